Context: an optimization exercise on an open-source flow, tuned for a short achievable clock period and few clock cycles. The choices shown serve that exercise and are no tape-out recipe.
RTL that was checked went through simulation tests only; none was proved equivalent to the original.
The runs stand in the order in which they began. Some may have run side by side, so a run need not build on the results above it, and the first need not be the original design.
Not every run is shown, and edits may drop behaviour that the tests do not exercise.
For run 3, only the layout was checked, not whether the RTL still works.
Power and IR drop assume default switching activity.

==> flow/design.v <==
package subleq_pkg;
    localparam int OP_W   = 2;
    localparam int COND_W = 64;
    typedef enum logic [1:0] {
        OP_SUB = 2'b00,
        OP_IMM = 2'b01,
        OP_IN  = 2'b10,
        OP_OUT = 2'b11
    } op_e;
    typedef enum logic [2:0] {
        ST_FETCH,
        ST_RD_A,
        ST_RD_B,
        ST_EXEC,
        ST_WAIT_IN,
        ST_WAIT_OUT,
        ST_HALT
    } state_e;
    function automatic int instr_width(input int addr_w, input int iaddr_w);
        instr_width = OP_W + 2 * addr_w + iaddr_w;
    endfunction
    function automatic int field_c_lsb();
        field_c_lsb = 0;
    endfunction
    function automatic int field_b_lsb(input int iaddr_w);
        field_b_lsb = iaddr_w;
    endfunction
    function automatic int field_a_lsb(input int addr_w, input int iaddr_w);
        field_a_lsb = iaddr_w + addr_w;
    endfunction
    function automatic int field_op_lsb(input int addr_w, input int iaddr_w);
        field_op_lsb = iaddr_w + 2 * addr_w;
    endfunction
    function automatic logic branch_taken(input logic signed [COND_W-1:0] r);
        branch_taken = (r <= 0);
    endfunction
endpackage
module subleq_dmem #(
    parameter int DATA_W = 8,
    parameter int ADDR_W = 8
) (
    input  logic              clk,
    input  logic              we,
    input  logic [ADDR_W-1:0] addr,
    input  logic [DATA_W-1:0] d,
    output logic [DATA_W-1:0] q
);
    logic [DATA_W-1:0] mem [2**ADDR_W];
    always_ff @(posedge clk) begin
        if (we) begin
            mem[addr] <= d;
        end
        q <= mem[addr];
    end
endmodule
module subleq_mc_core #(
    parameter int DATA_W  = 8,
    parameter int ADDR_W  = 8,
    parameter int IADDR_W = 8
) (
    input  logic                              clk,
    input  logic                              rst,
    output logic [IADDR_W-1:0]                imem_addr,
    input  logic [2+2*ADDR_W+IADDR_W-1:0]     imem_data,
    input  logic [DATA_W-1:0]                 in_data,
    input  logic                              in_valid,
    output logic                              in_ready,
    output logic [DATA_W-1:0]                 out_data,
    output logic                              out_valid,
    input  logic                              out_ready,
    output logic                              halted
);
    localparam int INSTR_W = subleq_pkg::instr_width(ADDR_W, IADDR_W);
    localparam int C_LSB   = subleq_pkg::field_c_lsb();
    localparam int B_LSB   = subleq_pkg::field_b_lsb(IADDR_W);
    localparam int A_LSB   = subleq_pkg::field_a_lsb(ADDR_W, IADDR_W);
    localparam int OP_LSB  = subleq_pkg::field_op_lsb(ADDR_W, IADDR_W);
    subleq_pkg::state_e               state;
    logic [IADDR_W-1:0]   pc;
    logic [INSTR_W-1:0]   ir;
    logic [DATA_W-1:0]    a_q;
    logic [DATA_W-1:0]    b_q;
    subleq_pkg::op_e                  ir_op;
    logic [ADDR_W-1:0]    ir_a;
    logic [ADDR_W-1:0]    ir_b;
    logic [IADDR_W-1:0]   ir_c;
    logic [ADDR_W-1:0]    fetch_a;
    logic signed [ADDR_W-1:0] imm_s;
    logic [DATA_W-1:0]    imm_ext;
    logic [DATA_W-1:0]    exec_r;
    logic [IADDR_W-1:0]   pc_inc;
    logic                 br_take;
    logic [ADDR_W-1:0]    ram_addr;
    logic [DATA_W-1:0]    ram_d;
    logic [DATA_W-1:0]    ram_q;
    logic                 ram_we;
    assign imem_addr = pc;
    assign ir_op     = subleq_pkg::op_e'(ir[OP_LSB +: subleq_pkg::OP_W]);
    assign ir_a      = ir[A_LSB +: ADDR_W];
    assign ir_b      = ir[B_LSB +: ADDR_W];
    assign ir_c      = ir[C_LSB +: IADDR_W];
    assign fetch_a   = imem_data[A_LSB +: ADDR_W];
    assign imm_s     = signed'(ir_b);
    assign imm_ext   = DATA_W'(imm_s);
    assign exec_r    = (ir_op == subleq_pkg::OP_IMM) ? (a_q - imm_ext) : (b_q - a_q);
    assign pc_inc    = pc + IADDR_W'(1);
    always_comb begin
        br_take = 1'b0;
        if (state == subleq_pkg::ST_EXEC) begin
            br_take = subleq_pkg::branch_taken(subleq_pkg::COND_W'(signed'(exec_r)));
        end else if (state == subleq_pkg::ST_WAIT_IN) begin
            br_take = subleq_pkg::branch_taken(subleq_pkg::COND_W'(signed'(in_data)));
        end
    end
    always_comb begin
        ram_addr = ir_a;
        ram_d    = exec_r;
        ram_we   = 1'b0;
        case (state)
            subleq_pkg::ST_FETCH:   ram_addr = fetch_a;
            subleq_pkg::ST_RD_A:    ram_addr = ir_b;
            subleq_pkg::ST_EXEC: begin
                ram_addr = (ir_op == subleq_pkg::OP_IMM) ? ir_a : ir_b;
                ram_we   = 1'b1;
            end
            subleq_pkg::ST_WAIT_IN: begin
                ram_addr = ir_b;
                ram_d    = in_data;
                ram_we   = in_valid;
            end
            default: ;
        endcase
        if (rst) begin
            ram_we = 1'b0;
        end
    end
    subleq_dmem #(
        .DATA_W (DATA_W),
        .ADDR_W (ADDR_W)
    ) u_dmem (
        .clk  (clk),
        .we   (ram_we),
        .addr (ram_addr),
        .d    (ram_d),
        .q    (ram_q)
    );
    always_ff @(posedge clk) begin
        if (rst) begin
            state     <= subleq_pkg::ST_FETCH;
            pc        <= '0;
            out_valid <= 1'b0;
            out_data  <= '0;
            in_ready  <= 1'b0;
            halted    <= 1'b0;
        end else begin
            case (state)
                subleq_pkg::ST_FETCH: begin
                    ir    <= imem_data;
                    state <= subleq_pkg::ST_RD_A;
                end
                subleq_pkg::ST_RD_A: begin
                    a_q <= ram_q;
                    if (ir_op == subleq_pkg::OP_OUT) begin
                        out_data  <= ram_q;
                        out_valid <= 1'b1;
                        state     <= subleq_pkg::ST_WAIT_OUT;
                    end else begin
                        state <= subleq_pkg::ST_RD_B;
                    end
                end
                subleq_pkg::ST_RD_B: begin
                    b_q <= ram_q;
                    if (ir_op == subleq_pkg::OP_IN) begin
                        in_ready <= 1'b1;
                        state    <= subleq_pkg::ST_WAIT_IN;
                    end else begin
                        state <= subleq_pkg::ST_EXEC;
                    end
                end
                subleq_pkg::ST_EXEC, subleq_pkg::ST_WAIT_IN: begin
                    if (state == subleq_pkg::ST_EXEC || in_valid) begin
                        in_ready <= 1'b0;
                        if (br_take && ir_c == pc) begin
                            halted <= 1'b1;
                            state  <= subleq_pkg::ST_HALT;
                        end else begin
                            pc    <= br_take ? ir_c : pc_inc;
                            state <= subleq_pkg::ST_FETCH;
                        end
                    end
                end
                subleq_pkg::ST_WAIT_OUT: begin
                    if (out_ready) begin
                        out_valid <= 1'b0;
                        pc        <= pc_inc;
                        state     <= subleq_pkg::ST_FETCH;
                    end
                end
                subleq_pkg::ST_HALT: ;
                default: state <= subleq_pkg::ST_FETCH;
            endcase
        end
    end
endmodule
==> flow/run.sh <==
#!/bin/bash
# synth_recipe.tcl (not shown) runs the flow's synth.tcl, then flattens the netlist and writes it again
# the make line also repeats each setting of config.mk as NAME=value (left out here)
make -C /OpenROAD-flow-scripts/flow DESIGN_CONFIG=/design/flow/config.mk WORK_HOME=/design/flow/orfs CLKGATE_MAP_FILE= SYNTH_SCRIPT=/design/flow/synth_recipe.tcl finish
==> flow/config.mk <==
export PLATFORM = sky130hd
export DESIGN_NAME = subleq_mc_core
export DESIGN_NICKNAME = subleq_mc_core
export VERILOG_FILES = /design/flow/design.v
export SDC_FILE = /design/flow/constraint.sdc
export NUM_CORES = 4
export LEC_CHECK = 0
export CAP_MARGIN = 20
export CORE_MARGIN = 2
export CORE_UTILIZATION = 40
export SLEW_MARGIN = 20
==> flow/constraint.sdc <==
create_clock -name core_clock -period 6.0 [get_ports {clk}]
set_input_delay 1.2000 -clock core_clock [delete_from_list [all_inputs] [get_ports {clk}]]
set_output_delay 1.2000 -clock core_clock [all_outputs]
set_load 0.01 [all_outputs]
==> notes.md, run 1 <==
status complete, no violations; combinational share of power about a quarter; number of violations of the max-capacitance limit 0; Achievable Freq 190 MHz; relative slew slack 24.1%; number of synthesized flops with an enable pin 2090; master of the slowest instance on the critical path sky130_fd_sc_hd__dfxtp_1; proportion of layout cells with a drive suffix above 1 between 15 and 20%; area enclosed by the die boundary 213000 µm²; Cells after DPL around 7600; number of stages on the worst hold path 2; clock tree buffer depth 3; via count of the first global-routing pass 45100; proportion of total power due to net switching 30.7%; share of flip-flops with an asynchronous set or reset after synthesis 0%; detailed-routing iteration count for the pre-antenna-repair pass 6; min-delay worst type reg2reg; buffers plus inverters on the worst setup path 4; sequential cell fraction of total power roughly 45%; final worst-path cycle share between 80% and 90%; area share of the largest cell type after synthesis about 75%; category of the worst setup path launch point flop; Power per Cell Area 421 nW/µm²; Peak supply drop 0.381 mV; Total Nets Final 5105; final worst slack 0.739 ns; quantity of I/O buffers inserted on ports 56; area leader, netlist sky130_fd_sc_hd__edfxtp_1; number of endpoints with negative hold slack in the final report 0; CP Data Arrival Time 5.94 ns; post-detailed-route DRC marker count 0; mean instance size in the synthesized netlist ~18 µm²; most common cell after layout, fill and taps aside sky130_fd_sc_hd__edfxtp_1; Clock Pin Slew Worst Setup and Hold Paths ~0.06 ns; Clk Latency, worst-skew pair 0.86 ns; standard cell area after detailed placement a little under 90000 µm²; fin. max-slew vios 0; root cell of the clock tree sky130_fd_sc_hd__clkbuf_16; global routing usage summed across all routing layers 20.9%; required time worst endpoint ~6.7 ns; DR vias/cell between 5 and 6; crit path cell chain inv_1 > o211ai_1 > nand4_1 > buf_12 > nand3_1 > buf_4 > buf_4 > o22ai_1 > o41ai_1 > o21ai_0 > o21ai_0 > nand4b_1; Total Negative Setup Slacks 0 ns; internal power component 27.9 mW; RD Place Congestion 0.912; final cell area excluding filler cells 95800 µm²; setup violation total in the final timing report 0; pin count of the biggest net entering global routing 207; post-CTS setup buffer count 0; synthesized netlist cell count ~4800; Power, Total 40.3 mW; PostCTS Resize Cnt 0; Max Clock Skew 0.0363 ns; Worst Max-Slew Pin Slew 1.14 ns; worst-path maximum fanout 29; clock tree sinks about 2100; hold-fix buffers at CTS 0; Post-Syn Area 83800 µm²; hold path startpoint halted$_SDFFE_PP0P_; total vias in the final route 46200; r2r setup slk 0.74 ns; RSZ-0062 raised after global routing false; routed length per placed instance 28.0 µm; depth of the most critical reg-to-reg path 12; remaining global-route overflow 0; leading post-synthesis cells by cell area sky130_fd_sc_hd__edfxtp_1 75%, sky130_fd_sc_hd__mux4_2 6.8%, sky130_fd_sc_hd__mux2i_1 4.1%; worst reg2reg startpoint state[0]$_SDFFE_PP0P_; number of placement rows 167; reg2reg end u_dmem.q[2]$_DFF_P_; warning count from the yosys run 2; count of nets left with antenna violations after detail routing 0; total half-perimeter wirelength after legalization and detailed placement 139000 µm; #FFs+latches synth 2120; Total Routed Length 225000 µm; end point of the worst hold path halted$_SDFFE_PP0P_; number of antenna violations at the first check in global routing 11; worst setup path category reg2reg; flip-flop cell with the highest count after synthesis sky130_fd_sc_hd__edfxtp_1; width of the die 462 µm; Leak 31.1 nW; Die Ht around 460 µm; portion of the post-synthesis area used by sequential elements ~76%; kind of end point of the critical path flop; Cell Count, Final, Fillers Out 8021; Syn Nets 4822; largest stage delay on the critical path 0.83 ns; starting utilization of the core area 40.3%; CTS tree done; clock period minus worst slack 5.26 ns; count of cell types in the netlist 90; placement-stage worst setup slack 0.184 ns; family with the most delay on the worst path compound AO/OA/AOI/OAI gates; fraction of power consumed by the clock network roughly a third; Core ar. slightly above 200000 µm²; first-pass GRT wire length 324000 µm; initial drt markers 5824; clock buffers created by TritonCTS 208; H-Tree Depth 4; switching pwr 12.3 mW; Top Ports 57; leading cell types in the layout, fill and taps excluded 2090 x sky130_fd_sc_hd__edfxtp_1, 450 x sky130_fd_sc_hd__nand2_1, 361 x sky130_fd_sc_hd__nor2_1, 347 x sky130_fd_sc_hd__mux2i_1, 254 x sky130_fd_sc_hd__mux4_2; Area growth, synth to finish 14.3%
==> power groups by stage <==
stage          Combinational, mW  Sequential [mW]  Clock (mW)
2_1_floorplan               5.43             18.6           0
3_3_place_gp                9.26             18.4           0
3_5_place_dp                9.40             18.4           0
4_1_cts                     9.42             18.1        12.9
5_1_grt                     9.90             18.1        13.5
6_report                    9.43             18.1        12.7
==> how the worst max path moves through the flow <==
| stage | startpoint | endpoint | slack, ns | cells past startpoint |
|---|---|---|---|---|
| floorplan | in_data[1] | u_dmem.mem[0][1]$_DFFE_PP_ | -2.54 | 2 |
| global placement | imem_data[16] | u_dmem.q[2]$_DFF_P_ | 0.19 | 11 |
| detailed placement | imem_data[16] | u_dmem.q[2]$_DFF_P_ | 0.18 | 11 |
| finish | state[0]$_SDFFE_PP0P_ | u_dmem.q[2]$_DFF_P_ | 0.74 | 12 |
| global route | state[0]$_SDFFE_PP0P_ | u_dmem.q[2]$_DFF_P_ | 0.43 | 11 |
| CTS | state[0]$_SDFFE_PP0P_ | u_dmem.q[2]$_DFF_P_ | 0.77 | 11 |
==> cells by family (layout without fill, tap and decap cells) <==
family / after synthesis / after routing / synth area share (%)
AOI/OAI and AO/OA: 516 / 516 / 4.49
xor gates and xnor gates: 12 / 12 / 0.125
adders and majority gates: 17 / 17 / 0.272
buffers and inverters: 301 / 764 / 1.93
DFF: 2120 / 2120 / 75.6
muxes: 610 / 610 / 11.3
other: 0 / 3 / 0
and+or+nand+nor: 1191 / 1191 / 6.28
==> layer usage <==
layer  vias to the layer above  part of all wire (%)  global-route usage, %
met2                      2027                    46                   32.1
met1                     24200                    42                   30.0
li1                      19700                     -                      -
met5                         -                 0.036                      0
met4                        12                   3.0                   6.40
met3                       365                   8.5                   4.22
==> area by class of cell <==
class	instances	area (µm²)
tap	2788	3490
fill	17700	112000
antenna	3	7.51
clock buffer	269	5490
timing repair buffer	342	3240
inverter	32	120
clock inverter	121	1120
multi-input combinational	2346	18900
sequential	2120	63400
==> state kept, by name, indices dropped and copies added (netlist names) <==
signal	count
halted	1
u_dmem.q	8
pc	8
out_valid	1
in_ready	1
a_q	8
b_q	8
out_data	8
u_dmem.mem	2048
ir	26
state	3
==> synth_stat cells, types with 4 or more instances <==
master / number
sky130_fd_sc_hd__a211oi_1: 11
sky130_fd_sc_hd__a221o_1: 8
sky130_fd_sc_hd__a31oi_1: 43
sky130_fd_sc_hd__a41oi_1: 4
sky130_fd_sc_hd__o21ai_0: 57
sky130_fd_sc_hd__nor2_1: 373
sky130_fd_sc_hd__nand4b_1: 8
sky130_fd_sc_hd__or3_1: 4
sky130_fd_sc_hd__clkbuf_1: 101
sky130_fd_sc_hd__mux4_1: 9
sky130_fd_sc_hd__inv_1: 31
sky130_fd_sc_hd__buf_6: 18
sky130_fd_sc_hd__dfxtp_1: 30
sky130_fd_sc_hd__a32o_1: 8
sky130_fd_sc_hd__nor4_1: 39
sky130_fd_sc_hd__ha_1: 15
sky130_fd_sc_hd__nand4_1: 49
sky130_fd_sc_hd__edfxtp_1: 2090
sky130_fd_sc_hd__nand3_1: 132
sky130_fd_sc_hd__nand2b_1: 11
sky130_fd_sc_hd__buf_2: 73
sky130_fd_sc_hd__o221ai_1: 6
sky130_fd_sc_hd__o311a_1: 7
sky130_fd_sc_hd__a311oi_1: 13
sky130_fd_sc_hd__nor2b_1: 10
sky130_fd_sc_hd__o41ai_1: 20
sky130_fd_sc_hd__a31o_2: 12
sky130_fd_sc_hd__a21oi_1: 33
sky130_fd_sc_hd__and3_1: 52
sky130_fd_sc_hd__buf_12: 5
sky130_fd_sc_hd__a32oi_1: 33
sky130_fd_sc_hd__buf_4: 35
sky130_fd_sc_hd__a221oi_1: 24
sky130_fd_sc_hd__o211ai_1: 19
sky130_fd_sc_hd__nor4bb_1: 4
sky130_fd_sc_hd__a22oi_1: 36
sky130_fd_sc_hd__mux2i_1: 347
sky130_fd_sc_hd__a22o_1: 6
sky130_fd_sc_hd__buf_1: 33
sky130_fd_sc_hd__xnor2_1: 10
sky130_fd_sc_hd__mux4_2: 254
sky130_fd_sc_hd__nor3_1: 37
sky130_fd_sc_hd__nand2_1: 450
sky130_fd_sc_hd__o22ai_1: 136
==> stage by stage <==
step	utilization, %	hold slack, ns
2_1_floorplan	-	0.425
5_1_grt	46.1	0.507
6_report	46.1	0.485
3_3_place_gp	42.9	0.468
4_1_cts	46.1	0.488
3_5_place_dp	42.9	0.480
==> worst reg2reg max path: stages, from the launching register on <==
cell and delay, ns:
sky130_fd_sc_hd__dfxtp_1 0.83, sky130_fd_sc_hd__inv_1 0.23, sky130_fd_sc_hd__o211ai_1 0.30, sky130_fd_sc_hd__nand4_1 0.59, sky130_fd_sc_hd__buf_12 0.43, sky130_fd_sc_hd__nand3_1 0.17, sky130_fd_sc_hd__buf_4 0.30, sky130_fd_sc_hd__buf_4 0.34
sky130_fd_sc_hd__o22ai_1 0.17, sky130_fd_sc_hd__o41ai_1 0.54, sky130_fd_sc_hd__o21ai_0 0.16, sky130_fd_sc_hd__o21ai_0 0.83, sky130_fd_sc_hd__nand4b_1 0.20
Testbench counts, summed over its fixed seeds: cycles 116,280.
==> run 2, diff against run 1 <==
==> flow/design.v (replaced) <==
package subleq_pkg;
    localparam int OP_W   = 2;
    localparam int COND_W = 64;
    typedef enum logic [1:0] {
        OP_SUB = 2'b00,
        OP_IMM = 2'b01,
        OP_IN  = 2'b10,
        OP_OUT = 2'b11
    } op_e;
    typedef enum logic [2:0] {
        ST_FETCH,
        ST_RD_A,
        ST_RD_B,
        ST_EXEC,
        ST_WAIT_IN,
        ST_WAIT_OUT,
        ST_HALT
    } state_e;
    function automatic int instr_width(input int addr_w, input int iaddr_w);
        instr_width = OP_W + 2 * addr_w + iaddr_w;
    endfunction
    function automatic int field_c_lsb();
        field_c_lsb = 0;
    endfunction
    function automatic int field_b_lsb(input int iaddr_w);
        field_b_lsb = iaddr_w;
    endfunction
    function automatic int field_a_lsb(input int addr_w, input int iaddr_w);
        field_a_lsb = iaddr_w + addr_w;
    endfunction
    function automatic int field_op_lsb(input int addr_w, input int iaddr_w);
        field_op_lsb = iaddr_w + 2 * addr_w;
    endfunction
    function automatic logic branch_taken(input logic signed [COND_W-1:0] r);
        branch_taken = (r <= 0);
    endfunction
endpackage
module subleq_dmem #(
    parameter int DATA_W = 8,
    parameter int ADDR_W = 8
) (
    input  logic              clk,
    input  logic              we,
    input  logic [ADDR_W-1:0] waddr,
    input  logic [DATA_W-1:0] d,
    input  logic [ADDR_W-1:0] raddr_a,
    output logic [DATA_W-1:0] qa,
    input  logic [ADDR_W-1:0] raddr_b,
    output logic [DATA_W-1:0] qb
);
    logic [DATA_W-1:0] mem [2**ADDR_W];
    always_ff @(posedge clk) begin
        if (we) begin
            mem[waddr] <= d;
        end
    end
    assign qa = mem[raddr_a];
    assign qb = mem[raddr_b];
endmodule
module subleq_mc_core #(
    parameter int DATA_W  = 8,
    parameter int ADDR_W  = 8,
    parameter int IADDR_W = 8
) (
    input  logic                              clk,
    input  logic                              rst,
    output logic [IADDR_W-1:0]                imem_addr,
    input  logic [2+2*ADDR_W+IADDR_W-1:0]     imem_data,
    input  logic [DATA_W-1:0]                 in_data,
    input  logic                              in_valid,
    output logic                              in_ready,
    output logic [DATA_W-1:0]                 out_data,
    output logic                              out_valid,
    input  logic                              out_ready,
    output logic                              halted
);
    localparam int C_LSB   = subleq_pkg::field_c_lsb();
    localparam int B_LSB   = subleq_pkg::field_b_lsb(IADDR_W);
    localparam int A_LSB   = subleq_pkg::field_a_lsb(ADDR_W, IADDR_W);
    localparam int OP_LSB  = subleq_pkg::field_op_lsb(ADDR_W, IADDR_W);
    logic [IADDR_W-1:0]   pc;
    logic                 first;      
    subleq_pkg::op_e      op;
    logic [ADDR_W-1:0]    fa;
    logic [ADDR_W-1:0]    fb;
    logic [IADDR_W-1:0]   fc;
    logic [DATA_W-1:0]    ma;
    logic [DATA_W-1:0]    mb;
    logic [DATA_W-1:0]    r;
    logic                 take;
    logic                 out_busy;   
    logic                 halt_cand;  
    logic                 go;         
    logic                 ram_we;
    logic [ADDR_W-1:0]    ram_waddr;
    assign imem_addr = pc;
    assign op        = subleq_pkg::op_e'(imem_data[OP_LSB +: subleq_pkg::OP_W]);
    assign fa        = imem_data[A_LSB +: ADDR_W];
    assign fb        = imem_data[B_LSB +: ADDR_W];
    assign fc        = imem_data[C_LSB +: IADDR_W];
    subleq_dmem #(
        .DATA_W (DATA_W),
        .ADDR_W (ADDR_W)
    ) u_dmem (
        .clk     (clk),
        .we      (ram_we),
        .waddr   (ram_waddr),
        .d       (r),
        .raddr_a (fa),
        .qa      (ma),
        .raddr_b (fb),
        .qb      (mb)
    );
    always_comb begin
        case (op)
            subleq_pkg::OP_SUB: r = mb - ma;
            subleq_pkg::OP_IMM: r = ma - fb;
            default:            r = in_data;
        endcase
    end
    assign take      = (op != subleq_pkg::OP_OUT) &&
                       subleq_pkg::branch_taken(subleq_pkg::COND_W'(signed'(r)));
    assign out_busy  = out_valid && !out_ready;
    assign halt_cand = (op != subleq_pkg::OP_OUT) && (fc == pc);
    assign in_ready  = !halted && !first && (op == subleq_pkg::OP_IN) && !(halt_cand && out_busy);
    always_comb begin
        case (op)
            subleq_pkg::OP_IN:  go = in_ready && in_valid;
            subleq_pkg::OP_OUT: go = !halted && !out_busy;
            default:            go = !halted && !(halt_cand && out_busy);
        endcase
    end
    assign ram_we    = go && !rst && (op != subleq_pkg::OP_OUT);
    assign ram_waddr = (op == subleq_pkg::OP_IMM) ? fa : fb;
    always_ff @(posedge clk) begin
        if (rst) begin
            pc        <= '0;
            first     <= 1'b1;
            halted    <= 1'b0;
            out_valid <= 1'b0;
            out_data  <= '0;
        end else begin
            first <= 1'b0;
            if (out_valid && out_ready) begin
                out_valid <= 1'b0;
            end
            if (go) begin
                if (op == subleq_pkg::OP_OUT) begin
                    out_valid <= 1'b1;
                    out_data  <= ma;
                end
                if (take && fc == pc) begin
                    halted <= 1'b1;
                end else begin
                    pc <= take ? fc : pc + IADDR_W'(1);
                end
            end
        end
    end
endmodule
==> run 2 against run 1 <==
  * Now fails the layout checks on setup timing
  * Clock-buffer cell count down 22
  * Maximum frequency shrank 15%
  * Global-route usage up 4.9 points
  * Clock power rose by 6%
  * Via count grew 21%
  * Highest routed layer unchanged
==> notes.md, run 2 <==
status finished with violations; layout violations setup timing; area leader, netlist sky130_fd_sc_hd__edfxtp_1; relative slew slack 25.2%; share of synthesized cell area in full adder, half adder and majority cells 0.260%; portion of the post-synthesis area used by sequential elements 63.7%; pin count of the biggest net entering global routing ~160; first-pass GRT wire length 441000 µm; Syn Nets approximately 4600; number of antenna violations at the first check in global routing 26; cell seen most often among critical-path stages sky130_fd_sc_hd__mux4_2; Clk Latency, worst-skew pair ~0.90 ns; DR vias/cell 6.39; share of flip-flops with an asynchronous set or reset after synthesis 0%; mean instance size in the synthesized netlist 21.4 µm²; count of cell types in the netlist 66; Die Ht ~500 µm; total half-perimeter wirelength after legalization and detailed placement 225000 µm; post-synthesis mux area share 30.7%; Power per Cell Area 303 nW/µm²; RSZ-0062 raised after global routing true; leading cell types in the layout, fill and taps excluded 2048 x sky130_fd_sc_hd__edfxtp_1, 1286 x sky130_fd_sc_hd__mux4_2, 731 x sky130_fd_sc_hd__buf_4, 291 x sky130_fd_sc_hd__nor2_1, 218 x sky130_fd_sc_hd__clkbuf_16; H-Tree Depth 4; width of the die roughly 500 µm; area enclosed by the die boundary 247000 µm²; area share of the largest cell type after synthesis 63.3%; largest stage delay on the critical path 0.63 ns; number of violations of the max-capacitance limit 0; wl on met1 123000 µm; setup violation total in the final timing report roughly 230; root cell of the clock tree sky130_fd_sc_hd__clkbuf_16; Area growth, synth to finish 20.2%; post-detailed-route DRC marker count 0; via count of the first global-routing pass between 50000 and 60000; category of the worst setup path launch point input pin; worst-path maximum fanout 8; most frequent cell after synthesis sky130_fd_sc_hd__edfxtp_1; clock tree sinks 2067; Most flops, register u_dmem.mem; clock period minus worst slack between 6 and 7 ns; total vias in the final route 55800; kind of end point of the critical path flop; proportion of layout cells with a drive suffix above 1 a little under half; CTS tree done; routed length per placed instance between 30 and 40 µm; synthesized netlist cell count 4533; final worst-path cycle share 104%; crit path cell chain buf_16 > buf_16 > buf_12 > buf_12 > buf_6 > mux4_2 > mux4_2 > mux4_2 > mux4_2 > ha_4 > o21ai_2 > a21oi_2 > o41ai_2 > xnor2_1 > or4_4 > a32oi_4 > o211ai_4 > and3b_2 > buf_4 > a221o_1 > a21oi_2; post-synthesis share of cell area spent on xor and xnor gates 0.195%; starting utilization of the core area around two fifths; clock tree buffer depth 3; remaining global-route overflow 0; number of fill cells between 15000 and 20000; Total Nets Final 5416; global routing usage summed across all routing layers 25.8%; number of synthesized flops with an enable pin 2048; Total Routed Length roughly 320000 µm; #FFs+latches synth 2067; required time worst endpoint a little under 7 ns; number of endpoints with negative hold slack in the final report 0; Cell Count, Final, Fillers Out 8735; Final Core Density between 40 and 50%; min-delay worst type reg2reg; Compound-Gate Fraction of Synth Area under 10%; Post-Syn Area roughly 97000 µm²; most common cell after layout, fill and taps aside sky130_fd_sc_hd__edfxtp_1; top cells by count, synth 2048 x sky130_fd_sc_hd__edfxtp_1, 1286 x sky130_fd_sc_hd__mux4_2, 299 x sky130_fd_sc_hd__nor2_1, 222 x sky130_fd_sc_hd__clkbuf_1, 114 x sky130_fd_sc_hd__nand2_1; met2 layer wire length in the routed design 152000 µm; Largest register FFs 2048; Peak supply drop 0.301 mV; Leak between 30 and 40 nW; detailed-routing iteration count for the pre-antenna-repair pass 7; leading post-synthesis cells by cell area sky130_fd_sc_hd__edfxtp_1 63%, sky130_fd_sc_hd__mux4_2 30%, sky130_fd_sc_hd__nor2_1 1.2%; Regs by FF count u_dmem.mem x2048, out_data x8, pc x8; share of synthesized cell area in and, or, nand and nor gates 2.15%; count of nets left with antenna violations after detail routing 0; Core ar. roughly 240000 µm²; Clock Pin Slew Worst Setup and Hold Paths 0.06 ns; final worst slack -0.213 ns; CP Data Arrival Time approximately 7.0 ns; fin. max-slew vios 0; Max Clock Skew 0.0459 ns; clock buffers created by TritonCTS 210; Achievable Freq 161 MHz; Worst Max-Slew Pin Slew approximately 1.1 ns; largest family of logic cells by synthesized area multiplexers; initial drt markers 8083; Power, Total 35.4 mW; warning count from the yosys run 2; quantity of I/O buffers inserted on ports between 50 and 60; number of placement rows 180; met3 layer wire length in the routed design 31400 µm; master of the slowest instance on the critical path sky130_fd_sc_hd__mux4_2; Cells after DPL 8256; hold-fix buffers at CTS 0; RD Place Congestion 0.941; flip-flop cell with the highest count after synthesis sky130_fd_sc_hd__edfxtp_1; worst setup path category in2reg; Top Ports 57; top layer used by detailed routing met5
==> run 2: layout make-up <==
class,count,area (µm²),area share (%)
clock inverter,147,1540,1.32
inverter,31,155,0.133
clock buffer,247,5440,4.66
timing repair buffer,969,9710,8.32
sequential,2067,61900,53.0
multi-input combinational,2080,34000,29.1
tap,3185,3990,3.42
antenna,9,22.5,0.0193
==> run 2: repair_timing <==
item / 4_1_cts / 5_1_grt
cloned: 7 / 7
setup buffers: 23 / 40
pin swaps: 23 / 11
setup endpoints to repair: 452 / 534
resized for setup: 72 / 43
==> run 2: per-layer routing <==
metal | track usage [%] | vias to the layer above
met1 | 35.4 | 30300
met2 | 40.6 | 3338
met4 | 9.97 | 20
met3 | 5.28 | 554
li1 | - | 21600
met5 | 0 | -
==> run 2: worst max-delay path, delay by kind of cell <==
kind | cells | cell delay [ns]
multiplexers | 4 | 2.29
AO/OA/AOI/OAI | 7 | 1.43
buffers and inverters | 6 | 0.92
AND/OR/NAND/NOR | 2 | 0.73
adder cells (fa/ha/maj) | 1 | 0.26
XOR/XNOR | 1 | 0.14
==> run 2: where the power goes <==
part | internal [mW] | switching (mW) | total (mW)
combinational | 1.95 | 3.14 | 5.09
clock | 7.58 | 5.81 | 13.4
sequential | 16.9 | 0.0285 | 16.9
==> run 2: final timing paths <==
check	cells after the start	end	slack [ns]	start
hold / removal	2	out_data[2]$_SDFFE_PP0P_	0.46	out_data[2]$_SDFFE_PP0P_
setup / recovery	21	pc[4]$_SDFFE_PP0P_	-0.21	imem_data[16]
setup reg to reg	22	pc[4]$_SDFFE_PP0P_	0.24	u_dmem.mem[135][0]$_DFFE_PP_
hold reg to reg	2	out_data[2]$_SDFFE_PP0P_	0.46	out_data[2]$_SDFFE_PP0P_
==> run 2: cells by family (layout without fill, tap and decap cells) <==
kind of cell | count (synthesis) | count (layout)
fa+ha+maj | 19 | 19
xor+xnor | 20 | 20
buf+inv | 386 | 1394
simple gates | 504 | 504
other cells | 0 | 9
flops | 2067 | 2067
mux | 1370 | 1370
compound gates | 167 | 167
==> run 2: stage by stage <==
step | area [µm²] | hold slack [ns] | setup TNS (ns) | setup slack (ns)
after CTS | 116000 | 0.459 | -0.241 | -0.0742
final | 117000 | 0.458 | -13.07 | -0.213
after floorplan | 98100 | 0.481 | -4840.16 | -3.19
after global routing | 117000 | 0.484 | -9.33 | -0.244
after detailed placement | 108000 | 0.450 | -1317.69 | -1.37
after global placement | 108000 | 0.450 | -1211.57 | -1.39
Testbench counts for the RTL of run 2, summed over its fixed seeds: cycles 31,044.
==> run 3, diff against run 2 <==
==> flow/design.v (replaced) <==
package subleq_pkg;
    localparam int OP_W   = 2;
    localparam int COND_W = 64;
    typedef enum logic [1:0] {
        OP_SUB = 2'b00,
        OP_IMM = 2'b01,
        OP_IN  = 2'b10,
        OP_OUT = 2'b11
    } op_e;
    typedef enum logic [2:0] {
        ST_FETCH,
        ST_RD_A,
        ST_RD_B,
        ST_EXEC,
        ST_WAIT_IN,
        ST_WAIT_OUT,
        ST_HALT
    } state_e;
    function automatic int instr_width(input int addr_w, input int iaddr_w);
        instr_width = OP_W + 2 * addr_w + iaddr_w;
    endfunction
    function automatic int field_c_lsb();
        field_c_lsb = 0;
    endfunction
    function automatic int field_b_lsb(input int iaddr_w);
        field_b_lsb = iaddr_w;
    endfunction
    function automatic int field_a_lsb(input int addr_w, input int iaddr_w);
        field_a_lsb = iaddr_w + addr_w;
    endfunction
    function automatic int field_op_lsb(input int addr_w, input int iaddr_w);
        field_op_lsb = iaddr_w + 2 * addr_w;
    endfunction
    function automatic logic branch_taken(input logic signed [COND_W-1:0] r);
        branch_taken = (r <= 0);
    endfunction
endpackage
module subleq_dmem #(
    parameter int DATA_W = 8,
    parameter int ADDR_W = 8
) (
    input  logic                 clk,
    input  logic                 we,
    input  logic [2**ADDR_W-1:0] wsel,
    input  logic [DATA_W-1:0]    d,
    input  logic [2**ADDR_W-1:0] rsel0,
    output logic [DATA_W-1:0]    q0,
    input  logic [2**ADDR_W-1:0] rsel1,
    output logic [DATA_W-1:0]    q1,
    input  logic [2**ADDR_W-1:0] rsel2,
    output logic [DATA_W-1:0]    q2,
    input  logic [2**ADDR_W-1:0] rsel3,
    output logic [DATA_W-1:0]    q3
);
    localparam int WORDS = 2**ADDR_W;
    logic [WORDS-1:0][DATA_W-1:0] mem;
    for (genvar i = 0; i < WORDS; i++) begin : g_word
        always_ff @(posedge clk) begin
            if (we && wsel[i]) begin
                mem[i] <= d;
            end
        end
    end
    always_comb begin
        q0 = '0;
        q1 = '0;
        q2 = '0;
        q3 = '0;
        for (int i = 0; i < WORDS; i++) begin
            q0 = q0 | (mem[i] & {DATA_W{rsel0[i]}});
            q1 = q1 | (mem[i] & {DATA_W{rsel1[i]}});
            q2 = q2 | (mem[i] & {DATA_W{rsel2[i]}});
            q3 = q3 | (mem[i] & {DATA_W{rsel3[i]}});
        end
    end
endmodule
module subleq_mc_core #(
    parameter int DATA_W  = 8,
    parameter int ADDR_W  = 8,
    parameter int IADDR_W = 8
) (
    input  logic                              clk,
    input  logic                              rst,
    output logic [IADDR_W-1:0]                imem_addr,
    input  logic [2+2*ADDR_W+IADDR_W-1:0]     imem_data,
    input  logic [DATA_W-1:0]                 in_data,
    input  logic                              in_valid,
    output logic                              in_ready,
    output logic [DATA_W-1:0]                 out_data,
    output logic                              out_valid,
    input  logic                              out_ready,
    output logic                              halted
);
    localparam int INSTR_W = subleq_pkg::instr_width(ADDR_W, IADDR_W);
    localparam int C_LSB   = subleq_pkg::field_c_lsb();
    localparam int B_LSB   = subleq_pkg::field_b_lsb(IADDR_W);
    localparam int A_LSB   = subleq_pkg::field_a_lsb(ADDR_W, IADDR_W);
    localparam int OP_LSB  = subleq_pkg::field_op_lsb(ADDR_W, IADDR_W);
    localparam int WORDS   = 2**ADDR_W;
    localparam int IC_W    = 6;               
    localparam int ICN     = 2**IC_W;
    localparam int TAG_W   = IADDR_W - IC_W;
    function automatic logic [255:0] dec8(input logic [7:0] x);
        logic [15:0] lo, hi;
        lo = 16'b0;
        hi = 16'b0;
        for (int j = 0; j < 16; j++) begin
            lo[j] = (x[3:0] == 4'(j));
            hi[j] = (x[7:4] == 4'(j));
        end
        for (int j = 0; j < 256; j++) begin
            dec8[j] = hi[j / 16] & lo[j % 16];
        end
    endfunction
    function automatic logic [8:0] sub8(input logic [7:0] x, input logic [7:0] y);
        logic [7:0] g, p, gg, pp, gn, pn;
        logic [7:0] c;
        g  = x & ~y;
        p  = ~(x ^ y);
        gg = g;
        pp = p;
        gg[0] = g[0] | p[0];     
        for (int d = 1; d < 8; d = d * 2) begin
            gn = gg;
            pn = pp;
            for (int i = d; i < 8; i++) begin
                gn[i] = gg[i] | (pp[i] & gg[i - d]);
                pn[i] = pp[i] & pp[i - d];
            end
            gg = gn;
            pp = pn;
        end
        c    = {gg[6:0], 1'b1};
        sub8 = {&p, p ^ c};
    endfunction
    function automatic logic [8:0] exec(input logic [1:0] op, input logic [7:0] ma, input logic [7:0] mb,
                                        input logic [7:0] imm, input logic [7:0] din);
        logic [8:0] rs, ri;
        rs = sub8(mb, ma);
        ri = sub8(ma, imm);
        case (op)
            subleq_pkg::OP_SUB: exec = {rs[8] | rs[7], rs[7:0]};
            subleq_pkg::OP_IMM: exec = {ri[8] | ri[7], ri[7:0]};
            subleq_pkg::OP_IN:  exec = {subleq_pkg::branch_taken(subleq_pkg::COND_W'(signed'(din))), din};
            default:            exec = {1'b0, din};
        endcase
    endfunction
    logic [IADDR_W-1:0]   fpc;        
    logic                 iv;         
    logic                 use_a;      
    logic                 hp;         
    logic [1:0]           bs_op, ba_op;
    logic [ADDR_W-1:0]    bs_b, ba_b;
    logic [IADDR_W-1:0]   bs_c, ba_c;
    logic [IADDR_W-1:0]   bs_pc, ba_pc;
    logic                 bs_hc, ba_hc;
    logic                 bs_sq, ba_sq;
    logic [WORDS-1:0]     bs_sa, ba_sa;
    logic [WORDS-1:0]     bs_sb, ba_sb;
    logic [WORDS-1:0]     bs_sd, ba_sd;
    logic [ICN-1:0]       bs_sc, ba_sc;
    logic [ICN-1:0][INSTR_W-1:0]    ic;
    logic [ICN-1:0][TAG_W-1:0]      ict;
    logic [ICN-1:0]                 icv;
    logic [ICN-1:0]                 fsel;
    logic [INSTR_W-1:0]             icq_s, icq_a, icq;
    logic [TAG_W-1:0]               tag_s, tag_a;
    logic                           v_s, v_a;
    logic                           hit_s, hit_a, hit;
    logic [DATA_W-1:0]    ma_s, mb_s, ma_a, mb_a;
    logic [8:0]           ex_s, ex_a;
    logic [1:0]           op;
    logic [IADDR_W-1:0]   cur_c;
    logic [IADDR_W-1:0]   cur_pc;
    logic                 cur_hc;
    logic                 cur_sq;
    logic [DATA_W-1:0]    r;
    logic                 take;
    logic                 out_busy;
    logic                 out_next;
    logic                 go;
    logic                 halt;
    logic                 jump;
    logic                 adv;        
    logic                 bank_en;    
    logic                 nx_use_a;
    logic                 ram_we;
    assign imem_addr = fpc;
    subleq_dmem #(
        .DATA_W (DATA_W),
        .ADDR_W (ADDR_W)
    ) u_dmem (
        .clk   (clk),
        .we    (ram_we),
        .wsel  (use_a ? ba_sd : bs_sd),
        .d     (r),
        .rsel0 (bs_sa),
        .q0    (ma_s),
        .rsel1 (bs_sb),
        .q1    (mb_s),
        .rsel2 (ba_sa),
        .q2    (ma_a),
        .rsel3 (ba_sb),
        .q3    (mb_a)
    );
    assign ex_s   = exec(bs_op, ma_s, mb_s, bs_b, in_data);
    assign ex_a   = exec(ba_op, ma_a, mb_a, ba_b, in_data);
    assign op     = use_a ? ba_op : bs_op;
    assign cur_c  = use_a ? ba_c  : bs_c;
    assign cur_pc = use_a ? ba_pc : bs_pc;
    assign cur_hc = use_a ? ba_hc : bs_hc;
    assign cur_sq = use_a ? ba_sq : bs_sq;
    assign r      = use_a ? ex_a[7:0] : ex_s[7:0];
    assign take   = use_a ? ex_a[8]   : ex_s[8];
    assign out_busy = out_valid && !out_ready;
    always_comb begin
        case (op)
            subleq_pkg::OP_IN:  go = iv && in_valid;
            subleq_pkg::OP_OUT: go = iv && !out_busy;
            default:            go = iv;
        endcase
    end
    assign halt     = take && cur_hc;
    assign jump     = take && !cur_hc && !cur_sq;
    assign ram_we   = go && !rst && (op != subleq_pkg::OP_OUT);
    assign out_next = out_busy || (go && op == subleq_pkg::OP_OUT);
    always_comb begin
        icq_s = '0;
        icq_a = '0;
        tag_s = '0;
        tag_a = '0;
        v_s   = 1'b0;
        v_a   = 1'b0;
        for (int i = 0; i < ICN; i++) begin
            icq_s = icq_s | (ic[i] & {INSTR_W{bs_sc[i]}});
            icq_a = icq_a | (ic[i] & {INSTR_W{ba_sc[i]}});
            tag_s = tag_s | (ict[i] & {TAG_W{bs_sc[i]}});
            tag_a = tag_a | (ict[i] & {TAG_W{ba_sc[i]}});
            v_s   = v_s | (icv[i] & bs_sc[i]);
            v_a   = v_a | (icv[i] & ba_sc[i]);
        end
        fsel = '0;
        fsel[fpc[IC_W-1:0]] = 1'b1;
    end
    assign hit_s = v_s && (tag_s == bs_c[IADDR_W-1:IC_W]);
    assign hit_a = v_a && (tag_a == ba_c[IADDR_W-1:IC_W]);
    assign icq   = use_a ? icq_a : icq_s;
    assign hit   = use_a ? hit_a : hit_s;
    for (genvar i = 0; i < ICN; i++) begin : g_ic
        always_ff @(posedge clk) begin
            if (!rst && fsel[i]) begin
                ic[i]  <= imem_data;
                ict[i] <= fpc[IADDR_W-1:IC_W];
            end
        end
    end
    always_ff @(posedge clk) begin
        if (rst) begin
            icv <= '0;
        end else begin
            icv <= icv | fsel;
        end
    end
    assign adv      = !hp && (!iv || (go && !halt && !(jump && !hit)));
    assign nx_use_a = iv && jump && hit;
    assign bank_en  = !hp && (!iv || go);
    subleq_cand #(
        .ADDR_W  (ADDR_W),
        .IADDR_W (IADDR_W),
        .IC_W    (IC_W)
    ) u_bank_s (
        .clk (clk),
        .en  (bank_en),
        .ins (imem_data),
        .pc  (fpc),
        .op  (bs_op),
        .b   (bs_b),
        .c   (bs_c),
        .pcq (bs_pc),
        .hc  (bs_hc),
        .sq  (bs_sq),
        .sa  (bs_sa),
        .sb  (bs_sb),
        .sd  (bs_sd),
        .sc  (bs_sc)
    );
    subleq_cand #(
        .ADDR_W  (ADDR_W),
        .IADDR_W (IADDR_W),
        .IC_W    (IC_W)
    ) u_bank_a (
        .clk (clk),
        .en  (bank_en),
        .ins (icq),
        .pc  (cur_c),
        .op  (ba_op),
        .b   (ba_b),
        .c   (ba_c),
        .pcq (ba_pc),
        .hc  (ba_hc),
        .sq  (ba_sq),
        .sa  (ba_sa),
        .sb  (ba_sb),
        .sd  (ba_sd),
        .sc  (ba_sc)
    );
    always_ff @(posedge clk) begin
        if (rst) begin
            fpc       <= '0;
            iv        <= 1'b0;
            use_a     <= 1'b0;
            in_ready  <= 1'b0;
            hp        <= 1'b0;
            halted    <= 1'b0;
            out_valid <= 1'b0;
            out_data  <= '0;
        end else begin
            out_valid <= out_next;
            if (go && op == subleq_pkg::OP_OUT) begin
                out_data <= use_a ? ma_a : ma_s;
            end
            if (adv) begin
                iv       <= 1'b1;
                use_a    <= nx_use_a;
                in_ready <= (nx_use_a ? icq[OP_LSB +: 2] : imem_data[OP_LSB +: 2]) == subleq_pkg::OP_IN;
                fpc      <= nx_use_a ? cur_c + IADDR_W'(1) : fpc + IADDR_W'(1);
            end else if (go) begin
                iv       <= 1'b0;
                use_a    <= 1'b0;
                in_ready <= 1'b0;
                fpc      <= halt ? cur_pc : cur_c;
                hp       <= halt;
            end
            if ((hp || (go && halt)) && !out_next) begin
                halted <= 1'b1;
            end
        end
    end
endmodule
module subleq_cand #(
    parameter int ADDR_W  = 8,
    parameter int IADDR_W = 8,
    parameter int IC_W    = 6
) (
    input  logic                          clk,
    input  logic                          en,
    input  logic [2+2*ADDR_W+IADDR_W-1:0] ins,
    input  logic [IADDR_W-1:0]            pc,
    output logic [1:0]                    op,
    output logic [ADDR_W-1:0]             b,      
    output logic [IADDR_W-1:0]            c,
    output logic [IADDR_W-1:0]            pcq,
    output logic                          hc,     
    output logic                          sq,     
    output logic [2**ADDR_W-1:0]          sa,     
    output logic [2**ADDR_W-1:0]          sb,     
    output logic [2**ADDR_W-1:0]          sd,     
    output logic [2**IC_W-1:0]            sc      
);
    localparam int C_LSB  = subleq_pkg::field_c_lsb();
    localparam int B_LSB  = subleq_pkg::field_b_lsb(IADDR_W);
    localparam int A_LSB  = subleq_pkg::field_a_lsb(ADDR_W, IADDR_W);
    localparam int OP_LSB = subleq_pkg::field_op_lsb(ADDR_W, IADDR_W);
    function automatic logic [255:0] dec8(input logic [7:0] x);
        logic [15:0] lo, hi;
        lo = 16'b0;
        hi = 16'b0;
        for (int j = 0; j < 16; j++) begin
            lo[j] = (x[3:0] == 4'(j));
            hi[j] = (x[7:4] == 4'(j));
        end
        for (int j = 0; j < 256; j++) begin
            dec8[j] = hi[j / 16] & lo[j % 16];
        end
    endfunction
    logic [1:0]         i_op;
    logic [ADDR_W-1:0]  i_a;
    logic [ADDR_W-1:0]  i_b;
    logic [IADDR_W-1:0] i_c;
    assign i_op = ins[OP_LSB +: 2];
    assign i_a  = ins[A_LSB +: ADDR_W];
    assign i_b  = ins[B_LSB +: ADDR_W];
    assign i_c  = ins[C_LSB +: IADDR_W];
    always_ff @(posedge clk) begin
        if (en) begin
            op  <= i_op;
            b   <= i_b;
            c   <= i_c;
            pcq <= pc;
            hc  <= (i_c == pc);
            sq  <= (i_c == pc + IADDR_W'(1));
            sa  <= dec8(i_a);
            sb  <= dec8(i_b);
            sd  <= dec8((i_op == subleq_pkg::OP_IMM) ? i_a : i_b);
            for (int j = 0; j < 2**IC_W; j++) begin
                sc[j] <= (i_c[IC_W-1:0] == IC_W'(j));
            end
        end
    end
endmodule
--- a/flow/config.mk
+++ b/flow/config.mk
@@ -5,7 +5,10 @@
 export SDC_FILE = /design/flow/constraint.sdc
 export NUM_CORES = 4
 export LEC_CHECK = 0
+export ABC_CLOCK_PERIOD_IN_PS = 2000
 export CAP_MARGIN = 20
 export CORE_MARGIN = 2
-export CORE_UTILIZATION = 40
+export CORE_UTILIZATION = 55
+export SETUP_SLACK_MARGIN = 3.0
 export SLEW_MARGIN = 20
+export TNS_END_PERCENT = 100
==> run 3 against run 2 <==
  * The run now fails in global routing (5_1_grt)
  * Synthesized area rose to 2.6 times the previous value
  * Synthesized cell count rose to 4.0 times the previous value
==> notes.md, run 3 <==
number of placement rows 247; RD Place Congestion ~2.7; remaining global-route overflow between 150k and 200k; #FFs+latches synth 5646; mean instance size in the synthesized netlist 13.9 µm²; total half-perimeter wirelength after legalization and detailed placement 2470000 µm; quantity of I/O buffers inserted on ports between 50 and 60; stage where the flow stopped global routing (5_1_grt); share of synthesized cell area in and, or, nand and nor gates roughly 7.5%; Syn Nets 18000; area share of the largest cell type after synthesis 66.7%; most frequent cell after synthesis sky130_fd_sc_hd__edfxtp_1; first-pass GRT wire length 4280000 µm; via count of the first global-routing pass 316000; flip-flop cell with the highest count after synthesis sky130_fd_sc_hd__edfxtp_1; clock buffers created by TritonCTS 565; largest family of logic cells by synthesized area compound AO/OA/AOI/OAI gates; area leader, netlist sky130_fd_sc_hd__edfxtp_1; Post-Syn Area 250000 µm²; global routing usage summed across all routing layers 150%; standard cell area after detailed placement 305000 µm²; Compound-Gate Fraction of Synth Area 20.4%; stop err [ERROR GRT-0116] Global routing finished with congestion. Check the congestion regions in the DRC Viewer.; clock tree buffer depth 4; warning count from the yosys run 3; portion of the post-synthesis area used by sequential elements ~67%; clock tree sinks roughly 5600; hold-fix buffers at CTS 0; starting utilization of the core area 55.2%; H-Tree Depth 6; share of flip-flops with an asynchronous set or reset after synthesis 0%; share of synthesized cell area in full adder, half adder and majority cells 0.202%; synthesized netlist cell count ~18000; top cells by count, synth 5560 x sky130_fd_sc_hd__edfxtp_1, 2035 x sky130_fd_sc_hd__a221oi_1, 2008 x sky130_fd_sc_hd__a22o_1, 2007 x sky130_fd_sc_hd__nor2_1, 1806 x sky130_fd_sc_hd__a22oi_1; placement-stage worst setup slack -1.19 ns; post-synthesis share of cell area spent on xor and xnor gates less than 1%; leading post-synthesis cells by cell area sky130_fd_sc_hd__edfxtp_1 67%, sky130_fd_sc_hd__a221oi_1 7.1%, sky130_fd_sc_hd__a22o_1 7.0%; status stopped before the end; Die Ht about 680 µm; root cell of the clock tree sky130_fd_sc_hd__clkbuf_16; count of cell types in the netlist 75; width of the die 678 µm; Top Ports 57; pin count of the biggest net entering global routing roughly 160; number of synthesized flops with an enable pin 5560; post-synthesis mux area share 1.30%
[run 3: worst max-delay path by stage]
stage / startpoint / to / slack [ns]
4_1_cts: u_dmem.mem[521]$_DFFE_PP_ / fpc[2]$_SDFFE_PP0P_ / 0.05
2_1_floorplan: out_ready / fpc[0]$_SDFFE_PP0P_ / -26.68
3_5_place_dp: u_dmem.mem[521]$_DFFE_PP_ / u_dmem.mem[1615]$_DFFE_PP_ / -1.19
3_3_place_gp: u_dmem.mem[521]$_DFFE_PP_ / u_dmem.mem[135]$_DFFE_PP_ / -1.65
[run 3: power groups by stage]
| stage | sequential [mW] | clock, mW | combinational [mW] |
|---|---|---|---|
| 3_5_place_dp | 56.1 | 0 | 63.7 |
| 4_1_cts | 55.2 | 36.5 | 65.8 |
| 2_1_floorplan | 50.2 | 0 | 9.85 |
| 3_3_place_gp | 55.9 | 0 | 63.6 |
[run 3: logic make-up after synthesis]
kind of cell | after synthesis
compound gates | 6137
simple gates | 3934
buf+inv | 1802
xor+xnor | 77
mux | 321
fa+ha+maj | 38
flops | 5646
[run 3: layer usage]
metal | overflow | global-route usage [%]
met1 | 41900 | 138
met3 | 18300 | 120
met5 | 2104 | 112
met2 | 95500 | 200
met4 | 14500 | 130
[run 3: timing repair]
item                                    in CTS
endpoints found under the setup margin    8697
resized for setup                          215
cloned                                       5
pin swaps                                   52
setup buffers                              113
[run 3: stage by stage]
| step | std cells | hold WS [ns] |
|---|---|---|
| 3_3_place_gp | 28100 | 0.458 |
| 2_1_floorplan | 18000 | 0.450 |
| 4_1_cts | 29300 | 0.460 |
| 3_5_place_dp | 28100 | 0.467 |
==> run 4, diff against run 3 <==
==> flow/design.v (replaced) <==
package subleq_pkg;
    localparam int OP_W   = 2;
    localparam int COND_W = 64;
    typedef enum logic [1:0] {
        OP_SUB = 2'b00,
        OP_IMM = 2'b01,
        OP_IN  = 2'b10,
        OP_OUT = 2'b11
    } op_e;
    typedef enum logic [2:0] {
        ST_FETCH,
        ST_RD_A,
        ST_RD_B,
        ST_EXEC,
        ST_WAIT_IN,
        ST_WAIT_OUT,
        ST_HALT
    } state_e;
    function automatic int instr_width(input int addr_w, input int iaddr_w);
        instr_width = OP_W + 2 * addr_w + iaddr_w;
    endfunction
    function automatic int field_c_lsb();
        field_c_lsb = 0;
    endfunction
    function automatic int field_b_lsb(input int iaddr_w);
        field_b_lsb = iaddr_w;
    endfunction
    function automatic int field_a_lsb(input int addr_w, input int iaddr_w);
        field_a_lsb = iaddr_w + addr_w;
    endfunction
    function automatic int field_op_lsb(input int addr_w, input int iaddr_w);
        field_op_lsb = iaddr_w + 2 * addr_w;
    endfunction
    function automatic logic branch_taken(input logic signed [COND_W-1:0] r);
        branch_taken = (r <= 0);
    endfunction
endpackage
module subleq_dmem #(
    parameter int DATA_W = 8
) (
    input  logic              clk,
    input  logic              we,
    input  logic [15:0]       whi,
    input  logic [15:0]       wlo,
    input  logic [DATA_W-1:0] d,
    input  logic [15:0]       hi0,
    input  logic [15:0]       lo0,
    output logic [4*DATA_W-1:0] q0,
    input  logic [15:0]       hi1,
    input  logic [15:0]       lo1,
    output logic [4*DATA_W-1:0] q1
);
    logic [255:0][DATA_W-1:0] mem;
    for (genvar i = 0; i < 256; i++) begin : g_word
        always_ff @(posedge clk) begin
            if (we && whi[i / 16] && wlo[i % 16]) begin
                mem[i] <= d;
            end
        end
    end
    function automatic logic [4*DATA_W-1:0] rd(input logic [255:0][DATA_W-1:0] m, input logic [15:0] hi,
                                               input logic [15:0] lo);
        logic [DATA_W-1:0] g;
        rd = '0;
        for (int h = 0; h < 16; h++) begin
            g = '0;
            for (int l = 0; l < 16; l++) begin
                g = g | (m[16 * h + l] & {DATA_W{lo[l]}});
            end
            rd[DATA_W * (h / 4) +: DATA_W] = rd[DATA_W * (h / 4) +: DATA_W] | (g & {DATA_W{hi[h]}});
        end
    endfunction
    assign q0 = rd(mem, hi0, lo0);
    assign q1 = rd(mem, hi1, lo1);
endmodule
module subleq_mc_core #(
    parameter int DATA_W  = 8,
    parameter int ADDR_W  = 8,
    parameter int IADDR_W = 8
) (
    input  logic                              clk,
    input  logic                              rst,
    output logic [IADDR_W-1:0]                imem_addr,
    input  logic [2+2*ADDR_W+IADDR_W-1:0]     imem_data,
    input  logic [DATA_W-1:0]                 in_data,
    input  logic                              in_valid,
    output logic                              in_ready,
    output logic [DATA_W-1:0]                 out_data,
    output logic                              out_valid,
    input  logic                              out_ready,
    output logic                              halted
);
    localparam int INSTR_W = subleq_pkg::instr_width(ADDR_W, IADDR_W);
    localparam int C_LSB   = subleq_pkg::field_c_lsb();
    localparam int B_LSB   = subleq_pkg::field_b_lsb(IADDR_W);
    localparam int A_LSB   = subleq_pkg::field_a_lsb(ADDR_W, IADDR_W);
    localparam int OP_LSB  = subleq_pkg::field_op_lsb(ADDR_W, IADDR_W);
    function automatic logic [7:0] fwd(input logic [31:0] p, input logic f1, input logic f2,
                                       input logic [7:0] r1, input logic [7:0] r2);
        fwd = p[7:0] | p[15:8] | p[23:16] | p[31:24] | (r1 & {8{f1}}) | (r2 & {8{f2}});
    endfunction
    function automatic logic [15:0] dec4(input logic [3:0] x);
        dec4 = '0;
        for (int j = 0; j < 16; j++) begin
            dec4[j] = (x == 4'(j));
        end
    endfunction
    function automatic logic [4:0] add4(input logic [3:0] x, input logic [3:0] y, input logic ci);
        logic [3:0] g, p;
        logic [4:0] c;
        g    = x & y;
        p    = x | y;
        c[0] = ci;
        c[1] = g[0] | (p[0] & ci);
        c[2] = g[1] | (p[1] & g[0]) | (p[1] & p[0] & ci);
        c[3] = g[2] | (p[2] & g[1]) | (p[2] & p[1] & g[0]) | (p[2] & p[1] & p[0] & ci);
        c[4] = g[3] | (p[3] & g[2]) | (p[3] & p[2] & g[1]) | (p[3] & p[2] & p[1] & g[0]) |
               (p[3] & p[2] & p[1] & p[0] & ci);
        for (int i = 0; i < 4; i++) begin
            add4[i] = (x[i] ^ c[i]) ^ y[i];
        end
        add4[4] = c[4];
    endfunction
    function automatic logic [7:0] sub8(input logic [7:0] x, input logic [7:0] y);
        logic [4:0] lo, hi0, hi1;
        lo   = add4(x[3:0], ~y[3:0], 1'b1);
        hi0  = add4(x[7:4], ~y[7:4], 1'b0);
        hi1  = add4(x[7:4], ~y[7:4], 1'b1);
        sub8 = {lo[4] ? hi1[3:0] : hi0[3:0], lo[3:0]};
    endfunction
    logic [IADDR_W-1:0]   fpc;        
    logic                 iv;         
    logic                 hp;         
    logic [1:0]           bs_op;
    logic [ADDR_W-1:0]    bs_b;
    logic [IADDR_W-1:0]   bs_c;
    logic [IADDR_W-1:0]   bs_c1;
    logic [IADDR_W-1:0]   bs_pc;
    logic                 bs_hc;
    logic                 bs_sq;
    logic [ADDR_W-1:0]    bs_d;
    logic [4*DATA_W-1:0]  bs_ma, bs_mb;
    logic                 bs_fa1, bs_fa2, bs_fb1, bs_fb2;
    logic [15:0]          s_ahi, s_alo, s_bhi, s_blo;
    logic [4*DATA_W-1:0]  s_ma, s_mb;
    logic [DATA_W-1:0]    ma, mb;
    logic [DATA_W-1:0]    x, y;
    logic                 take;
    logic                 out_busy;
    logic                 out_next;
    logic                 go;
    logic                 ex;         
    logic                 ram_we;
    logic                 wq_v;
    logic [DATA_W-1:0]    wq_d;
    logic [ADDR_W-1:0]    wq_a;
    logic [15:0]          wq_hi;
    logic [15:0]          wq_lo;
    logic [DATA_W-1:0]    wq2_d;
    logic                 t_iv, n_iv;
    logic                 t_hp, n_hp;
    logic                 t_inr, n_inr;
    logic [IADDR_W-1:0]   t_fpc, n_fpc;
    logic                 bank_en;
    logic                 nx_hp;
    assign imem_addr = fpc;
    assign s_ahi = dec4(imem_data[A_LSB + 4 +: 4]);
    assign s_alo = dec4(imem_data[A_LSB +: 4]);
    assign s_bhi = dec4(imem_data[B_LSB + 4 +: 4]);
    assign s_blo = dec4(imem_data[B_LSB +: 4]);
    subleq_dmem #(
        .DATA_W (DATA_W)
    ) u_dmem (
        .clk (clk),
        .we  (wq_v),
        .whi (wq_hi),
        .wlo (wq_lo),
        .d   (wq_d),
        .hi0 (s_ahi),
        .lo0 (s_alo),
        .q0  (s_ma),
        .hi1 (s_bhi),
        .lo1 (s_blo),
        .q1  (s_mb)
    );
    assign ma = fwd(bs_ma, bs_fa1, bs_fa2, wq_d, wq2_d);
    assign mb = fwd(bs_mb, bs_fb1, bs_fb2, wq_d, wq2_d);
    subleq_exec #(
        .DATA_W (DATA_W)
    ) u_exec (
        .op   (bs_op),
        .ma   (ma),
        .mb   (mb),
        .imm  (bs_b),
        .din  (in_data),
        .x    (x),
        .y    (y),
        .take (take)
    );
    assign out_busy = out_valid && !out_ready;
    always_comb begin
        case (bs_op)
            subleq_pkg::OP_IN:  go = in_valid;
            subleq_pkg::OP_OUT: go = !out_busy;
            default:            go = 1'b1;
        endcase
    end
    assign ex       = iv && go;
    assign ram_we   = ex && !rst && (bs_op != subleq_pkg::OP_OUT);
    assign out_next = out_busy || (ex && bs_op == subleq_pkg::OP_OUT);
    always_ff @(posedge clk) begin
        if (rst || !iv || go) begin
            wq_v   <= ram_we;
            wq_d   <= sub8(x, y);
            wq_a   <= bs_d;
            wq2_d  <= wq_d;
            wq_hi  <= dec4(bs_d[7:4]);
            wq_lo  <= dec4(bs_d[3:0]);
        end
    end
    always_comb begin
        n_iv  = !hp;
        n_hp  = hp;
        n_inr = !hp && (imem_data[OP_LSB +: 2] == subleq_pkg::OP_IN);
        n_fpc = hp ? fpc : fpc + IADDR_W'(1);
        if (iv && !go) begin
            n_iv  = 1'b1;
            n_inr = in_ready;
            n_fpc = fpc;
        end
    end
    always_comb begin
        t_iv  = n_iv;
        t_hp  = n_hp;
        t_inr = n_inr;
        t_fpc = n_fpc;
        if (ex) begin
            if (bs_hc) begin
                t_iv  = 1'b0;
                t_hp  = 1'b1;
                t_inr = 1'b0;
                t_fpc = bs_pc;
            end else if (!bs_sq) begin
                t_iv  = 1'b0;
                t_inr = 1'b0;
                t_fpc = bs_c;
            end
        end
    end
    assign nx_hp   = take ? t_hp : n_hp;
    assign bank_en = !hp && (!iv || go);
    subleq_cand #(
        .ADDR_W  (ADDR_W),
        .IADDR_W (IADDR_W)
    ) u_bank_s (
        .clk     (clk),
        .en      (bank_en),
        .ins     (imem_data),
        .pc      (fpc),
        .ma_in   (s_ma),
        .mb_in   (s_mb),
        .wen1    (ram_we),
        .wd1     (bs_d),
        .wen2    (wq_v),
        .wd2     (wq_a),
        .op      (bs_op),
        .b       (bs_b),
        .c       (bs_c),
        .c1      (bs_c1),
        .pcq     (bs_pc),
        .hc      (bs_hc),
        .sq      (bs_sq),
        .d       (bs_d),
        .ma      (bs_ma),
        .mb      (bs_mb),
        .fa1     (bs_fa1),
        .fa2     (bs_fa2),
        .fb1     (bs_fb1),
        .fb2     (bs_fb2)
    );
    always_ff @(posedge clk) begin
        if (rst) begin
            fpc       <= '0;
            iv        <= 1'b0;
            in_ready  <= 1'b0;
            hp        <= 1'b0;
            halted    <= 1'b0;
            out_valid <= 1'b0;
            out_data  <= '0;
        end else begin
            out_valid <= out_next;
            if (ex && bs_op == subleq_pkg::OP_OUT) begin
                out_data <= ma;
            end
            iv       <= take ? t_iv  : n_iv;
            hp       <= nx_hp;
            in_ready <= take ? t_inr : n_inr;
            fpc      <= take ? t_fpc : n_fpc;
            if (nx_hp && !out_next) begin
                halted <= 1'b1;
            end
        end
    end
endmodule
module subleq_cand #(
    parameter int ADDR_W  = 8,
    parameter int IADDR_W = 8
) (
    input  logic                          clk,
    input  logic                          en,
    input  logic [2+2*ADDR_W+IADDR_W-1:0] ins,
    input  logic [IADDR_W-1:0]            pc,
    input  logic [31:0]                   ma_in,   
    input  logic [31:0]                   mb_in,
    input  logic                          wen1,   
    input  logic [ADDR_W-1:0]             wd1,
    input  logic                          wen2,   
    input  logic [ADDR_W-1:0]             wd2,
    output logic [1:0]                    op,
    output logic [ADDR_W-1:0]             b,      
    output logic [IADDR_W-1:0]            c,
    output logic [IADDR_W-1:0]            c1,     
    output logic [IADDR_W-1:0]            pcq,
    output logic                          hc,     
    output logic                          sq,     
    output logic [ADDR_W-1:0]             d,      
    output logic [31:0]                   ma,      
    output logic [31:0]                   mb,      
    output logic                          fa1,    
    output logic                          fa2,    
    output logic                          fb1,
    output logic                          fb2
);
    localparam int C_LSB  = subleq_pkg::field_c_lsb();
    localparam int B_LSB  = subleq_pkg::field_b_lsb(IADDR_W);
    localparam int A_LSB  = subleq_pkg::field_a_lsb(ADDR_W, IADDR_W);
    localparam int OP_LSB = subleq_pkg::field_op_lsb(ADDR_W, IADDR_W);
    logic [1:0]          i_op;
    logic [ADDR_W-1:0]   i_a;
    logic [ADDR_W-1:0]   i_b;
    logic [IADDR_W-1:0]  i_c;
    logic                a1, a2, b1, b2;
    assign i_op = ins[OP_LSB +: 2];
    assign i_a  = ins[A_LSB +: ADDR_W];
    assign i_b  = ins[B_LSB +: ADDR_W];
    assign i_c  = ins[C_LSB +: IADDR_W];
    assign a1   = wen1 && (i_a == wd1);
    assign a2   = wen2 && (i_a == wd2);
    assign b1   = wen1 && (i_b == wd1);
    assign b2   = wen2 && (i_b == wd2);
    always_ff @(posedge clk) begin
        if (en) begin
            op   <= i_op;
            b    <= i_b;
            c    <= i_c;
            c1   <= i_c + IADDR_W'(1);
            pcq  <= pc;
            hc   <= (i_c == pc);
            sq   <= (i_c == pc + IADDR_W'(1));
            d    <= (i_op == subleq_pkg::OP_IMM) ? i_a : i_b;
            ma   <= (a1 || a2) ? '0 : ma_in;
            mb   <= (b1 || b2) ? '0 : mb_in;
            fa1  <= a1;
            fa2  <= a2 && !a1;
            fb1  <= b1;
            fb2  <= b2 && !b1;
        end
    end
endmodule
module subleq_exec #(
    parameter int DATA_W = 8
) (
    input  logic [1:0]        op,
    input  logic [DATA_W-1:0] ma,
    input  logic [DATA_W-1:0] mb,
    input  logic [DATA_W-1:0] imm,
    input  logic [DATA_W-1:0] din,
    output logic [DATA_W-1:0] x,      
    output logic [DATA_W-1:0] y,
    output logic              take
);
    function automatic logic le_wrap(input logic [7:0] x, input logic [7:0] y);
        logic [6:0] gt, lt, gtn, ltn;
        gt = x[6:0] & ~y[6:0];
        lt = ~x[6:0] & y[6:0];
        for (int d = 1; d < 7; d = d * 2) begin
            gtn = gt;
            ltn = lt;
            for (int i = d; i < 7; i++) begin
                gtn[i] = gt[i] | (~lt[i] & gt[i - d]);
                ltn[i] = lt[i] | (~gt[i] & lt[i - d]);
            end
            gt = gtn;
            lt = ltn;
        end
        le_wrap = (~x[7] & ~y[7] & ~gt[6]) | (x[7] & y[7] & ~gt[6]) |
                  (x[7] & ~y[7] & ~lt[6]) | (~x[7] & y[7] & ~lt[6]);
    endfunction
    always_comb begin
        case (op)
            subleq_pkg::OP_SUB: begin x = mb;  y = ma;  take = le_wrap(mb, ma); end
            subleq_pkg::OP_IMM: begin x = ma;  y = imm; take = le_wrap(ma, imm); end
            subleq_pkg::OP_IN:  begin x = din; y = '0;  take = subleq_pkg::branch_taken(subleq_pkg::COND_W'(signed'(din))); end
            default:            begin x = din; y = '0;  take = 1'b0; end
        endcase
    end
endmodule
--- a/flow/config.mk
+++ b/flow/config.mk
@@ -5,10 +5,10 @@
 export SDC_FILE = /design/flow/constraint.sdc
 export NUM_CORES = 4
 export LEC_CHECK = 0
-export ABC_CLOCK_PERIOD_IN_PS = 2000
+export ABC_CLOCK_PERIOD_IN_PS = 1000
 export CAP_MARGIN = 20
 export CORE_MARGIN = 2
-export CORE_UTILIZATION = 55
+export CORE_UTILIZATION = 40
 export SETUP_SLACK_MARGIN = 3.0
 export SLEW_MARGIN = 20
 export TNS_END_PERCENT = 100
==> run 4 against run 3 <==
  * Now clean on timing, DRC and antenna
  * Synthesized area decreased by 62%
  * Synthesized cell count fell by 65%
==> notes.md, run 4 <==
status complete, no violations; number of endpoints with negative hold slack in the final report 0; root cell of the clock tree sky130_fd_sc_hd__clkbuf_16; RSZ-0062 raised after global routing true; clock tree buffer depth 3; setup violation total in the final timing report 0; CTS tree done; category of the worst setup path launch point flop; Power per Cell Area around 360 nW/µm²; Peak supply drop 0.416 mV; fin. max-slew vios 0; Regs by FF count u_dmem.mem x2048, u_bank_s.ma x32, u_bank_s.mb x32; Achievable Freq roughly 290 MHz; share of flip-flops with an asynchronous set or reset after synthesis 0%; final worst-path cycle share 57.3%; number of violations of the max-capacitance limit 0; number of synthesized flops with an enable pin approximately 2200; Top Ports 57; top cells by count, synth 2209 x sky130_fd_sc_hd__edfxtp_1, 788 x sky130_fd_sc_hd__a22oi_1, 645 x sky130_fd_sc_hd__a221oi_1, 642 x sky130_fd_sc_hd__a22o_1, 458 x sky130_fd_sc_hd__and3_1; initial drt markers 18800; routed length per placed instance 44.0 µm; clock tree sinks 2230; Area growth, synth to finish 17.9%; remaining global-route overflow 0; #FFs+latches synth 2230; H-Tree Depth 4; Clk Latency, worst-skew pair ~0.9 ns; detailed-routing iteration count for the pre-antenna-repair pass 10; Post-Syn Area between 90000 and 100000 µm²; most frequent cell after synthesis sky130_fd_sc_hd__edfxtp_1; top layer used by detailed routing met5; number of placement rows between 150 and 200; Total Routed Length 436000 µm; kind of end point of the critical path flop; DR vias/cell between 7 and 8; required time worst endpoint 6.63 ns; leading post-synthesis cells by cell area sky130_fd_sc_hd__edfxtp_1 70%, sky130_fd_sc_hd__a22oi_1 6.2%, sky130_fd_sc_hd__a221oi_1 5.9%; RD Place Congestion 0.958; portion of the post-synthesis area used by sequential elements 70.1%; count of nets left with antenna violations after detail routing 0; most common cell after layout, fill and taps aside sky130_fd_sc_hd__edfxtp_1; Largest register FFs 2048; mean instance size in the synthesized netlist 15.0 µm²; area share of the largest cell type after synthesis a little over two thirds; CP Data Arrival Time 4.07 ns; count of cell types in the netlist between 70 and 80; Final Core Density 47.3%; Worst Max-Slew Pin Slew 1.16 ns; Die Ht 492 µm; leading cell types in the layout, fill and taps excluded 2209 x sky130_fd_sc_hd__edfxtp_1, 786 x sky130_fd_sc_hd__a22oi_1, 640 x sky130_fd_sc_hd__a22o_1, 606 x sky130_fd_sc_hd__a221oi_1, 457 x sky130_fd_sc_hd__and3_1; clock period minus worst slack 3.44 ns; first-pass GRT wire length about 580000 µm; Total Nets Final about 6500; proportion of layout cells with a drive suffix above 1 15.7%; Syn Nets 6403; worst setup path category reg2reg; wl on met1 143000 µm; worst-path maximum fanout 4; starting utilization of the core area 40.1%; Core ar. between 200000 and 250000 µm²; width of the die 492 µm; flip-flop cell with the highest count after synthesis sky130_fd_sc_hd__edfxtp_1; global routing usage summed across all routing layers between 30 and 40%; number of antenna violations at the first check in global routing 30; Clock Pin Slew Worst Setup and Hold Paths 0.07 ns; min-delay worst type reg2reg; post-detailed-route DRC marker count 0; synthesized netlist cell count 6361; met3 layer wire length in the routed design 79600 µm; total half-perimeter wirelength after legalization and detailed placement 233000 µm; area leader, netlist sky130_fd_sc_hd__edfxtp_1; clock buffers created by TritonCTS 218; Max Clock Skew roughly 0.054 ns; relative slew slack 22.8%; met2 layer wire length in the routed design 177000 µm; Leak 35.3 nW; Most flops, register u_dmem.mem; Total Negative Setup Slacks 0 ns; via count of the first global-routing pass a little over 70000; warning count from the yosys run 4; Power, Total 40.2 mW; total vias in the final route around 77000; pin count of the biggest net entering global routing 110; area enclosed by the die boundary between 200000 and 250000 µm²; quantity of I/O buffers inserted on ports 56
-- run 4: cell count changes after synthesis, moves of 451 or more --
| cell | previous run | this run |
|---|---|---|
| sky130_fd_sc_hd__and3_1 | 7 | 458 |
| sky130_fd_sc_hd__edfxtp_1 | 5560 | 2209 |
| sky130_fd_sc_hd__clkbuf_1 | 1405 | 420 |
| sky130_fd_sc_hd__nor2_1 | 2007 | 192 |
| sky130_fd_sc_hd__a22oi_1 | 1806 | 788 |
| sky130_fd_sc_hd__nand4_1 | 856 | 85 |
| sky130_fd_sc_hd__a22o_1 | 2008 | 642 |
| sky130_fd_sc_hd__a221oi_1 | 2035 | 645 |
-- run 4: cell type report --
| cell class | instances | area [µm²] |
|---|---|---|
| Multi-Input combinational cell | 3565 | 28300 |
| Antenna cell | 87 | 218 |
| Timing Repair Buffer | 457 | 5750 |
| Sequential cell | 2230 | 66800 |
| Clock buffer | 262 | 5810 |
| Clock inverter | 138 | 1430 |
| Tap cell | 3167 | 3960 |
| Inverter | 10 | 41.3 |
| Fill cell | 20100 | 125000 |
-- run 4: metrics by stage --
step,instance area [µm²],cells,hold slack [ns],worst slack [ns]
after floorplan,95300,6361,0.424,0.00710
final,112000,9916,0.496,2.56
after global placement,101000,9289,0.495,0.686
after CTS,111000,9793,0.500,2.54
after detailed placement,101000,9290,0.493,0.709
after global routing,112000,9851,0.515,2.49
-- run 4: what timing repair did --
action	CTS	global route
resized for setup	322	153
hold buffers	0	0
gates cloned	19	12
pin swaps	45	53
hold endpoints to repair	0	0
setup buffers	84	23
endpoints found under the setup margin	279	247
-- run 4: kinds of logic after synthesis --
| logic type | after synthesis | share of synthesized area, % |
|---|---|---|
| AO/OA/AOI/OAI | 2412 | 20.4 |
| XOR/XNOR | 69 | 0.635 |
| adder cells (fa/ha/maj) | 11 | 0.135 |
| buffers and inverters | 568 | 2.31 |
| flip-flops | 2230 | 70.1 |
| multiplexers | 13 | 0.147 |
| AND/OR/NAND/NOR | 1058 | 6.29 |
-- run 4: worst max-delay path: stages, from the launching register on --
cell	delay, ns
sky130_fd_sc_hd__edfxtp_1	0.71
sky130_fd_sc_hd__nor4_4	0.46
sky130_fd_sc_hd__nand2_2	0.13
sky130_fd_sc_hd__nor2_2	0.10
sky130_fd_sc_hd__a211oi_1	0.06
sky130_fd_sc_hd__a21oi_2	0.18
sky130_fd_sc_hd__inv_1	0.06
sky130_fd_sc_hd__ha_2	0.16
sky130_fd_sc_hd__nand2b_4	0.14
sky130_fd_sc_hd__o32a_1	0.40
sky130_fd_sc_hd__o32ai_4	0.25
sky130_fd_sc_hd__a22oi_2	0.17
sky130_fd_sc_hd__a21o_1	0.22
sky130_fd_sc_hd__xnor2_1	0.15
-- run 4: routing by layer --
| metal | global-route usage, % | vias up |
|---|---|---|
| li1 | - | 27900 |
| met1 | 43.1 | 37300 |
| met2 | 47.5 | 9161 |
| met3 | 14.2 | 2351 |
| met4 | 23.7 | 14 |
| met5 | 0 | - |
-- run 4: final timing paths --
check                                                   start                        to  slack [ns]  cells past startpoint
worst max-delay path            u_bank_s.mb[16]$_SDFFCE_PP0P_         wq_d[6]$_DFFE_PP_        2.56                     13
worst min-delay path                 out_data[2]$_SDFFE_PP0P_  out_data[2]$_SDFFE_PP0P_        0.50                      2
worst max register to register  u_bank_s.mb[16]$_SDFFCE_PP0P_         wq_d[6]$_DFFE_PP_        2.56                     13
worst min register to register       out_data[2]$_SDFFE_PP0P_  out_data[2]$_SDFFE_PP0P_        0.50                      2
-- run 4: power by group --
group,internal [mW],leakage (nW),switching [mW]
logic,1.38,11.3,4.40
clock network,8.01,3.50,6.24
registers,19.6,20.4,0.501
Testbench counts for the RTL of run 4, summed over its fixed seeds: cycles 36,997.

-- what the ideal ports hide --
No port has a modelled driver above. Below, the same layouts with a new extraction and two added sets of constraints.
Step 1 sets driving cells, clkbuf_16 on the clock port and buf_2 on the other inputs (assumed; they add their load-dependent delay and slew).
Step 2, shift: input delay + t, output delay - t, t = (earliest + latest rising clock arrival at the registers) / 2. This alone moves slack from input paths to output paths.
Three values: ideal, step 1, step 2; two values: the first two.
run | shift t [ns] | slack for setup (ns) | latest minus earliest clock arrival (ns) | worst data-port slew with drivers (ns)
run 1 | 0.933 | 0.739 / 0.739 / 0.102 | 0.041 / 0.042 | 0.06
run 2 | 0.968 | -0.213 / -0.281 / -1.249 | 0.046 / 0.045 | 0.16
run 4 | 0.988 | 2.561 / 2.561 / 1.877 | 0.054 / 0.053 | 0.20
The setup slack of run 2, which loses most, moves by -0.068 ns with the drivers and by -1.036 ns with both steps.
